Background: an optimization exercise with open tools, aiming at small area. Do not read the settings as production practice. Function was checked by simulation only, so behaviour that the tests miss may differ from the original. The runs stand in the order in which they began. Some may have run side by side, so a run need not build on the results above it, and the first need not be the original design. Some runs may be left out. An edit can pass the tests and still lose a function that they never use. Power and IR drop assume default switching activity.

==> flow/design.v <==
`default_nettype none
package stepper_pkg;
  typedef enum logic [7:0] {
    COORDINATED_STEP = 8'h01,
    MOTOR_ENABLE     = 8'h0a,
    MOTOR_BRAKE      = 8'h0b,
    CLK_DIVISOR      = 8'h20,
    API_VERSION      = 8'hfe
  } cmd_e;
  typedef struct packed {
    logic [2-1:0]                dir;        
    logic [32-1:0]             duration;   
    logic [2-1:0][64-1:0] increment;
    logic [2-1:0][64-1:0] increment_increment;   
  } move_t;
  typedef struct packed {
    logic [2-1:0] step;
    logic [2-1:0] dir;
    logic [2-1:0] enable;
    logic [2-1:0] brake;
  } motor_ctrl_t;
endpackage
`default_nettype wire
`timescale 1ns/10ps
`default_nettype none
module tick_divider (
  input  wire                      CLK,
  input  wire                      resetn,
  input  wire [8-1:0]  divisor,
  output logic                     tick
);
  logic [8-1:0] count;
  always_ff @(posedge CLK) begin
    if (resetn) begin
      count <= '0;
      tick  <= 1'b0;
    end else if (count == '0) begin
      count <= divisor;   
      tick  <= 1'b1;
    end else begin
      count <= count - 1'b1;
      tick  <= 1'b0;
    end
  end
endmodule
`default_nettype wire
`timescale 1ns/10ps
`default_nettype none
module dda_axis (
  input  wire                       CLK,
  input  wire                       resetn,
  input  wire                       tick,
  input  wire                       loading_move,
  input  wire                       executing_move,
  input  wire  [64-1:0]      increment,
  input  wire  [64-1:0]      increment_increment,
  input  wire                       dir,
  output logic                      step,
  output logic signed [32-1:0] position
);
  logic [64-1:0] acc;
  logic [64-1:0] rate;   
  logic [64:0]   sum;    
  assign sum = {1'b0, acc} + {1'b0, rate};
  always_ff @(posedge CLK) begin
    if (resetn) begin
      acc      <= '0;
      rate     <= '0;
      step     <= 1'b0;
      position <= '0;
    end else begin
      step <= 1'b0;
      if (loading_move) begin
        acc  <= '0;
        rate <= increment;
      end else if (tick && executing_move) begin
        acc  <= sum[64-1:0];
        rate <= rate + increment_increment;
        step <= sum[64];
        if (sum[64])
          position <= dir ? position + 1'b1 : position - 1'b1;
      end
    end
  end
endmodule
`default_nettype wire
`timescale 1ns/10ps
`default_nettype none
module move_queue
(
  input  wire        CLK,
  input  wire        resetn,
  input  wire        tick,
  input  wire        halt,
  input  wire        push,
  input  stepper_pkg::move_t move,
  output logic       buffer_dtr,
  output logic       loading_move,
  output logic       executing_move,
  output stepper_pkg::move_t active_move,
  output logic       move_done
);
  localparam int IDX_BITS = $clog2(2);
  localparam int CNT_BITS = $clog2(2 + 1);
  typedef enum logic {
    IDLE,
    RUN
  } state_e;
  state_e                    state;
  logic [2 + 32 + 2 * 2 * 64 - 1:0] slots [2];
  stepper_pkg::move_t        rd_slot;
  logic [IDX_BITS-1:0]       wr_idx;
  logic [IDX_BITS-1:0]       rd_idx;
  logic [CNT_BITS-1:0]       fill;        
  logic [32-1:0] remaining;   
  logic                      tick_en;
  logic                      last_tick;
  logic                      do_push;
  logic                      do_load;
  assign tick_en        = tick & ~loading_move;
  assign last_tick      = (state == RUN) && tick_en && (remaining <= 32'(1));
  assign executing_move = (state == RUN);
  assign buffer_dtr     = (fill < CNT_BITS'(2));
  assign do_push        = push & buffer_dtr;   
  assign do_load        = (state == IDLE) && tick && (fill != '0);
  assign move_done      = last_tick & ~halt;
  assign rd_slot        = slots[rd_idx];
  always_ff @(posedge CLK) begin
    if (resetn) begin
      state           <= IDLE;
      wr_idx          <= '0;
      rd_idx          <= '0;
      fill            <= '0;
      remaining       <= '0;
      loading_move    <= 1'b0;
      active_move.dir <= '0;
    end else if (halt) begin
      state        <= IDLE;
      rd_idx       <= wr_idx;
      fill         <= '0;
      loading_move <= 1'b0;
    end else begin
      loading_move <= do_load;
      if (do_push) begin
        slots[wr_idx] <= move;
        wr_idx <= (wr_idx == IDX_BITS'(2 - 1)) ? '0 : wr_idx + 1'b1;
      end
      fill <= fill + CNT_BITS'(do_push) - CNT_BITS'(last_tick);
      if (do_load) begin
        state       <= RUN;
        remaining   <= rd_slot.duration;
        active_move <= rd_slot;
      end else if (last_tick) begin
        state  <= IDLE;
        rd_idx <= (rd_idx == IDX_BITS'(2 - 1)) ? '0 : rd_idx + 1'b1;
      end else if ((state == RUN) && tick_en) begin
        remaining <= remaining - 1'b1;
      end
    end
  end
endmodule
`default_nettype wire
`timescale 1ns/10ps
`default_nettype none
module word_parser
(
  input  wire                              CLK,
  input  wire                              resetn,
  input  wire        [64-1:0]      word_data_received,
  input  wire                              word_received,
  output logic       [64-1:0]      word_send_data,
  input  wire [2-1:0][32-1:0] position,
  output logic                             push,
  output stepper_pkg::move_t               move,
  output logic       [2-1:0]     enable,
  output logic       [2-1:0]     brake,
  output logic       [8-1:0]   divisor
);
  logic              word_received_q;
  logic              word_rise;
  logic [7:0]        message_header;
  logic [7:0]        word_count;
  logic              in_move;
  logic [7:0]        header_cmd;
  logic signed [32-1:0] pos_snap [2];   
  assign word_rise  = word_received & ~word_received_q;
  assign in_move    = (message_header == stepper_pkg::COORDINATED_STEP);
  assign header_cmd = word_data_received[64-1 -: 8];
  always_ff @(posedge CLK) begin
    if (word_rise) begin
      if (!in_move) begin
        if (header_cmd == stepper_pkg::COORDINATED_STEP) begin
          move.dir <= word_data_received[2-1:0];
          for (int n = 0; n < 2; n++) begin
            pos_snap[n] <= position[n];
          end
        end
      end else begin
        if (word_count == 8'd1)
          move.duration <= word_data_received[32-1:0];
        for (int n = 0; n < 2; n++) begin
          if (word_count == 8'(2 * n + 2))
            move.increment[n] <= word_data_received[64-1:0];
          if (word_count == 8'(2 * n + 3))
            move.increment_increment[n] <= word_data_received[64-1:0];
        end
      end
    end
  end
  always_ff @(posedge CLK) begin
    if (resetn) begin
      word_received_q <= 1'b0;
      message_header  <= 8'd0;
      word_count      <= 8'd0;
      word_send_data  <= '0;
      push            <= 1'b0;
      enable          <= '0;
      brake           <= '0;
      divisor         <= 8'(32);
    end else begin
      word_received_q <= word_received;
      push            <= 1'b0;   
      if (word_rise) begin
        word_send_data <= '0;
        if (!in_move) begin
          message_header <= header_cmd;
          word_count     <= 8'd1;
          case (header_cmd)
            stepper_pkg::MOTOR_ENABLE: enable  <= word_data_received[2-1:0];
            stepper_pkg::MOTOR_BRAKE:  brake   <= word_data_received[2-1:0];
            stepper_pkg::CLK_DIVISOR:  divisor <= word_data_received[8-1:0];
            stepper_pkg::API_VERSION: begin
              word_send_data[31:0] <= {8'd0, 8'd1,
                                       8'd0, 8'd3};
            end
            default: ;   
          endcase
        end else begin
          word_count <= word_count + 8'd1;
          if (word_count == 8'd1)
            word_send_data <= pos_snap[0];   
          for (int n = 0; n < 2; n++) begin
            if (word_count == 8'(2 * n + 3)) begin
              if (n < 2 - 1) begin
                word_send_data <= pos_snap[n+1];
              end else begin
                push           <= 1'b1;   
                message_header <= 8'd0;
                word_count     <= 8'd0;
              end
            end
          end
        end
      end
    end
  end
endmodule
`default_nettype wire
`timescale 1ns/10ps
`default_nettype none
module stepper_ctrl_top
(
  input  wire                    CLK,
  input  wire                    resetn,
  input  wire [64-1:0]   word_data_received,
  input  wire                    word_received,
  output logic [64-1:0]  word_send_data,
  output logic                   buffer_dtr,
  output logic                   move_done,
  input  wire                    halt,
  output stepper_pkg::motor_ctrl_t motor
);
  stepper_pkg::move_t         push_move;
  stepper_pkg::move_t         active_move;
  logic                       push;
  logic                       tick;
  logic                       loading_move;
  logic                       executing_move;
  logic [2-1:0]     enable;
  logic [2-1:0]     brake;
  logic [2-1:0]     step;
  logic [8-1:0]   divisor;
  logic [2-1:0][32-1:0] position;
  word_parser u_parser (
    .CLK                (CLK),
    .resetn             (resetn),
    .word_data_received (word_data_received),
    .word_received      (word_received),
    .word_send_data     (word_send_data),
    .position           (position),
    .push               (push),
    .move               (push_move),
    .enable             (enable),
    .brake              (brake),
    .divisor            (divisor)
  );
  move_queue u_queue (
    .CLK            (CLK),
    .resetn         (resetn),
    .tick           (tick),
    .halt           (halt),
    .push           (push),
    .move           (push_move),
    .buffer_dtr     (buffer_dtr),
    .loading_move   (loading_move),
    .executing_move (executing_move),
    .active_move    (active_move),
    .move_done      (move_done)
  );
  tick_divider u_divider (
    .CLK     (CLK),
    .resetn  (resetn),
    .divisor (divisor),
    .tick    (tick)
  );
  for (genvar i = 0; i < 2; i++) begin : g_axis
    dda_axis u_axis (
      .CLK                 (CLK),
      .resetn              (resetn),
      .tick                (tick),
      .loading_move        (loading_move),
      .executing_move      (executing_move),
      .increment           (active_move.increment[i]),
      .increment_increment (active_move.increment_increment[i]),
      .dir                 (active_move.dir[i]),
      .step                (step[i]),
      .position            (position[i])
    );
  end
  assign motor = {step, active_move.dir, enable, brake};
endmodule
`default_nettype wire
==> flow/run.sh <==
#!/bin/bash
# synth_recipe.tcl (not shown) runs the flow's synth.tcl, then flattens the netlist and writes it again
# the make line also repeats each setting of config.mk as NAME=value (left out here)
make -C /OpenROAD-flow-scripts/flow DESIGN_CONFIG=/design/flow/config.mk WORK_HOME=/design/flow/orfs CLKGATE_MAP_FILE= SYNTH_SCRIPT=/design/flow/synth_recipe.tcl finish
==> flow/config.mk <==
export PLATFORM = sky130hd
export DESIGN_NAME = stepper_ctrl_top
export DESIGN_NICKNAME = stepper_ctrl_top
export VERILOG_FILES = /design/flow/design.v
export SDC_FILE = /design/flow/constraint.sdc
export NUM_CORES = 4
export LEC_CHECK = 0
export CAP_MARGIN = 20
export CORE_MARGIN = 2
export CORE_UTILIZATION = 40
export SLEW_MARGIN = 20
==> flow/constraint.sdc <==
create_clock -name core_clock -period 7.0 [get_ports {CLK}]
set_input_delay 1.4000 -clock core_clock [delete_from_list [all_inputs] [get_ports {CLK}]]
set_output_delay 1.4000 -clock core_clock [all_outputs]
set_load 0.01 [all_outputs]
==> results_dict.tcl, run 1 <==
set metrics [dict create \
    synth_top_area_share_pct 48.6 \
    cts_tree "built" \
    crit_required_ns 5.60 \
    setup_ws_ns 1.98 \
    synthCells 6109 \
    num_io_pins 142 \
    period_needed_ns 5.02 \
    final_area_sq_um 82700 \
    multi_input_area_sq_um 27400 \
    holdCritStartpoint "u_parser.move[153]$_DFFE_PP_" \
    gp_congestion 0.931 \
    die_area_sq_um 187000 \
    async_reset_ff_share_pct 0 \
    crit_type "register to primary output" \
    yosys-top-cells-count "1190 x edfxtp_1, 580 x a21oi_1, 521 x nand2_1, 485 x nor2_1, 434 x dfxtp_1" \
    stdcell_count 8745 \
    synth_fa_ha_area_share_pct 5.67 \
    io_buffers 141 \
    synth_edf_count 1190 \
    cp-startpoint "u_queue.remaining[23]$_SDFFE_PP0P_" \
    grt_usage_pct 18.8 \
    antenna_left 0 \
    cts_inserted_buffers 162 \
    grt_max_degree 135 \
    clk_latency_ns 0.80 \
    arrival_ns 3.62 \
    critPathLaunchType "register" \
    dpl_worst_slack_ns 2.05 \
    yosysWarnings 5 \
    n_fill_cell 16553 \
    placedCellCount 8442 \
    layout-area-overhead-vs-synth_pct 12.5 \
    min_path_type "register to register" \
    cts.clk_slew.worst_paths_ns 0.06 \
    synth_xor_xnor_area_share_pct 3.58 \
    synthMostInstantiatedCell "edfxtp_1" \
    drv_cap 0 \
    grt_pass1_vias 46898 \
    cp-end-kind "primary output" \
    fin_crit_sh_pct 71.8 \
    antenna_found_initial 20 \
    ys_types 96 \
    routed_wirelength_mm 178 \
    first_iter_violations 4154 \
    muxShareOfSynthArea_pct 5.07 \
    drive_gt1_share_pct 10.3 \
    ctsRootBufferMaster "clkbuf_16" \
    synthTopCellsByArea "edfxtp_1 49%, dfxtp_1 12%, ha_1 5.5%" \
    coreArea_sq_um 183000 \
    firstDrtPassIters 6 \
    hold_viol 0 \
    synth_nets 6507 \
    clk_path_buf_depth 3 \
    numClockSinks 1624 \
    yosys.area_share.simple_pct 8.92 \
    synth_seq_area_share_pct 60.4 \
    hold_buffers 0 \
    dp_hpwl_mm 118 \
    viasPerCell 5.45 \
    synthFlopType "edfxtp_1" \
    grt_overflow_total 0 \
    drc_errors 0 \
    power_density_nw_per_um2 232 \
    initial_core_util_pct 40.2 \
    netlist_area_sq_um 73600 \
    yosys_register_bits 1624 \
    leakage_nw 30.5 \
    relSlewSlack_pct 26.4 \
    regArea_sq_um 44400 \
    wl_per_cell_microns 20.4 \
    die_y_microns 433 \
    rsz0062_at_grt "false" \
    fmax_mhz 199 \
    yosysTopAreaCell "edfxtp_1" \
    slew_violations 0 \
    vdd_drop_max_v 0.000213 \
    post_cts_resized 0 \
    critPathMaxFanout 5 \
    outcome "no timing/DRC/antenna violations" \
    vias 47619 \
    grt_pass1_wl_mm 273 \
    synth_compound_area_share_pct 13.8 \
    setup_viol 0 \
    rows 157 \
    skew_ns 0.0320 \
    syn_avg_cell_area_sq_um 12.0 \
    worst_pin_slew_ns 1.09 \
    synth_comb_area_leader "compound AO/OA/AOI/OAI gates" \
    r2r_start "g_axis[0].u_axis.rate[0]$_SDFFE_PP0P_" \
    fin_nets 6540 \
    power_w 0.0192 \
    place_area_sq_um 77400 \
    h-tree-depth 4 \
    cts_setup_buffers 0 \
    die_w_microns 433 \
]
sequential cells by signal, indices dropped and copies added, names as in the netlist, 2 cells and up, named ones only:
| register | flops |
|---|---|
| u_parser.brake | 2 |
| g_axis.u_axis.rate | 128 |
| u_queue.remaining | 32 |
| g_axis.u_axis.position | 64 |
| u_parser.word_send_data | 32 |
| u_parser.pos_snap | 64 |
| g_axis.u_axis.step | 2 |
| u_parser.message_header | 8 |
| g_axis.u_axis.acc | 128 |
| u_parser.divisor | 8 |
| u_queue.fill | 2 |
| u_queue.active_move | 258 |
| u_divider.count | 8 |
| u_parser.move | 290 |
| u_parser.word_count | 8 |
| u_parser.enable | 2 |
| u_queue.slots | 580 |
metrics by stage:
stage	hold WS [ns]	setup TNS (ns)	util, %
after detailed placement	0.429	0	42.3
after global placement	0.421	0	42.3
after CTS	0.436	0	45.2
after global routing	0.444	0	45.2
final	0.433	0	45.2
after floorplan	0.417	-347.23	-
cells by family (layout without fill, tap and decap cells):
logic type               count (synthesis)  after routing
buffers and inverters                  447            618
AO/OA/AOI/OAI                         1596           1596
other                                    0              1
adder cells (fa/ha/maj)                330            330
flip-flops                            1624           1624
AND/OR/NAND/NOR                       1471           1471
multiplexers                           340            340
XOR/XNOR                               301            301
worst paths after layout:
check / to / slack (ns) / cells past startpoint
worst max-delay path: move_done / 1.98 / 7
worst min-delay path: u_queue.slots[0][153]$_DFFE_PP_ / 0.43 / 0
worst max register to register: g_axis[0].u_axis.position[17]$_SDFFE_PP0P_ / 2.01 / 15
worst min register to register: u_queue.slots[0][153]$_DFFE_PP_ / 0.43 / 0
final cells by class:
type / instances / area share, %
multi-input combinational: 4038 / 33.1
clock buffer: 209 / 5.40
antenna: 1 / 0.00302
timing repair buffer: 206 / 2.51
clock inverter: 93 / 1.06
tap: 2464 / 3.73
inverter: 110 / 0.499
sequential: 1624 / 53.7
critical path: stages (launching register included):
cell             delay (ns)
dfxtp_1                0.35
nor3_1                 0.39
nand2b_1               0.20
or3_1                  0.41
nor3_1                 0.35
nand4_1                0.32
nor3_1                 0.24
clkdlybuf4s50_1        0.58
layer usage:
metal	vias to the layer above	GRT usage (%)	share of wire [%]
li1	22851	-	-
met1	23320	25.2	45
met2	1165	31.6	48
met3	271	2.55	4.8
met4	12	5.47	2.4
met5	-	0	0.041
power breakdown:
group | internal [W] | leakage, nW | total [W] | switching, W
sequential | 0.0102 | 14.2 | 0.0103 | 0.0000199
clock | 0.00486 | 2.60 | 0.00863 | 0.00377
combinational | 0.0000933 | 13.7 | 0.000288 | 0.000195
total | 0.0152 | 30.5 | 0.0192 | 0.00398
layout by cell type (no fill, tap or decap), types with 84 or more instances in the layout:
cell type | Yosys | layout
mux2_2 | 261 | 261
nand2_1 | 521 | 520
a21oi_1 | 580 | 580
xnor2_1 | 166 | 166
nor3_1 | 88 | 84
nor2_1 | 485 | 477
clkdlybuf4s50_1 | 0 | 140
a21o_1 | 219 | 219
ha_1 | 324 | 324
clkbuf_16 | 0 | 165
edfxtp_1 | 1190 | 1190
inv_1 | 109 | 109
dfxtp_1 | 434 | 432
xor2_1 | 135 | 135
o21ai_0 | 235 | 235
==> run 2, diff against run 1 <==
==> flow/design.v (replaced) <==
`default_nettype none
package stepper_pkg;
  typedef enum logic [7:0] {
    COORDINATED_STEP = 8'h01,
    MOTOR_ENABLE     = 8'h0a,
    MOTOR_BRAKE      = 8'h0b,
    CLK_DIVISOR      = 8'h20,
    API_VERSION      = 8'hfe
  } cmd_e;
  typedef struct packed {
    logic [2-1:0]                dir;        
    logic [32-1:0]             duration;   
    logic [2-1:0][64-1:0] increment;
    logic [2-1:0][64-1:0] increment_increment;   
  } move_t;
  typedef struct packed {
    logic [2-1:0] step;
    logic [2-1:0] dir;
    logic [2-1:0] enable;
    logic [2-1:0] brake;
  } motor_ctrl_t;
endpackage
`default_nettype wire
`default_nettype none
module dda_add64 (input wire [63:0] a, input wire [63:0] b, output wire [63:0] s, output wire co);
  wire [63:0] p = a ^ b;
  wire [63:0] g = a & b;
  wire G0 = g[1] | (p[1] & g[0]);
  wire G1 = g[3] | (p[3] & g[2]);
  wire P1 = p[3] & p[2];
  wire G2 = g[5] | (p[5] & g[4]);
  wire P2 = p[5] & p[4];
  wire G3 = g[7] | (p[7] & g[6]);
  wire P3 = p[7] & p[6];
  wire G4 = g[9] | (p[9] & g[8]);
  wire P4 = p[9] & p[8];
  wire G5 = g[11] | (p[11] & g[10]);
  wire P5 = p[11] & p[10];
  wire G6 = g[13] | (p[13] & g[12]);
  wire P6 = p[13] & p[12];
  wire G7 = g[15] | (p[15] & g[14]);
  wire P7 = p[15] & p[14];
  wire G8 = g[17] | (p[17] & g[16]);
  wire P8 = p[17] & p[16];
  wire G9 = g[19] | (p[19] & g[18]);
  wire P9 = p[19] & p[18];
  wire G10 = g[21] | (p[21] & g[20]);
  wire P10 = p[21] & p[20];
  wire G11 = g[23] | (p[23] & g[22]);
  wire P11 = p[23] & p[22];
  wire G12 = g[25] | (p[25] & g[24]);
  wire P12 = p[25] & p[24];
  wire G13 = g[27] | (p[27] & g[26]);
  wire P13 = p[27] & p[26];
  wire G14 = g[29] | (p[29] & g[28]);
  wire P14 = p[29] & p[28];
  wire G15 = g[31] | (p[31] & g[30]);
  wire P15 = p[31] & p[30];
  wire G16 = g[33] | (p[33] & g[32]);
  wire P16 = p[33] & p[32];
  wire G17 = g[35] | (p[35] & g[34]);
  wire P17 = p[35] & p[34];
  wire G18 = g[37] | (p[37] & g[36]);
  wire P18 = p[37] & p[36];
  wire G19 = g[39] | (p[39] & g[38]);
  wire P19 = p[39] & p[38];
  wire G20 = g[41] | (p[41] & g[40]);
  wire P20 = p[41] & p[40];
  wire G21 = g[43] | (p[43] & g[42]);
  wire P21 = p[43] & p[42];
  wire G22 = g[45] | (p[45] & g[44]);
  wire P22 = p[45] & p[44];
  wire G23 = g[47] | (p[47] & g[46]);
  wire P23 = p[47] & p[46];
  wire G24 = g[49] | (p[49] & g[48]);
  wire P24 = p[49] & p[48];
  wire G25 = g[51] | (p[51] & g[50]);
  wire P25 = p[51] & p[50];
  wire G26 = g[53] | (p[53] & g[52]);
  wire P26 = p[53] & p[52];
  wire G27 = g[55] | (p[55] & g[54]);
  wire P27 = p[55] & p[54];
  wire G28 = g[57] | (p[57] & g[56]);
  wire P28 = p[57] & p[56];
  wire G29 = g[59] | (p[59] & g[58]);
  wire P29 = p[59] & p[58];
  wire G30 = g[61] | (p[61] & g[60]);
  wire P30 = p[61] & p[60];
  wire G31 = g[63] | (p[63] & g[62]);
  wire P31 = p[63] & p[62];
  wire G32 = G1 | (P1 & G0);
  wire G33 = G3 | (P3 & G2);
  wire P33 = P3 & P2;
  wire G34 = G5 | (P5 & G4);
  wire P34 = P5 & P4;
  wire G35 = G7 | (P7 & G6);
  wire P35 = P7 & P6;
  wire G36 = G9 | (P9 & G8);
  wire P36 = P9 & P8;
  wire G37 = G11 | (P11 & G10);
  wire P37 = P11 & P10;
  wire G38 = G13 | (P13 & G12);
  wire P38 = P13 & P12;
  wire G39 = G15 | (P15 & G14);
  wire P39 = P15 & P14;
  wire G40 = G17 | (P17 & G16);
  wire P40 = P17 & P16;
  wire G41 = G19 | (P19 & G18);
  wire P41 = P19 & P18;
  wire G42 = G21 | (P21 & G20);
  wire P42 = P21 & P20;
  wire G43 = G23 | (P23 & G22);
  wire P43 = P23 & P22;
  wire G44 = G25 | (P25 & G24);
  wire P44 = P25 & P24;
  wire G45 = G27 | (P27 & G26);
  wire P45 = P27 & P26;
  wire G46 = G29 | (P29 & G28);
  wire P46 = P29 & P28;
  wire G47 = G31 | (P31 & G30);
  wire P47 = P31 & P30;
  wire G48 = G33 | (P33 & G32);
  wire G49 = G35 | (P35 & G34);
  wire P49 = P35 & P34;
  wire G50 = G37 | (P37 & G36);
  wire P50 = P37 & P36;
  wire G51 = G39 | (P39 & G38);
  wire P51 = P39 & P38;
  wire G52 = G41 | (P41 & G40);
  wire P52 = P41 & P40;
  wire G53 = G43 | (P43 & G42);
  wire P53 = P43 & P42;
  wire G54 = G45 | (P45 & G44);
  wire P54 = P45 & P44;
  wire G55 = G47 | (P47 & G46);
  wire P55 = P47 & P46;
  wire G56 = G49 | (P49 & G48);
  wire G57 = G51 | (P51 & G50);
  wire P57 = P51 & P50;
  wire G58 = G53 | (P53 & G52);
  wire P58 = P53 & P52;
  wire G59 = G55 | (P55 & G54);
  wire P59 = P55 & P54;
  wire G60 = G57 | (P57 & G56);
  wire G61 = G59 | (P59 & G58);
  wire P61 = P59 & P58;
  wire G62 = G61 | (P61 & G60);
  wire G63 = G58 | (P58 & G60);
  wire G64 = G50 | (P50 & G56);
  wire G65 = G52 | (P52 & G60);
  wire G66 = G54 | (P54 & G63);
  wire G67 = G34 | (P34 & G48);
  wire G68 = G36 | (P36 & G56);
  wire G69 = G38 | (P38 & G64);
  wire G70 = G40 | (P40 & G60);
  wire G71 = G42 | (P42 & G65);
  wire G72 = G44 | (P44 & G63);
  wire G73 = G46 | (P46 & G66);
  wire G74 = G2 | (P2 & G32);
  wire G75 = G4 | (P4 & G48);
  wire G76 = G6 | (P6 & G67);
  wire G77 = G8 | (P8 & G56);
  wire G78 = G10 | (P10 & G68);
  wire G79 = G12 | (P12 & G64);
  wire G80 = G14 | (P14 & G69);
  wire G81 = G16 | (P16 & G60);
  wire G82 = G18 | (P18 & G70);
  wire G83 = G20 | (P20 & G65);
  wire G84 = G22 | (P22 & G71);
  wire G85 = G24 | (P24 & G63);
  wire G86 = G26 | (P26 & G72);
  wire G87 = G28 | (P28 & G66);
  wire G88 = G30 | (P30 & G73);
  wire G89 = g[2] | (p[2] & G0);
  wire G90 = g[4] | (p[4] & G32);
  wire G91 = g[6] | (p[6] & G74);
  wire G92 = g[8] | (p[8] & G48);
  wire G93 = g[10] | (p[10] & G75);
  wire G94 = g[12] | (p[12] & G67);
  wire G95 = g[14] | (p[14] & G76);
  wire G96 = g[16] | (p[16] & G56);
  wire G97 = g[18] | (p[18] & G77);
  wire G98 = g[20] | (p[20] & G68);
  wire G99 = g[22] | (p[22] & G78);
  wire G100 = g[24] | (p[24] & G64);
  wire G101 = g[26] | (p[26] & G79);
  wire G102 = g[28] | (p[28] & G69);
  wire G103 = g[30] | (p[30] & G80);
  wire G104 = g[32] | (p[32] & G60);
  wire G105 = g[34] | (p[34] & G81);
  wire G106 = g[36] | (p[36] & G70);
  wire G107 = g[38] | (p[38] & G82);
  wire G108 = g[40] | (p[40] & G65);
  wire G109 = g[42] | (p[42] & G83);
  wire G110 = g[44] | (p[44] & G71);
  wire G111 = g[46] | (p[46] & G84);
  wire G112 = g[48] | (p[48] & G63);
  wire G113 = g[50] | (p[50] & G85);
  wire G114 = g[52] | (p[52] & G72);
  wire G115 = g[54] | (p[54] & G86);
  wire G116 = g[56] | (p[56] & G66);
  wire G117 = g[58] | (p[58] & G87);
  wire G118 = g[60] | (p[60] & G73);
  wire G119 = g[62] | (p[62] & G88);
  assign s = p ^ {G119, G88, G118, G73, G117, G87, G116, G66, G115, G86, G114, G72, G113, G85, G112, G63, G111, G84, G110, G71, G109, G83, G108, G65, G107, G82, G106, G70, G105, G81, G104, G60, G103, G80, G102, G69, G101, G79, G100, G64, G99, G78, G98, G68, G97, G77, G96, G56, G95, G76, G94, G67, G93, G75, G92, G48, G91, G74, G90, G32, G89, G0, g[0], 1'b0};
  assign co = G62;
endmodule
`default_nettype wire
`timescale 1ns/10ps
`default_nettype none
module stepper_ctrl_top
(
  input  wire                    CLK,
  input  wire                    resetn,
  input  wire [64-1:0]   word_data_received,
  input  wire                    word_received,
  output logic [64-1:0]  word_send_data,
  output logic                   buffer_dtr,
  output logic                   move_done,
  input  wire                    halt,
  output stepper_pkg::motor_ctrl_t motor
);
  logic        word_received_q;
  logic        word_rise;
  logic [2:0]  wstate;       
  logic        in_move;
  logic [7:0]  header_cmd;
  logic        push;
  logic [1:0]  enable;
  logic [1:0]  brake;
  logic [7:0]  divisor;
  logic [1:0]  wsel;         
  logic [31:0] snap0, snap1;
  logic [1:0]  p_dir;
  logic [31:0] p_dur;
  logic [63:0] p_inc0, p_ii0, p_inc1;   
  assign word_rise  = word_received & ~word_received_q;
  assign in_move    = (wstate != 3'd0);
  assign header_cmd = word_data_received[63:56];
  always_ff @(posedge CLK) begin
    if (word_rise) begin
      if (!in_move) begin
        if (header_cmd == 8'h01) begin
          p_dir <= word_data_received[1:0];
          snap0 <= pos0;
          snap1 <= pos1;
        end
      end else begin
        if (wstate == 3'd1) p_dur  <= word_data_received[31:0];
        if (wstate == 3'd2) p_inc0 <= word_data_received;
        if (wstate == 3'd3) p_ii0  <= word_data_received;
        if (wstate == 3'd4) p_inc1 <= word_data_received;
      end
    end
  end
  always_ff @(posedge CLK) begin
    if (resetn) begin
      word_received_q <= 1'b0;
      wstate          <= 3'd0;
      wsel            <= 2'd0;
      push            <= 1'b0;
      enable          <= '0;
      brake           <= '0;
      divisor         <= 8'(32);
    end else begin
      word_received_q <= word_received;
      push            <= 1'b0;
      if (word_rise) begin
        wsel <= 2'd0;
        if (!in_move) begin
          wstate <= (header_cmd == 8'h01) ? 3'd1 : 3'd0;
          case (header_cmd)
            8'h0a: enable  <= word_data_received[1:0];
            8'h0b: brake   <= word_data_received[1:0];
            8'h20: divisor <= word_data_received[7:0];
            8'hfe: wsel    <= 2'd1;
            default: ;
          endcase
        end else begin
          wstate <= (wstate == 3'd5) ? 3'd0 : wstate + 3'd1;
          if (wstate == 3'd1) wsel <= 2'd2;
          if (wstate == 3'd3) wsel <= 2'd3;
          if (wstate == 3'd5) push <= 1'b1;
        end
      end
    end
  end
  logic [31:0] wsd_lo;
  always_comb begin
    case (wsel)
      2'd1:    wsd_lo = 32'h0001_0003;
      2'd2:    wsd_lo = snap0;
      2'd3:    wsd_lo = snap1;
      default: wsd_lo = 32'd0;
    endcase
  end
  assign word_send_data = {{32{wsd_lo[31]}}, wsd_lo};
  logic [7:0] count;
  logic       tick;
  always_ff @(posedge CLK) begin
    if (resetn) begin
      count <= '0;
      tick  <= 1'b0;
    end else if (count == '0) begin
      count <= divisor;
      tick  <= 1'b1;
    end else begin
      count <= count - 1'b1;
      tick  <= 1'b0;
    end
  end
  logic [1:0]  fill;
  logic        running;
  logic        loading;
  logic [1:0]  m_dir;        
  logic [1:0]  h_dir;
  logic [63:0] h_ii0, h_ii1;
  logic [1:0]  b_dir;
  logic [31:0] b_dur;
  logic [63:0] b_inc0, b_ii0, b_inc1, b_ii1;
  logic [31:0] remaining;
  logic        ex;           
  logic        last_tick;
  logic        do_push;
  logic        do_load;
  logic        head_ld;      
  logic        b_front;      
  logic        b_cap;        
  assign ex         = tick & running & ~loading;
  assign last_tick  = ex & (remaining <= 32'd1);
  assign buffer_dtr = ~fill[1];
  assign do_push    = push & ~fill[1];
  assign do_load    = ~running & tick & (fill != 2'd0);
  assign move_done  = last_tick & ~halt;
  assign head_ld    = b_front | (last_tick & fill[1]);
  assign b_cap      = word_rise & (wstate == 3'd5) & ~(fill[1] & ~last_tick & ~halt & ~resetn);
  always_ff @(posedge CLK) begin
    if (b_cap) begin
      b_dir  <= p_dir;
      b_dur  <= p_dur;
      b_inc0 <= p_inc0;
      b_ii0  <= p_ii0;
      b_inc1 <= p_inc1;
      b_ii1  <= word_data_received;
    end
    b_front <= do_push & (~fill[0] | last_tick);
  end
  always_ff @(posedge CLK) begin
    if (head_ld) begin
      h_dir <= b_dir;
      h_ii0 <= b_ii0;
      h_ii1 <= b_ii1;
    end
  end
  always_ff @(posedge CLK) begin
    if (resetn) begin
      fill    <= 2'd0;
      running <= 1'b0;
      loading <= 1'b0;
      m_dir   <= 2'd0;
    end else if (halt) begin
      fill    <= 2'd0;
      running <= 1'b0;
      loading <= 1'b0;
    end else begin
      loading <= do_load;
      fill    <= fill + 2'(do_push) - 2'(last_tick);
      if (do_load) begin
        running <= 1'b1;
        m_dir   <= b_front ? b_dir : h_dir;
      end else if (last_tick) begin
        running <= 1'b0;
      end
    end
  end
  logic [63:0] acc0, acc1, rate0, rate1;
  logic [64:0] sum0, sum1;
  logic [31:0] pos0, pos1;
  logic [1:0]  step;
  logic [63:0] rsum0, rsum1;
  dda_add64 u_acc0  (.a(acc0),  .b(rate0), .s(sum0[63:0]), .co(sum0[64]));
  dda_add64 u_acc1  (.a(acc1),  .b(rate1), .s(sum1[63:0]), .co(sum1[64]));
  dda_add64 u_rate0 (.a(rate0), .b(h_ii0), .s(rsum0),      .co());
  dda_add64 u_rate1 (.a(rate1), .b(h_ii1), .s(rsum1),      .co());
  always_ff @(posedge CLK) begin
    if (head_ld) begin
      acc0      <= '0;
      acc1      <= '0;
      rate0     <= b_inc0;
      rate1     <= b_inc1;
      remaining <= b_dur;
    end else if (ex) begin
      acc0      <= sum0[63:0];
      acc1      <= sum1[63:0];
      rate0     <= rsum0;
      rate1     <= rsum1;
      remaining <= remaining - 1'b1;
    end
  end
  always_ff @(posedge CLK) begin
    if (resetn) begin
      step <= 2'b00;
      pos0 <= '0;
      pos1 <= '0;
    end else begin
      step <= {ex & sum1[64], ex & sum0[64]};
      if (ex & sum0[64]) pos0 <= m_dir[0] ? pos0 + 1'b1 : pos0 - 1'b1;
      if (ex & sum1[64]) pos1 <= m_dir[1] ? pos1 + 1'b1 : pos1 - 1'b1;
    end
  end
  assign motor = {step, m_dir, enable, brake};
endmodule
`default_nettype wire
--- a/flow/config.mk
+++ b/flow/config.mk
@@ -7,5 +7,5 @@
 export LEC_CHECK = 0
-export CAP_MARGIN = 20
+export CAP_MARGIN = 30
 export CORE_MARGIN = 2
 export CORE_UTILIZATION = 40
-export SLEW_MARGIN = 20
+export SLEW_MARGIN = 30
==> results_dict.tcl, run 2 <==
set metrics [dict create \
    h-tree-depth 3 \
    clk_path_buf_depth 3 \
    whs_endpoint "b_inc0[61]$_DFFE_PP_" \
    leakage_nw 21.3 \
    initial_core_util_pct 40.4 \
    synthMostInstantiatedCell "edfxtp_1" \
    synthTopCellsByArea "edfxtp_1 51%, dfxtp_1 9.0%, ha_1 7.7%" \
    num_io_pins 142 \
    async_reset_ff_share_pct 0 \
    ctsRootBufferMaster "clkbuf_16" \
    crit_type "register to primary output" \
    ys_types 77 \
    dpl_worst_slack_ns 1.81 \
    r2r_cells 15 \
    die_area_sq_um 130000 \
    viasPerCell 5.12 \
    r2r_start "rate1[4]$_DFFE_PP_" \
    setup_viol 0 \
    fmax_mhz 184 \
    slew_violations 0 \
    power_frac_comb_pct 1.7 \
    dp_hpwl_mm 68.4 \
    critPathMaxFanout 5 \
    synth_seq_area_share_pct 60.3 \
    antenna_found_initial 7 \
    p_clk_share_pct 45.9 \
    hold_depth 0 \
    clk_latency_ns 0.72 \
    cp-end-kind "primary output" \
    first_iter_violations 1878 \
    gp_congestion 0.818 \
    period_needed_ns 5.45 \
    skew_ns 0.0393 \
    numClockSinks 1099 \
    die_y_microns 361 \
    grt_overflow_total 0 \
    holdCritStartpoint "p_inc0[61]$_DFFE_PP_" \
    yosys_register_bits 1099 \
    grt_usage_pct 16.1 \
    grt_max_degree 136 \
    layout-area-overhead-vs-synth_pct 13.6 \
    rsz0062_at_grt "false" \
    outcome "no timing/DRC/antenna violations" \
    synthCells 3957 \
    layout_common_cells "870 x edfxtp_1, 464 x nand2_1, 315 x ha_1" \
    holdWs_ns 0.393 \
    fin_crit_sh_pct 77.8 \
    yosysTopAreaCell "edfxtp_1" \
    cts_inserted_buffers 113 \
    drv_cap 0 \
    wl_per_cell_microns 17.8 \
    yosysWarnings 1 \
    drive_gt1_share_pct 6.07 \
    coreArea_sq_um 126000 \
    cts_setup_buffers 0 \
    vdd_drop_max_v 0.000194 \
    seq_power_share_pct 52.4 \
    arrival_ns 4.05 \
    cts.clk_slew.worst_paths_ns 0.06 \
    firstDrtPassIters 5 \
    hold_viol 0 \
    min_path_type "register to register" \
    synthFlopType "edfxtp_1" \
    post_cts_resized 0 \
    swShare_pct 20.3 \
    synth_top_area_share_pct 51.3 \
    switchingPower_w 0.00271 \
    setup_ws_ns 1.55 \
    routed_wirelength_mm 104 \
    r2r_end "rate1[62]$_DFFE_PP_" \
    antenna_left 0 \
    hold_buffers 0 \
    die_w_microns 361 \
    crit_required_ns 5.60 \
    fin_nets 4613 \
    vias 29933 \
    layout_commonest_cell "edfxtp_1" \
    rrSetupSlack_ns 1.88 \
    rows 130 \
    power_density_nw_per_um2 231 \
    netlist_area_sq_um 50900 \
    synth_edf_count 870 \
    syn_avg_cell_area_sq_um 12.9 \
    grt_pass1_wl_mm 166 \
    io_buffers 141 \
    worst_pin_slew_ns 0.918 \
    critPathLaunchType "register" \
    intPower_w 0.0107 \
    yosys-top-cells-count "870 x edfxtp_1, 464 x nand2_1, 315 x ha_1, 271 x nor2_1, 256 x a21oi_1" \
    relSlewSlack_pct 38.3 \
    cts_tree "built" \
    grt_pass1_vias 29770 \
    drc_errors 0 \
    synth_nets 4470 \
]
-- run 2: final cells by class --
class,count,area (sq um)
well taps,1650,2060
diodes,1,2.50
repair buffers,172,1740
fillers,11290,68100
clock inverters,65,752
inverters,143,547
flip-flops and latches,1099,30700
multi-input cells,2571,18900
clock buffers,149,3050
-- run 2: logic make-up (layout without fill, tap and decap cells) --
kind of cell             after synthesis  after routing  share of synthesized area, %
flip-flops                          1099           1099                          60.3
AND/OR/NAND/NOR                      995            995                          8.62
AO/OA/AOI/OAI                        850            850                          10.5
adder cells (fa/ha/maj)              445            445                          12.9
buffers and inverters                287            529                          2.66
XOR/XNOR                             213            213                          3.67
multiplexers                          68             68                          1.34
other                                  0              1                             0
-- run 2: worst max-delay path by stage --
stage          cells after the start                    start                  end
2_1_floorplan                      7  remaining[20]$_DFFE_PP_   b_dir[0]$_DFFE_PP_
3_3_place_gp                      16       rate1[0]$_DFFE_PP_  rate1[47]$_DFFE_PP_
3_5_place_dp                      16       rate1[0]$_DFFE_PP_  rate1[47]$_DFFE_PP_
4_1_cts                            8  remaining[20]$_DFFE_PP_            move_done
5_1_grt                           15       rate1[4]$_DFFE_PP_  rate1[62]$_DFFE_PP_
6_report                           8  remaining[20]$_DFFE_PP_            move_done
-- run 2: per-layer routing --
metal  vias to the layer above  routed length, microns  track usage [%]
met3                       179                    4860             3.36
met1                     14534                   48400             21.9
met5                         -                      63                0
met4                        10                    2600             4.38
met2                       500                   48000             26.0
li1                      14710                       -                -
-- run 2: through the flow --
step | instances | cell area [sq um] | total power [W] | util [%] | setup TNS (ns)
finish | 5850 | 57800 | 0.0134 | 45.9 | 0
global placement | 5634 | 54000 | 0.00737 | 42.9 | 0
detailed placement | 5635 | 54000 | 0.00738 | 42.9 | 0
CTS | 5849 | 57800 | 0.0135 | 45.9 | 0
floorplan | 3957 | 50900 | 0.00726 | - | -62.48
global route | 5849 | 57800 | 0.0138 | 45.9 | 0
-- run 2: critical path: stages (launching register included) --
cell	delay, ns
edfxtp_1	0.47
or4_4	0.57
or4_4	0.44
nor4_1	0.27
nand3_1	0.12
nor2_2	0.39
inv_1	0.11
nor2_1	0.34
clkdlybuf4s50_1	0.63
-- run 2: power by group through the flow --
stage               clock network [W]  registers (W)  logic, W
floorplan                           0        0.00715  0.000115
global placement                    0        0.00715  0.000222
detailed placement                  0        0.00715  0.000225
CTS                           0.00631        0.00701  0.000226
global route                  0.00657        0.00701  0.000246
finish                        0.00614        0.00701  0.000221
==> run 3, diff against run 2 <==
--- a/flow/design.v
+++ b/flow/design.v
@@ -326,3 +326,2 @@
   logic        head_ld;      
-  logic        b_front;      
   logic        b_cap;        
@@ -334,3 +333,3 @@
   assign move_done  = last_tick & ~halt;
-  assign head_ld    = b_front | (last_tick & fill[1]);
+  assign head_ld    = (do_push & (~fill[0] | last_tick)) | (last_tick & fill[1]);
   assign b_cap      = word_rise & (wstate == 3'd5) & ~(fill[1] & ~last_tick & ~halt & ~resetn);
@@ -345,3 +344,2 @@
     end
-    b_front <= do_push & (~fill[0] | last_tick);
   end
@@ -369,3 +367,3 @@
         running <= 1'b1;
-        m_dir   <= b_front ? b_dir : h_dir;
+        m_dir   <= h_dir;
       end else if (last_tick) begin
--- a/flow/config.mk
+++ b/flow/config.mk
@@ -9,3 +9,5 @@
 export CORE_MARGIN = 2
-export CORE_UTILIZATION = 40
+export CORE_UTILIZATION = 60
+export CTS_CLUSTER_DIAMETER = 150
+export CTS_CLUSTER_SIZE = 30
 export SLEW_MARGIN = 30
==> results_dict.tcl, run 3 <==
set metrics [dict create \
    slew_violations 0 \
    layout_common_cells "870 x edfxtp_1, 361 x nor2_1, 355 x nand2_1" \
    post-route-util_pct 65.0 \
    hold_viol 0 \
    cts.clk_slew.worst_paths_ns 0.12 \
    switchingPower_w 0.00205 \
    hold_depth 0 \
    min_path_type "register to register" \
    yosys-top-cells-count "870 x edfxtp_1, 363 x nor2_1, 356 x nand2_1, 315 x ha_1, 295 x a21oi_1" \
    r2r_cells 16 \
    fmax_mhz 195 \
    swShare_pct 19.9 \
    cts_inserted_buffers 42 \
    hold_buffers 0 \
    cts_setup_buffers 0 \
    rrSetupSlack_ns 2.33 \
    worst_pin_slew_ns 1.04 \
    netlist_area_sq_um 50500 \
    layout-area-overhead-vs-synth_pct 7.55 \
    crit_type "register to primary output" \
    num_io_pins 142 \
    drv_cap 0 \
    layout_commonest_cell "edfxtp_1" \
    die_y_microns 294 \
    initial_core_util_pct 60.5 \
    outcome "no timing/DRC/antenna violations" \
    syn_avg_cell_area_sq_um 12.9 \
    ctsRootBufferMaster "clkbuf_16" \
    r2r_end "acc1[54]$_SDFFE_PP0P_" \
    synth_top_area_share_pct 51.7 \
    placedCellCount 5013 \
    first_iter_violations 2160 \
    drc_errors 0 \
    synth_seq_area_share_pct 60.8 \
    arrival_ns 3.74 \
    leakage_nw 20.8 \
    io_buffers 141 \
    critPathMaxFanout 4 \
    whs_endpoint "b_dur[5]$_DFFE_PP_" \
    synth_nets 4420 \
    seq_power_share_pct 68.0 \
    rows 106 \
    critPathLaunchType "register" \
    power_frac_comb_pct 1.9 \
    coreArea_sq_um 83600 \
    die_w_microns 294 \
    stdcell_count 5095 \
    cts_tree "built" \
    synthTopCellsByArea "edfxtp_1 52%, dfxtp_1 9.0%, ha_1 7.8%" \
    clk_path_buf_depth 3 \
    relSlewSlack_pct 30.3 \
    yosysWarnings 1 \
    grt_max_degree 169 \
    p_clk_share_pct 30.1 \
    yosysTopAreaCell "edfxtp_1" \
    setup_viol 0 \
    fin_nets 4491 \
    n_fill_cell 6172 \
    cp-end-kind "primary output" \
    wl_per_cell_microns 19.9 \
    antenna_found_initial 6 \
    grt_overflow_total 0 \
    viasPerCell 5.80 \
    rsz0062_at_grt "false" \
    gp_congestion 0.804 \
    vias 29560 \
    holdCritStartpoint "p_dur[5]$_DFFE_PP_" \
    power_density_nw_per_um2 189 \
    ys_types 72 \
    antenna_left 0 \
    async_reset_ff_share_pct 0 \
    crit_required_ns 5.60 \
    dp_hpwl_mm 69.1 \
    synthMostInstantiatedCell "edfxtp_1" \
    r2r_start "rate1[5]$_DFFE_PP_" \
    numClockSinks 1098 \
    intPower_w 0.00824 \
    vdd_drop_max_v 0.000270 \
    die_area_sq_um 86500 \
    firstDrtPassIters 5 \
    period_needed_ns 5.14 \
    grt_pass1_wl_mm 161 \
    synth_edf_count 870 \
    fin_crit_sh_pct 73.4 \
    h-tree-depth 2 \
    yosys_register_bits 1098 \
    post_cts_resized 0 \
    clk_latency_ns 0.64 \
    routed_wirelength_mm 102 \
    synthFlopType "edfxtp_1" \
    drive_gt1_share_pct 2.99 \
    grt_usage_pct 23.6 \
    skew_ns 0.0342 \
    synthCells 3907 \
    grt_pass1_vias 29708 \
]
==> run 3: metal layers <==
metal  vias up  global-route usage (%)  routed length [microns]
li1      14272                       -                        -
met1     14672                    33.7                    47200
met2       506                    39.4                    48600
met3       104                    2.41                     3980
met4         6                    5.05                     1850
met5         -                       0                       37
==> run 3: cell families after synthesis <==
logic type      count (synthesis)  synth area share [%]
compound gates                803                  10.0
simple gates                  974                  8.43
xor+xnor                      215                  3.73
flops                        1098                  60.8
fa+ha+maj                     445                  13.0
mux                            81                  1.61
buf+inv                       291                  2.50
==> run 3: area by class of cell <==
class                           count  area [sq um]  share of cell area, %
Antenna cell                        3          7.51                 0.0138
Clock buffer                       74          1170                   2.16
Clock inverter                      4          50.0                 0.0921
Inverter                          145           552                   1.02
Multi-Input combinational cell   2518         18700                   34.4
Sequential cell                  1098         30700                   56.5
Tap cell                         1080          1350                   2.49
Timing Repair Buffer              173          1790                   3.29
==> run 3: worst max-delay path by stage <==
stage	slack (ns)	to	start	depth (start not counted)
after floorplan	-0.01	b_dir[0]$_DFFE_PP_	remaining[9]$_DFFE_PP_	7
after global placement	2.24	pos1[10]$_SDFFE_PP0P_	rate1[0]$_DFFE_PP_	15
after detailed placement	2.17	pos1[6]$_SDFFE_PP0P_	rate1[0]$_DFFE_PP_	14
after CTS	1.91	move_done	remaining[26]$_DFFE_PP_	5
after global routing	1.75	move_done	remaining[26]$_DFFE_PP_	5
final	1.86	move_done	remaining[26]$_DFFE_PP_	5
==> run 3: power groups by stage <==
| stage | registers [W] | logic (W) | clock network [W] |
|---|---|---|---|
| 2_1_floorplan | 0.00714 | 0.000101 | 0 |
| 3_3_place_gp | 0.00714 | 0.000190 | 0 |
| 3_5_place_dp | 0.00714 | 0.000197 | 0 |
| 4_1_cts | 0.00700 | 0.000199 | 0.00319 |
| 5_1_grt | 0.00700 | 0.000219 | 0.00337 |
| 6_report | 0.00700 | 0.000197 | 0.00309 |
==> run 3: critical path, stage by stage (launching register included) <==
cell	delay, ns
edfxtp_1	0.45
or4_1	0.61
nor4_1	0.76
and3_1	0.49
nor2b_1	0.23
clkdlybuf4s50_1	0.57
==> run 3: stage by stage <==
| step | setup WS, ns | instance area (sq um) | TNS, ns | total power (W) | hold slack, ns |
|---|---|---|---|---|---|
| floorplan | -0.0137 | 50600 | -3.96 | 0.00724 | 0.400 |
| global placement | 2.24 | 53000 | 0 | 0.00733 | 0.401 |
| detailed placement | 2.17 | 53100 | 0 | 0.00734 | 0.405 |
| CTS | 1.91 | 54300 | 0 | 0.0104 | 0.405 |
| global route | 1.75 | 54300 | 0 | 0.0106 | 0.412 |
| finish | 1.86 | 54300 | 0 | 0.0103 | 0.406 |
==> run 4, diff against run 3 <==
--- a/flow/config.mk
+++ b/flow/config.mk
@@ -9,3 +9,3 @@
 export CORE_MARGIN = 2
-export CORE_UTILIZATION = 60
+export CORE_UTILIZATION = 40
 export CTS_CLUSTER_DIAMETER = 150
==> results_dict.tcl, run 4 <==
set metrics [dict create \
    outcome "no timing/DRC/antenna violations" \
    synth_seq_area_share_pct 60.8 \
    cts_setup_buffers 0 \
    fin_tns_setup_ns 0 \
    swShare_pct 20.1 \
    yosys.area_share.simple_pct 8.43 \
    setup_ws_ns 1.73 \
    intPower_w 0.00829 \
    fin_nets 4492 \
    leakage_nw 20.8 \
    antenna_cells 0 \
    fin_crit_sh_pct 75.4 \
    die_w_microns 359 \
    grt_pass1_vias 29118 \
    period_needed_ns 5.27 \
    yosysWarnings 1 \
    firstDrtPassIters 5 \
    rrSetupSlack_ns 2.17 \
    dpl_worst_slack_ns 2.20 \
    die_y_microns 359 \
    worst_pin_slew_ns 0.979 \
    antenna_found_initial 3 \
    fmax_mhz 190 \
    place_area_sq_um 53800 \
    syn_avg_cell_area_sq_um 12.9 \
    async_reset_ff_share_pct 0 \
    power_density_nw_per_um2 188 \
    hold_depth 0 \
    grt_usage_pct 15.8 \
    dp_hpwl_mm 68.6 \
    post_cts_resized 0 \
    rsz0062_at_grt "false" \
    clk_path_buf_depth 3 \
    slew_violations 0 \
    vdd_drop_max_v 0.000152 \
    arrival_ns 3.87 \
    final_area_sq_um 55000 \
    drv_cap 0 \
    muxShareOfSynthArea_pct 1.61 \
    hold_buffers 0 \
    layout_common_cells "870 x edfxtp_1, 361 x nor2_1, 355 x nand2_1" \
    synth_top_area_share_pct 51.7 \
    synthMostInstantiatedCell "edfxtp_1" \
    die_area_sq_um 129000 \
    skew_ns 0.0303 \
    placedCellCount 5584 \
    min_path_type "register to register" \
    synthCells 3907 \
    crit_required_ns 5.60 \
    grt_max_degree 169 \
    layout_commonest_cell "edfxtp_1" \
    drive_gt1_share_pct 3.02 \
    synth_fa_ha_area_share_pct 13.0 \
    cp-end-kind "primary output" \
    relSlewSlack_pct 34.7 \
    ys_types 72 \
    rows 130 \
    r2r_cells 9 \
    vias 28876 \
    synth_xor_xnor_area_share_pct 3.73 \
    io_buffers 141 \
    p_clk_share_pct 30.6 \
    switchingPower_w 0.00208 \
    synth_compound_area_share_pct 10.0 \
    coreArea_sq_um 125000 \
    crit_type "register to primary output" \
    yosys_register_bits 1098 \
    stdcell_count 5660 \
    antenna_left 0 \
    synth_comb_area_leader "adder cells" \
    grt_pass1_wl_mm 164 \
    cts_inserted_buffers 42 \
    power_frac_comb_pct 1.9 \
    yosysTopAreaCell "edfxtp_1" \
    numClockSinks 1098 \
    layout-area-overhead-vs-synth_pct 8.96 \
    ctsRootBufferMaster "clkbuf_16" \
    wl_per_cell_microns 18.0 \
    setup_viol 0 \
    synth_nets 4420 \
    netlist_area_sq_um 50500 \
    synth_edf_count 870 \
    power_w 0.0104 \
    critPathLaunchType "register" \
    grt_overflow_total 0 \
    yosys-top-cells-count "870 x edfxtp_1, 363 x nor2_1, 356 x nand2_1, 315 x ha_1, 295 x a21oi_1" \
    synthTopCellsByArea "edfxtp_1 52%, dfxtp_1 9.0%, ha_1 7.8%" \
    hold_viol 0 \
    num_io_pins 142 \
    cts.clk_slew.worst_paths_ns 0.12 \
    cts_tree "built" \
    viasPerCell 5.10 \
    clk_latency_ns 0.67 \
    seq_power_share_pct 67.5 \
    critPathMaxFanout 4 \
    h-tree-depth 2 \
    drc_errors 0 \
    synthFlopType "edfxtp_1" \
    routed_wirelength_mm 102 \
    first_iter_violations 1984 \
    gp_congestion 0.806 \
    initial_core_util_pct 40.3 \
]
-- run 4: logic make-up after synthesis --
kind of cell | Yosys count
adders and majority gates | 445
AOI/OAI and AO/OA | 803
DFF | 1098
muxes | 81
and+or+nand+nor | 974
xor gates and xnor gates | 215
buffers and inverters | 291
-- run 4: power by group through the flow --
stage	sequential [W]	combinational (W)	clock (W)
global route	0.00700	0.000225	0.00350
CTS	0.00700	0.000206	0.00332
finish	0.00700	0.000200	0.00318
floorplan	0.00714	0.000101	0
detailed placement	0.00715	0.000204	0
global placement	0.00715	0.000202	0
-- run 4: final cells by class --
| cell class | instances | area [sq um] |
|---|---|---|
| multi-input combinational | 2518 | 18700 |
| inverter | 145 | 552 |
| fill | 11339 | 70400 |
| tap | 1650 | 2060 |
| timing repair buffer | 174 | 1770 |
| clock inverter | 1 | 16.3 |
| clock buffer | 74 | 1230 |
| sequential | 1098 | 30700 |
-- run 4: worst paths after layout --
path                           from                   to
max          remaining[6]$_DFFE_PP_            move_done
min             b_ii1[17]$_DFFE_PP_  h_ii1[17]$_DFFE_PP_
max reg2reg  remaining[6]$_DFFE_PP_  rate0[49]$_DFFE_PP_
min reg2reg     b_ii1[17]$_DFFE_PP_  h_ii1[17]$_DFFE_PP_
-- run 4: metal layers --
metal / GRT usage [%] / share of wire, % / vias up
met1: 22.1 / 48 / 14146
met3: 1.91 / 3.2 / 109
li1: - / - / 14248
met4: 3.77 / 2.0 / 6
met5: 0 / 0.048 / -
met2: 26.3 / 47 / 367
-- run 4: worst max-delay path, cell delays in order (launching register included) --
cell             delay [ns]
edfxtp_1               0.44
nor4_1                 0.76
nand2_1                0.13
nor4_1                 0.56
and3_1                 0.50
nor2b_1                0.19
clkdlybuf4s50_1        0.64
-- run 4: through the flow --
| stage | hold WS, ns | utilization (%) |
|---|---|---|
| floorplan | 0.400 | - |
| global placement | 0.400 | 42.9 |
| detailed placement | 0.405 | 42.9 |
| CTS | 0.420 | 43.9 |
| global route | 0.427 | 43.9 |
| finish | 0.416 | 43.9 |
==> run 5, diff against run 4 <==
==> flow/design.v (replaced) <==
`default_nettype none
package stepper_pkg;
  typedef enum logic [7:0] {
    COORDINATED_STEP = 8'h01,
    MOTOR_ENABLE     = 8'h0a,
    MOTOR_BRAKE      = 8'h0b,
    CLK_DIVISOR      = 8'h20,
    API_VERSION      = 8'hfe
  } cmd_e;
  typedef struct packed {
    logic [2-1:0]                dir;        
    logic [32-1:0]             duration;   
    logic [2-1:0][64-1:0] increment;
    logic [2-1:0][64-1:0] increment_increment;   
  } move_t;
  typedef struct packed {
    logic [2-1:0] step;
    logic [2-1:0] dir;
    logic [2-1:0] enable;
    logic [2-1:0] brake;
  } motor_ctrl_t;
endpackage
`default_nettype wire
`timescale 1ns/10ps
`default_nettype none
module dda_axis (
  input  wire               CLK,
  input  wire               resetn,
  input  wire               head_ld,    
  input  wire               loading,    
  input  wire               ex,         
  input  wire        [63:0] inc,
  input  wire        [63:0] ii,
  input  wire               dir,
  output logic              step,
  output logic       [31:0] position
);
  logic [31:0] acc_lo, acc_hi, rate_lo, rate_hi;
  logic        acc_c, rate_c;         
  logic [31:0] acc_lo_n, acc_hi_n, rate_lo_n, rate_hi_n;
  logic        acc_c_n, rate_c_n, carry;
  dda_add32  u_acc_lo  (.a(acc_lo),  .b(rate_lo),     .s(acc_lo_n),  .co(acc_c_n));
  dda_add32c u_acc_hi  (.a(acc_hi),  .b(rate_hi),     .ci(acc_c),  .s(acc_hi_n),  .co(carry));
  dda_add32  u_rate_lo (.a(rate_lo), .b(ii[31:0]),    .s(rate_lo_n), .co(rate_c_n));
  dda_add32c u_rate_hi (.a(rate_hi), .b(ii[63:32]),   .ci(rate_c), .s(rate_hi_n), .co());
  always_ff @(posedge CLK) begin
    if (head_ld) begin
      acc_lo  <= '0;
      acc_hi  <= '0;
      rate_lo <= inc[31:0];
      rate_hi <= inc[63:32];
    end else begin
      if (ex | loading) begin
        acc_lo  <= acc_lo_n;
        acc_c   <= acc_c_n;
        rate_lo <= rate_lo_n;
        rate_c  <= rate_c_n;
      end
      if (ex) begin
        acc_hi  <= acc_hi_n;
        rate_hi <= rate_hi_n;
      end
    end
  end
  always_ff @(posedge CLK) begin
    if (resetn) begin
      step     <= 1'b0;
      position <= '0;
    end else begin
      step <= ex & carry;
      if (ex & carry) position <= dir ? position + 1'b1 : position - 1'b1;
    end
  end
endmodule
module dda_add32 (input wire [31:0] a, input wire [31:0] b, output wire [31:0] s, output wire co);
  wire [31:0] p = a ^ b;
  wire [31:0] g = a & b;
  wire gl0_0 = g[0];
  wire gl0_1 = g[1] | (p[1] & gl0_0);
  wire gl0_2 = g[2] | (p[2] & gl0_1);
  wire gl0_3 = g[3] | (p[3] & gl0_2);
  wire GG0 = gl0_3;
  wire PP0 = &p[3:0];
  wire gl1_0 = g[4];
  wire gl1_1 = g[5] | (p[5] & gl1_0);
  wire gl1_2 = g[6] | (p[6] & gl1_1);
  wire gl1_3 = g[7] | (p[7] & gl1_2);
  wire GG1 = gl1_3;
  wire PP1 = &p[7:4];
  wire gl2_0 = g[8];
  wire gl2_1 = g[9] | (p[9] & gl2_0);
  wire gl2_2 = g[10] | (p[10] & gl2_1);
  wire gl2_3 = g[11] | (p[11] & gl2_2);
  wire GG2 = gl2_3;
  wire PP2 = &p[11:8];
  wire gl3_0 = g[12];
  wire gl3_1 = g[13] | (p[13] & gl3_0);
  wire gl3_2 = g[14] | (p[14] & gl3_1);
  wire gl3_3 = g[15] | (p[15] & gl3_2);
  wire GG3 = gl3_3;
  wire PP3 = &p[15:12];
  wire gl4_0 = g[16];
  wire gl4_1 = g[17] | (p[17] & gl4_0);
  wire gl4_2 = g[18] | (p[18] & gl4_1);
  wire gl4_3 = g[19] | (p[19] & gl4_2);
  wire GG4 = gl4_3;
  wire PP4 = &p[19:16];
  wire gl5_0 = g[20];
  wire gl5_1 = g[21] | (p[21] & gl5_0);
  wire gl5_2 = g[22] | (p[22] & gl5_1);
  wire gl5_3 = g[23] | (p[23] & gl5_2);
  wire GG5 = gl5_3;
  wire PP5 = &p[23:20];
  wire gl6_0 = g[24];
  wire gl6_1 = g[25] | (p[25] & gl6_0);
  wire gl6_2 = g[26] | (p[26] & gl6_1);
  wire gl6_3 = g[27] | (p[27] & gl6_2);
  wire GG6 = gl6_3;
  wire PP6 = &p[27:24];
  wire gl7_0 = g[28];
  wire gl7_1 = g[29] | (p[29] & gl7_0);
  wire gl7_2 = g[30] | (p[30] & gl7_1);
  wire gl7_3 = g[31] | (p[31] & gl7_2);
  wire GG7 = gl7_3;
  wire PP7 = &p[31:28];
  wire X0 = GG1 | (PP1 & GG0);
  wire X1 = GG3 | (PP3 & GG2);
  wire Y1 = PP3 & PP2;
  wire X2 = GG5 | (PP5 & GG4);
  wire Y2 = PP5 & PP4;
  wire X3 = GG7 | (PP7 & GG6);
  wire Y3 = PP7 & PP6;
  wire X4 = X1 | (Y1 & X0);
  wire X5 = X3 | (Y3 & X2);
  wire Y5 = Y3 & Y2;
  wire X6 = X5 | (Y5 & X4);
  wire X7 = X2 | (Y2 & X4);
  wire X8 = GG2 | (PP2 & X0);
  wire X9 = GG4 | (PP4 & X4);
  wire X10 = GG6 | (PP6 & X7);
  wire c0 = 1'b0;
  wire c1 = g[0] | (p[0] & c0);
  wire c2 = g[1] | (p[1] & c1);
  wire c3 = g[2] | (p[2] & c2);
  wire c4 = GG0;
  wire c5 = g[4] | (p[4] & c4);
  wire c6 = g[5] | (p[5] & c5);
  wire c7 = g[6] | (p[6] & c6);
  wire c8 = X0;
  wire c9 = g[8] | (p[8] & c8);
  wire c10 = g[9] | (p[9] & c9);
  wire c11 = g[10] | (p[10] & c10);
  wire c12 = X8;
  wire c13 = g[12] | (p[12] & c12);
  wire c14 = g[13] | (p[13] & c13);
  wire c15 = g[14] | (p[14] & c14);
  wire c16 = X4;
  wire c17 = g[16] | (p[16] & c16);
  wire c18 = g[17] | (p[17] & c17);
  wire c19 = g[18] | (p[18] & c18);
  wire c20 = X9;
  wire c21 = g[20] | (p[20] & c20);
  wire c22 = g[21] | (p[21] & c21);
  wire c23 = g[22] | (p[22] & c22);
  wire c24 = X7;
  wire c25 = g[24] | (p[24] & c24);
  wire c26 = g[25] | (p[25] & c25);
  wire c27 = g[26] | (p[26] & c26);
  wire c28 = X10;
  wire c29 = g[28] | (p[28] & c28);
  wire c30 = g[29] | (p[29] & c29);
  wire c31 = g[30] | (p[30] & c30);
  assign s = p ^ {c31, c30, c29, c28, c27, c26, c25, c24, c23, c22, c21, c20, c19, c18, c17, c16, c15, c14, c13, c12, c11, c10, c9, c8, c7, c6, c5, c4, c3, c2, c1, c0};
  assign co = X6;
endmodule
module dda_add32c (input wire [31:0] a, input wire [31:0] b, input wire ci, output wire [31:0] s, output wire co);
  wire [31:0] p = a ^ b;
  wire [31:0] g = a & b;
  wire gl0_0 = g[0] | (p[0] & ci);
  wire gl0_1 = g[1] | (p[1] & gl0_0);
  wire gl0_2 = g[2] | (p[2] & gl0_1);
  wire gl0_3 = g[3] | (p[3] & gl0_2);
  wire GG0 = gl0_3;
  wire PP0 = &p[3:0];
  wire gl1_0 = g[4];
  wire gl1_1 = g[5] | (p[5] & gl1_0);
  wire gl1_2 = g[6] | (p[6] & gl1_1);
  wire gl1_3 = g[7] | (p[7] & gl1_2);
  wire GG1 = gl1_3;
  wire PP1 = &p[7:4];
  wire gl2_0 = g[8];
  wire gl2_1 = g[9] | (p[9] & gl2_0);
  wire gl2_2 = g[10] | (p[10] & gl2_1);
  wire gl2_3 = g[11] | (p[11] & gl2_2);
  wire GG2 = gl2_3;
  wire PP2 = &p[11:8];
  wire gl3_0 = g[12];
  wire gl3_1 = g[13] | (p[13] & gl3_0);
  wire gl3_2 = g[14] | (p[14] & gl3_1);
  wire gl3_3 = g[15] | (p[15] & gl3_2);
  wire GG3 = gl3_3;
  wire PP3 = &p[15:12];
  wire gl4_0 = g[16];
  wire gl4_1 = g[17] | (p[17] & gl4_0);
  wire gl4_2 = g[18] | (p[18] & gl4_1);
  wire gl4_3 = g[19] | (p[19] & gl4_2);
  wire GG4 = gl4_3;
  wire PP4 = &p[19:16];
  wire gl5_0 = g[20];
  wire gl5_1 = g[21] | (p[21] & gl5_0);
  wire gl5_2 = g[22] | (p[22] & gl5_1);
  wire gl5_3 = g[23] | (p[23] & gl5_2);
  wire GG5 = gl5_3;
  wire PP5 = &p[23:20];
  wire gl6_0 = g[24];
  wire gl6_1 = g[25] | (p[25] & gl6_0);
  wire gl6_2 = g[26] | (p[26] & gl6_1);
  wire gl6_3 = g[27] | (p[27] & gl6_2);
  wire GG6 = gl6_3;
  wire PP6 = &p[27:24];
  wire gl7_0 = g[28];
  wire gl7_1 = g[29] | (p[29] & gl7_0);
  wire gl7_2 = g[30] | (p[30] & gl7_1);
  wire gl7_3 = g[31] | (p[31] & gl7_2);
  wire GG7 = gl7_3;
  wire PP7 = &p[31:28];
  wire X0 = GG1 | (PP1 & GG0);
  wire X1 = GG3 | (PP3 & GG2);
  wire Y1 = PP3 & PP2;
  wire X2 = GG5 | (PP5 & GG4);
  wire Y2 = PP5 & PP4;
  wire X3 = GG7 | (PP7 & GG6);
  wire Y3 = PP7 & PP6;
  wire X4 = X1 | (Y1 & X0);
  wire X5 = X3 | (Y3 & X2);
  wire Y5 = Y3 & Y2;
  wire X6 = X5 | (Y5 & X4);
  wire X7 = X2 | (Y2 & X4);
  wire X8 = GG2 | (PP2 & X0);
  wire X9 = GG4 | (PP4 & X4);
  wire X10 = GG6 | (PP6 & X7);
  wire c0 = ci;
  wire c1 = g[0] | (p[0] & c0);
  wire c2 = g[1] | (p[1] & c1);
  wire c3 = g[2] | (p[2] & c2);
  wire c4 = GG0;
  wire c5 = g[4] | (p[4] & c4);
  wire c6 = g[5] | (p[5] & c5);
  wire c7 = g[6] | (p[6] & c6);
  wire c8 = X0;
  wire c9 = g[8] | (p[8] & c8);
  wire c10 = g[9] | (p[9] & c9);
  wire c11 = g[10] | (p[10] & c10);
  wire c12 = X8;
  wire c13 = g[12] | (p[12] & c12);
  wire c14 = g[13] | (p[13] & c13);
  wire c15 = g[14] | (p[14] & c14);
  wire c16 = X4;
  wire c17 = g[16] | (p[16] & c16);
  wire c18 = g[17] | (p[17] & c17);
  wire c19 = g[18] | (p[18] & c18);
  wire c20 = X9;
  wire c21 = g[20] | (p[20] & c20);
  wire c22 = g[21] | (p[21] & c21);
  wire c23 = g[22] | (p[22] & c22);
  wire c24 = X7;
  wire c25 = g[24] | (p[24] & c24);
  wire c26 = g[25] | (p[25] & c25);
  wire c27 = g[26] | (p[26] & c26);
  wire c28 = X10;
  wire c29 = g[28] | (p[28] & c28);
  wire c30 = g[29] | (p[29] & c29);
  wire c31 = g[30] | (p[30] & c30);
  assign s = p ^ {c31, c30, c29, c28, c27, c26, c25, c24, c23, c22, c21, c20, c19, c18, c17, c16, c15, c14, c13, c12, c11, c10, c9, c8, c7, c6, c5, c4, c3, c2, c1, c0};
  assign co = X6;
endmodule
`default_nettype wire
`timescale 1ns/10ps
`default_nettype none
module stepper_ctrl_top
(
  input  wire                    CLK,
  input  wire                    resetn,
  input  wire [64-1:0]   word_data_received,
  input  wire                    word_received,
  output logic [64-1:0]  word_send_data,
  output logic                   buffer_dtr,
  output logic                   move_done,
  input  wire                    halt,
  output stepper_pkg::motor_ctrl_t motor
);
  logic        word_received_q;
  logic        word_rise;
  logic [2:0]  wstate;       
  logic        in_move;
  logic [7:0]  header_cmd;
  logic        push;
  logic [1:0]  enable;
  logic [1:0]  brake;
  logic [7:0]  divisor;
  logic [1:0]  wsel;         
  logic [31:0] snap0, snap1;
  logic [31:0] pos0, pos1;     
  logic [1:0]  p_dir;
  logic [31:0] p_dur;
  logic [63:0] p_inc0, p_ii0, p_inc1;   
  assign word_rise  = word_received & ~word_received_q;
  assign in_move    = (wstate != 3'd0);
  assign header_cmd = word_data_received[63:56];
  always_ff @(posedge CLK) begin
    if (word_rise) begin
      if (!in_move) begin
        if (header_cmd == 8'h01) begin
          p_dir <= word_data_received[1:0];
          snap0 <= pos0;
          snap1 <= pos1;
        end
      end else begin
        if (wstate == 3'd1) p_dur  <= word_data_received[31:0];
        if (wstate == 3'd2) p_inc0 <= word_data_received;
        if (wstate == 3'd3) p_ii0  <= word_data_received;
        if (wstate == 3'd4) p_inc1 <= word_data_received;
      end
    end
  end
  always_ff @(posedge CLK) begin
    if (resetn) begin
      word_received_q <= 1'b0;
      wstate          <= 3'd0;
      wsel            <= 2'd0;
      push            <= 1'b0;
      enable          <= '0;
      brake           <= '0;
      divisor         <= 8'(32);
    end else begin
      word_received_q <= word_received;
      push            <= 1'b0;
      if (word_rise) begin
        wsel <= 2'd0;
        if (!in_move) begin
          wstate <= (header_cmd == 8'h01) ? 3'd1 : 3'd0;
          case (header_cmd)
            8'h0a: enable  <= word_data_received[1:0];
            8'h0b: brake   <= word_data_received[1:0];
            8'h20: divisor <= word_data_received[7:0];
            8'hfe: wsel    <= 2'd1;
            default: ;
          endcase
        end else begin
          wstate <= (wstate == 3'd5) ? 3'd0 : wstate + 3'd1;
          if (wstate == 3'd1) wsel <= 2'd2;
          if (wstate == 3'd3) wsel <= 2'd3;
          if (wstate == 3'd5) push <= 1'b1;
        end
      end
    end
  end
  logic [31:0] wsd_lo;
  always_comb begin
    case (wsel)
      2'd1:    wsd_lo = 32'h0001_0003;
      2'd2:    wsd_lo = snap0;
      2'd3:    wsd_lo = snap1;
      default: wsd_lo = 32'd0;
    endcase
  end
  assign word_send_data = {{32{wsd_lo[31]}}, wsd_lo};
  logic [7:0] count;
  logic       tick;
  always_ff @(posedge CLK) begin
    if (resetn) begin
      count <= '0;
      tick  <= 1'b0;
    end else if (count == '0) begin
      count <= divisor;
      tick  <= 1'b1;
    end else begin
      count <= count - 1'b1;
      tick  <= 1'b0;
    end
  end
  logic [1:0]  fill;
  logic        running;
  logic        loading;
  logic [1:0]  m_dir;        
  logic [1:0]  h_dir;
  logic [63:0] h_ii0, h_ii1;
  logic [1:0]  b_dir;
  logic [31:0] b_dur;
  logic [63:0] b_inc0, b_ii0, b_inc1, b_ii1;
  logic [31:0] remaining;
  logic        ex;           
  logic        last_tick;
  logic        do_push;
  logic        do_load;
  logic        head_ld;      
  logic        b_cap;        
  assign ex         = tick & running & ~loading;
  assign last_tick  = ex & (remaining <= 32'd1);
  assign buffer_dtr = ~fill[1];
  assign do_push    = push & ~fill[1];
  assign do_load    = ~running & tick & (fill != 2'd0);
  assign move_done  = last_tick & ~halt;
  assign head_ld    = (do_push & (~fill[0] | last_tick)) | (last_tick & fill[1]);
  assign b_cap      = word_rise & (wstate == 3'd5) & ~(fill[1] & ~last_tick & ~halt & ~resetn);
  always_ff @(posedge CLK) begin
    if (b_cap) begin
      b_dir  <= p_dir;
      b_dur  <= p_dur;
      b_inc0 <= p_inc0;
      b_ii0  <= p_ii0;
      b_inc1 <= p_inc1;
      b_ii1  <= word_data_received;
    end
  end
  always_ff @(posedge CLK) begin
    if (head_ld) begin
      h_dir <= b_dir;
      h_ii0 <= b_ii0;
      h_ii1 <= b_ii1;
    end
  end
  always_ff @(posedge CLK) begin
    if (resetn) begin
      fill    <= 2'd0;
      running <= 1'b0;
      loading <= 1'b0;
      m_dir   <= 2'd0;
    end else if (halt) begin
      fill    <= 2'd0;
      running <= 1'b0;
      loading <= 1'b0;
    end else begin
      loading <= do_load;
      fill    <= fill + 2'(do_push) - 2'(last_tick);
      if (do_load) begin
        running <= 1'b1;
        m_dir   <= h_dir;
      end else if (last_tick) begin
        running <= 1'b0;
      end
    end
  end
  logic [1:0]  step;
  always_ff @(posedge CLK) begin
    if (head_ld) begin
      remaining <= b_dur;
    end else if (ex) begin
      remaining <= remaining - 1'b1;
    end
  end
  dda_axis u_axis0 (
    .CLK      (CLK),
    .resetn   (resetn),
    .head_ld  (head_ld),
    .loading  (loading),
    .ex       (ex),
    .inc      (b_inc0),
    .ii       (h_ii0),
    .dir      (m_dir[0]),
    .step     (step[0]),
    .position (pos0)
  );
  dda_axis u_axis1 (
    .CLK      (CLK),
    .resetn   (resetn),
    .head_ld  (head_ld),
    .loading  (loading),
    .ex       (ex),
    .inc      (b_inc1),
    .ii       (h_ii1),
    .dir      (m_dir[1]),
    .step     (step[1]),
    .position (pos1)
  );
  assign motor = {step, m_dir, enable, brake};
endmodule
`default_nettype wire
--- a/flow/config.mk
+++ b/flow/config.mk
@@ -10,4 +10,4 @@
 export CORE_UTILIZATION = 40
-export CTS_CLUSTER_DIAMETER = 150
-export CTS_CLUSTER_SIZE = 30
+export CTS_CLUSTER_DIAMETER = 100
+export CTS_CLUSTER_SIZE = 20
 export SLEW_MARGIN = 30
==> results_dict.tcl, run 5 <==
set metrics [dict create \
    wl_met1_mm 47.1 \
    post_cts_resized 0 \
    regArea_sq_um 30800 \
    synthCells 3765 \
    netlist_area_sq_um 50400 \
    hold_viol 0 \
    synth_top_area_share_pct 52.1 \
    vdd_drop_max_v 0.000162 \
    clk_latency_ns 0.66 \
    cts_tree "built" \
    max_stage_delay_ns 0.42 \
    routed_wirelength_mm 99.2 \
    synth_nets 4318 \
    yosysTopAreaCell "edfxtp_1" \
    r2r_cells 18 \
    skew_ns 0.0370 \
    firstDrtPassIters 6 \
    multi_input_area_sq_um 18600 \
    gp_congestion 0.814 \
    rsz0062_at_grt "false" \
    min_path_type "register to register" \
    fmax_mhz 173 \
    hold_buffers 0 \
    synthMostInstantiatedCell "edfxtp_1" \
    drv_cap 0 \
    drive_gt1_share_pct 4.45 \
    dr_wl_met2_mm 46.3 \
    die_area_sq_um 129000 \
    crit_required_ns 7.38 \
    coreArea_sq_um 125000 \
    syn_avg_cell_area_sq_um 13.4 \
    cp_common_cell "fa_1" \
    n_fill_cell 11338 \
    grt_pass1_wl_mm 158 \
    wl_per_cell_microns 17.8 \
    crit_buf_inv 0 \
    slowest_stage "fa_1" \
    worst_pin_slew_ns 0.944 \
    antenna_left 0 \
    layout_common_cells "874 x edfxtp_1, 658 x nand2_1, 287 x ha_1" \
    yosysWarnings 2 \
    ctsRootBufferMaster "clkbuf_16" \
    layout-area-overhead-vs-synth_pct 10.2 \
    critPathLaunchType "register" \
    yosys-top-cells-count "874 x edfxtp_1, 660 x nand2_1, 287 x ha_1, 245 x a21oi_1, 228 x dfxtp_1" \
    layout_commonest_cell "edfxtp_1" \
    ys_types 82 \
    initial_core_util_pct 40.2 \
    power_density_nw_per_um2 206 \
    crit_chain "ha_1, fa_1, fa_1, fa_1, a21o_1, a21oi_1, nor2b_1, o21ai_0, a21oi_1, a21oi_1, o21ai_0, o21ai_0, nand3b_1, fa_1, fa_1, fa_1, xnor2_1, o21ai_0" \
    io_buffers 141 \
    hold_depth 0 \
    power_w 0.0114 \
    post-route-util_pct 44.3 \
    async_reset_ff_share_pct 0 \
    cts_setup_buffers 0 \
    synthFlopType "edfxtp_1" \
    cp_top_family "adder cells" \
    numClockSinks 1102 \
    cts.clk_slew.worst_paths_ns 0.08 \
    first_iter_violations 1820 \
    cp-end-kind "register" \
    viasPerCell 5.08 \
    drc_errors 0 \
    num_io_pins 142 \
    grt_overflow_total 0 \
    critical_path_depth 18 \
    leakage_nw 20.4 \
    relSlewSlack_pct 37.1 \
    arrival_ns 6.15 \
    grt_max_degree 140 \
    clk_path_buf_depth 3 \
    slew_violations 0 \
    setup_viol 0 \
    outcome "no timing/DRC/antenna violations" \
    antenna_found_initial 5 \
    top_layer "met5" \
    grt_pass1_vias 28454 \
    die_y_microns 359 \
    grt_usage_pct 15.3 \
    yosys_register_bits 1102 \
    cts_inserted_buffers 68 \
    fin_nets 4407 \
    critPathMaxFanout 3 \
    vias 28256 \
    fin_crit_sh_pct 82.5 \
    synth_edf_count 874 \
    route.met3.wl_mm 3.91 \
    period_needed_ns 5.77 \
    die_w_microns 359 \
    h-tree-depth 3 \
    rows 130 \
    dp_hpwl_mm 64.0 \
    synthTopCellsByArea "edfxtp_1 52%, dfxtp_1 9.1%, fa_1 7.9%" \
    crit_type "register to register" \
    synth_seq_area_share_pct 61.2 \
]
-- run 5: cell count changes after synthesis, sizes merged, moves of 21 or more --
cell	change
mux2i	-21
xnor2	-21
a211oi	-29
inv	-88
a21oi	-51
nor2	-191
nand4	-23
xor2	-59
o21ai	-21
a21o	-51
ha	-28
fa	+68
nand2	+314
-- run 5: cell type report --
class                      instances  share of cell area (%)
multi-input combinational       2455                    33.5
tap                             1650                    3.72
clock buffer                     110                    3.39
timing repair buffer             170                    3.08
clock inverter                    14                   0.390
antenna                            2                 0.00902
inverter                          57                   0.401
sequential                      1102                    55.5
-- run 5: power by group --
group | internal, W | switching (W)
Combinational | 0.000102 | 0.000132
Clock | 0.00195 | 0.00222
Sequential | 0.00701 | 0.0000231
Total | 0.00906 | 0.00238
-- run 5: worst paths after layout --
| kind | slack [ns] | endpoint | start |
|---|---|---|---|
| setup / recovery | 1.23 | u_axis1.rate_lo[31]$_DFFE_PP_ | u_axis1.rate_lo[0]$_DFFE_PP_ |
| hold / removal | 0.40 | b_inc1[48]$_DFFE_PP_ | p_inc1[48]$_DFFE_PP_ |
| setup reg to reg | 1.23 | u_axis1.rate_lo[31]$_DFFE_PP_ | u_axis1.rate_lo[0]$_DFFE_PP_ |
| hold reg to reg | 0.40 | b_inc1[48]$_DFFE_PP_ | p_inc1[48]$_DFFE_PP_ |
-- run 5: logic make-up after synthesis --
| logic type | share of synthesized area [%] |
|---|---|
| AND/OR/NAND/NOR | 9.58 |
| flip-flops | 61.2 |
| AO/OA/AOI/OAI | 8.50 |
| multiplexers | 1.24 |
| adder cells (fa/ha/maj) | 15.0 |
| XOR/XNOR | 2.35 |
| buffers and inverters | 2.15 |
-- run 5: stage by stage --
stage | std cells | setup slack, ns | hold slack (ns) | instance area, sq um | TNS (ns)
floorplan | 3765 | -0.167 | 0.400 | 50400 | -48.43
global placement | 5433 | 1.37 | 0.400 | 53300 | 0
detailed placement | 5433 | 1.28 | 0.405 | 53400 | 0
CTS | 5557 | 1.26 | 0.396 | 55500 | 0
global route | 5559 | 0.908 | 0.408 | 55500 | 0
finish | 5560 | 1.23 | 0.397 | 55500 | 0
-- run 5: per-layer routing --
layer	track usage, %	vias to the layer above
met4	3.46	4
met2	25.1	352
met5	0	-
met3	2.46	113
met1	21.5	14021
li1	-	13766
==> run 6, diff against run 5 <==
--- a/flow/config.mk
+++ b/flow/config.mk
@@ -10,4 +10,4 @@
 export CORE_UTILIZATION = 40
-export CTS_CLUSTER_DIAMETER = 100
-export CTS_CLUSTER_SIZE = 20
+export CTS_CLUSTER_DIAMETER = 150
+export CTS_CLUSTER_SIZE = 24
 export SLEW_MARGIN = 30
==> results_dict.tcl, run 6 <==
set metrics [dict create \
    p_clk_share_pct 32.1 \
    initial_core_util_pct 40.2 \
    intPower_w 0.00853 \
    yosys_register_bits 1102 \
    seq_power_share_pct 65.7 \
    r2r_end "u_axis1.rate_lo[31]$_DFFE_PP_" \
    yosysTopAreaCell "edfxtp_1" \
    crit_type "register to register" \
    yosys-top-cells-count "874 x edfxtp_1, 660 x nand2_1, 287 x ha_1, 245 x a21oi_1, 228 x dfxtp_1" \
    slew_violations 0 \
    synthFlopType "edfxtp_1" \
    drc_errors 0 \
    num_io_pins 142 \
    die_w_microns 359 \
    hold_depth 0 \
    cts.clk_slew.worst_paths_ns 0.10 \
    holdCritStartpoint "b_ii0[5]$_DFFE_PP_" \
    layout_commonest_cell "edfxtp_1" \
    switchingPower_w 0.00218 \
    min_path_type "register to register" \
    hold_buffers 0 \
    hold_viol 0 \
    placedCellCount 5433 \
    arrival_ns 6.16 \
    swShare_pct 20.3 \
    async_reset_ff_share_pct 0 \
    layout_common_cells "874 x edfxtp_1, 658 x nand2_1, 287 x ha_1" \
    slowest_stage "fa_1" \
    skew_ns 0.0319 \
    vdd_drop_max_v 0.000177 \
    firstDrtPassIters 7 \
    r2r_cells 18 \
    cts_setup_buffers 0 \
    syn_avg_cell_area_sq_um 13.4 \
    h-tree-depth 2 \
    power_frac_comb_pct 2.2 \
    synth_nets 4318 \
    coreArea_sq_um 125000 \
    relSlewSlack_pct 37.4 \
    netlist_area_sq_um 50400 \
    fin_tns_setup_ns 0 \
    grt_pass1_vias 28320 \
    dp_hpwl_mm 64.0 \
    routed_wirelength_mm 98.7 \
    synthCells 3765 \
    drive_gt1_share_pct 3.76 \
    rrSetupSlack_ns 1.24 \
    setup_viol 0 \
    critPathLaunchType "register" \
    drv_cap 0 \
    ys_types 82 \
    clk_latency_ns 0.68 \
    max_stage_delay_ns 0.42 \
    grt_max_degree 140 \
    synthMostInstantiatedCell "edfxtp_1" \
    die_y_microns 359 \
    leakage_nw 20.1 \
    grt_pass1_wl_mm 157 \
    cts_tree "built" \
    clk_path_buf_depth 3 \
    wl_per_cell_microns 17.8 \
    fmax_mhz 174 \
    layout-area-overhead-vs-synth_pct 9.03 \
    grt_usage_pct 15.2 \
    viasPerCell 5.09 \
    period_needed_ns 5.76 \
    cp-end-kind "register" \
    post_cts_resized 0 \
    crit_chain "ha_1, fa_1, fa_1, fa_1, a21o_1, a21oi_1, nor2b_1, o21ai_0, a21oi_1, a21oi_1, o21ai_0, o21ai_0, nand3b_1, fa_1, fa_1, fa_1, xnor2_1, o21ai_0" \
    synth_top_area_share_pct 52.1 \
    yosysWarnings 2 \
    cp_common_cell "fa_1" \
    whs_endpoint "h_ii0[5]$_DFFE_PP_" \
    worst_pin_slew_ns 0.939 \
    rows 130 \
    stdcell_count 5530 \
    die_area_sq_um 129000 \
    io_buffers 141 \
    fin_nets 4390 \
    outcome "no timing/DRC/antenna violations" \
    numClockSinks 1102 \
    crit_required_ns 7.40 \
    antenna_found_initial 5 \
    fin_crit_sh_pct 82.3 \
    r2r_start "u_axis1.rate_lo[0]$_DFFE_PP_" \
    synthTopCellsByArea "edfxtp_1 52%, dfxtp_1 9.1%, fa_1 7.9%" \
    power_w 0.0107 \
    gp_congestion 0.814 \
    synth_edf_count 874 \
    power_density_nw_per_um2 195 \
    vias 28152 \
    ctsRootBufferMaster "clkbuf_16" \
    grt_overflow_total 0 \
    antenna_left 0 \
    rsz0062_at_grt "false" \
    critPathMaxFanout 3 \
    cts_inserted_buffers 51 \
    synth_seq_area_share_pct 61.2 \
    first_iter_violations 1709 \
]
-- run 6: final cells by class --
class	count	area [sq um]
sequential	1102	30800
fill	11403	70300
clock inverter	3	55.1
clock buffer	92	1440
inverter	57	223
tap	1650	2060
antenna	1	2.50
multi-input combinational	2455	18600
timing repair buffer	170	1710
-- run 6: critical path, delay by kind of cell, from the launching register on --
| kind | cells | cell delay, ns |
|---|---|---|
| DFF | 1 | 0.41 |
| AOI/OAI and AO/OA | 8 | 2.10 |
| xor gates and xnor gates | 1 | 0.16 |
| adders and majority gates | 7 | 2.60 |
| and+or+nand+nor | 2 | 0.22 |
-- run 6: kinds of logic after synthesis --
| kind of cell | share of synthesized area, % |
|---|---|
| muxes | 1.24 |
| adders and majority gates | 15.0 |
| buffers and inverters | 2.15 |
| and+or+nand+nor | 9.58 |
| xor gates and xnor gates | 2.35 |
| DFF | 61.2 |
| AOI/OAI and AO/OA | 8.50 |
-- run 6: metrics by stage --
step / hold slack (ns) / utilization (%) / worst slack [ns] / instance area [sq um]
after floorplan: 0.400 / - / -0.167 / 50400
after global placement: 0.400 / 42.6 / 1.37 / 53300
after detailed placement: 0.405 / 42.6 / 1.28 / 53400
after CTS: 0.395 / 43.8 / 1.28 / 54900
after global routing: 0.411 / 43.8 / 0.905 / 54900
final: 0.396 / 43.8 / 1.24 / 54900
-- run 6: routing by layer --
metal / share of wire, % / track usage, % / up-vias
li1: - / - / 13699
met1: 48 / 21.4 / 14050
met2: 47 / 25.4 / 318
met3: 3.9 / 2.19 / 81
met4: 1.4 / 2.54 / 4
met5: 0.015 / 0 / -
-- run 6: worst max path at each step --
stage	start	slack, ns	end	cells after the start
finish	u_axis1.rate_lo[0]$_DFFE_PP_	1.24	u_axis1.rate_lo[31]$_DFFE_PP_	18
global route	u_axis0.rate_lo[0]$_DFFE_PP_	0.90	u_axis0.rate_lo[27]$_DFFE_PP_	18
CTS	u_axis1.rate_hi[0]$_DFFE_PP_	1.28	u_axis1.rate_hi[31]$_DFFE_PP_	20
detailed placement	u_axis1.rate_lo[0]$_DFFE_PP_	1.28	u_axis1.rate_lo[31]$_DFFE_PP_	18
global placement	u_axis1.rate_hi[0]$_DFFE_PP_	1.37	u_axis1.rate_hi[31]$_DFFE_PP_	20
floorplan	word_received	-0.17	b_dir[0]$_DFFE_PP_	4
-- run 6: power groups by stage --
stage / combinational [W] / clock (W) / sequential [W]
6_report: 0.000234 / 0.00344 / 0.00703
5_1_grt: 0.000262 / 0.00380 / 0.00704
4_1_cts: 0.000239 / 0.00359 / 0.00703
3_5_place_dp: 0.000237 / 0 / 0.00718
3_3_place_gp: 0.000234 / 0 / 0.00718
2_1_floorplan: 0.000130 / 0 / 0.00718
==> run 7, diff against run 6 <==
==> flow/flow/run.sh (new file) <==
#!/bin/bash
# The standard layout, except that the port buffers are the smallest
# buffer cell instead of the flow's default delay buffer.
set -uo pipefail
bash standard.sh BUFFER_PORTS_ARGS="-buffer_cell sky130_fd_sc_hd__buf_1" finish > standard.log 2>&1
==> flow/standard.sh (new file) <==
#!/bin/bash
# synth_recipe.tcl (not shown) runs the flow's synth.tcl, then flattens the netlist and writes it again
# the make line also repeats each setting of config.mk as NAME=value (left out here)
make -C /OpenROAD-flow-scripts/flow DESIGN_CONFIG=/design/flow/config.mk WORK_HOME=/design/flow/orfs CLKGATE_MAP_FILE= SYNTH_SCRIPT=/design/flow/synth_recipe.tcl "${@:-finish}"
removed: flow/run.sh
==> results_dict.tcl, run 7 <==
set metrics [dict create \
    outcome "no timing/DRC/antenna violations" \
    yosys_register_bits 1102 \
    rows 130 \
    grt_pass1_wl_mm 158 \
    first_iter_violations 1884 \
    switchingPower_w 0.00220 \
    crit_required_ns 7.43 \
    syn_avg_cell_area_sq_um 13.4 \
    antenna_left 0 \
    leakage_nw 19.7 \
    post-route-util_pct 43.2 \
    cts_setup_buffers 0 \
    numClockSinks 1102 \
    grt_pass1_vias 28171 \
    ys_types 82 \
    synth_seq_area_share_pct 61.2 \
    cp-end-kind "register" \
    seq_power_share_pct 65.6 \
    fin_crit_sh_pct 81.4 \
    fmax_mhz 176 \
    vias 28089 \
    num_io_pins 142 \
    yosysTopAreaCell "edfxtp_1" \
    yosys-top-cells-count "874 x edfxtp_1, 660 x nand2_1, 287 x ha_1, 245 x a21oi_1, 228 x dfxtp_1" \
    routed_wirelength_mm 97.9 \
    drc_errors 0 \
    clk_path_buf_depth 3 \
    grt_max_degree 128 \
    skew_ns 0.0622 \
    synth_nets 4318 \
    crit_type "register to register" \
    setup_ws_ns 1.30 \
    viasPerCell 5.08 \
    cts.clk_slew.worst_paths_ns 0.10 \
    post_cts_resized 0 \
    grt_usage_pct 15.3 \
    rsz0062_at_grt "false" \
    dp_hpwl_mm 64.5 \
    fin_nets 4393 \
    synthMostInstantiatedCell "edfxtp_1" \
    placedCellCount 5437 \
    io_buffers 141 \
    slew_violations 0 \
    vdd_drop_max_v 0.000230 \
    intPower_w 0.00852 \
    layout-area-overhead-vs-synth_pct 7.37 \
    die_w_microns 359 \
    synth_top_area_share_pct 52.1 \
    crit_chain "ha_1, fa_1, fa_1, fa_1, a21o_1, a21oi_1, nor2b_1, o21ai_0, a21oi_1, a21oi_1, o21ai_0, o21ai_0, nand3b_1, fa_1, fa_1, fa_1, xnor2_1, o21ai_0" \
    setup_viol 0 \
    wl_per_cell_microns 17.7 \
    yosysWarnings 2 \
    cts_inserted_buffers 51 \
    clk_latency_ns 0.70 \
    worst_pin_slew_ns 0.915 \
    cp_common_cell "fa_1" \
    critPathLaunchType "register" \
    cts_tree "built" \
    arrival_ns 6.13 \
    synth_edf_count 874 \
    antenna_found_initial 6 \
    slowest_stage "edfxtp_1" \
    synthCells 3765 \
    die_area_sq_um 129000 \
    period_needed_ns 5.70 \
    ctsRootBufferMaster "clkbuf_16" \
    gp_congestion 0.792 \
    relSlewSlack_pct 39.0 \
    final_area_sq_um 54100 \
    synthTopCellsByArea "edfxtp_1 52%, dfxtp_1 9.1%, fa_1 7.9%" \
    swShare_pct 20.5 \
    drive_gt1_share_pct 3.84 \
    power_frac_comb_pct 1.9 \
    dpl_worst_slack_ns 1.34 \
    hold_buffers 0 \
    layout_commonest_cell "edfxtp_1" \
    h-tree-depth 2 \
    layout_common_cells "874 x edfxtp_1, 658 x nand2_1, 287 x ha_1" \
    min_path_type "register to register" \
    hold_viol 0 \
    drv_cap 0 \
    place_area_sq_um 52500 \
    die_y_microns 359 \
    stdcell_count 5533 \
    critPathMaxFanout 3 \
    coreArea_sq_um 125000 \
    power_density_nw_per_um2 198 \
    async_reset_ff_share_pct 0 \
    grt_overflow_total 0 \
    max_stage_delay_ns 0.41 \
    n_fill_cell 11474 \
    netlist_area_sq_um 50400 \
    p_clk_share_pct 32.4 \
    firstDrtPassIters 5 \
    synthFlopType "edfxtp_1" \
    fin_tns_setup_ns 0 \
    initial_core_util_pct 40.2 \
]
run 7: area by class of cell:
type | instances | area (sq um) | share of cell area (%)
inverters | 57 | 223 | 0.412
flip-flops and latches | 1102 | 30800 | 57.0
well taps | 1650 | 2060 | 3.82
diodes | 1 | 2.50 | 0.00463
clock inverters | 3 | 90.1 | 0.167
multi-input cells | 2455 | 18600 | 34.4
clock buffers | 92 | 1440 | 2.66
repair buffers | 173 | 838 | 1.55
run 7: power by group through the flow:
stage	logic (W)	clock network [W]	registers (W)
after global placement	0.000209	0	0.00718
after floorplan	0.000130	0	0.00718
final	0.000208	0.00348	0.00703
after CTS	0.000213	0.00362	0.00703
after global routing	0.000237	0.00383	0.00704
after detailed placement	0.000211	0	0.00718
run 7: logic make-up after synthesis:
logic type	share of synthesized area, %
DFF	61.2
muxes	1.24
AOI/OAI and AO/OA	8.50
adders and majority gates	15.0
buffers and inverters	2.15
xor gates and xnor gates	2.35
and+or+nand+nor	9.58
run 7: through the flow:
| stage | hold WS (ns) | power [W] |
|---|---|---|
| detailed placement | 0.405 | 0.00739 |
| global placement | 0.400 | 0.00739 |
| floorplan | 0.400 | 0.00731 |
| finish | 0.385 | 0.0107 |
| global route | 0.390 | 0.0111 |
| CTS | 0.378 | 0.0109 |
run 7: critical path: cells and delay by family, from the launching register on:
kind,cells,cell delay [ns]
fa+ha+maj,7,2.57
compound gates,8,2.05
flops,1,0.41
simple gates,2,0.22
xor+xnor,1,0.16
run 7: worst paths after layout:
kind | depth (start not counted) | start | to | slack, ns
hold reg to reg | 0 | p_ii0[5]$_DFFE_PP_ | b_ii0[5]$_DFFE_PP_ | 0.38
setup / recovery | 18 | u_axis1.rate_lo[0]$_DFFE_PP_ | u_axis1.rate_lo[31]$_DFFE_PP_ | 1.30
setup reg to reg | 18 | u_axis1.rate_lo[0]$_DFFE_PP_ | u_axis1.rate_lo[31]$_DFFE_PP_ | 1.30
hold / removal | 0 | p_ii0[5]$_DFFE_PP_ | b_ii0[5]$_DFFE_PP_ | 0.38
run 7: metal layers:
metal / up-vias / share of wire (%) / global-route usage [%]
li1: 13736 / - / -
met2: 322 / 47 / 25.2
met1: 13948 / 48 / 21.6
met5: - / 0.013 / 0
met4: 2 / 1.6 / 3.01
met3: 81 / 3.7 / 2.26
==> run 8, diff against run 7 <==
--- a/flow/design.v
+++ b/flow/design.v
@@ -81,46 +81,44 @@
   wire gl0_3 = g[3] | (p[3] & gl0_2);
-  wire GG0 = gl0_3;
-  wire PP0 = &p[3:0];
-  wire gl1_0 = g[4];
-  wire gl1_1 = g[5] | (p[5] & gl1_0);
-  wire gl1_2 = g[6] | (p[6] & gl1_1);
-  wire gl1_3 = g[7] | (p[7] & gl1_2);
-  wire GG1 = gl1_3;
-  wire PP1 = &p[7:4];
-  wire gl2_0 = g[8];
-  wire gl2_1 = g[9] | (p[9] & gl2_0);
-  wire gl2_2 = g[10] | (p[10] & gl2_1);
-  wire gl2_3 = g[11] | (p[11] & gl2_2);
-  wire GG2 = gl2_3;
-  wire PP2 = &p[11:8];
-  wire gl3_0 = g[12];
-  wire gl3_1 = g[13] | (p[13] & gl3_0);
-  wire gl3_2 = g[14] | (p[14] & gl3_1);
-  wire gl3_3 = g[15] | (p[15] & gl3_2);
-  wire GG3 = gl3_3;
-  wire PP3 = &p[15:12];
-  wire gl4_0 = g[16];
-  wire gl4_1 = g[17] | (p[17] & gl4_0);
-  wire gl4_2 = g[18] | (p[18] & gl4_1);
-  wire gl4_3 = g[19] | (p[19] & gl4_2);
-  wire GG4 = gl4_3;
-  wire PP4 = &p[19:16];
-  wire gl5_0 = g[20];
-  wire gl5_1 = g[21] | (p[21] & gl5_0);
-  wire gl5_2 = g[22] | (p[22] & gl5_1);
-  wire gl5_3 = g[23] | (p[23] & gl5_2);
-  wire GG5 = gl5_3;
-  wire PP5 = &p[23:20];
-  wire gl6_0 = g[24];
-  wire gl6_1 = g[25] | (p[25] & gl6_0);
-  wire gl6_2 = g[26] | (p[26] & gl6_1);
-  wire gl6_3 = g[27] | (p[27] & gl6_2);
-  wire GG6 = gl6_3;
-  wire PP6 = &p[27:24];
-  wire gl7_0 = g[28];
-  wire gl7_1 = g[29] | (p[29] & gl7_0);
-  wire gl7_2 = g[30] | (p[30] & gl7_1);
-  wire gl7_3 = g[31] | (p[31] & gl7_2);
-  wire GG7 = gl7_3;
-  wire PP7 = &p[31:28];
+  wire gl0_4 = g[4] | (p[4] & gl0_3);
+  wire GG0 = gl0_4;
+  wire PP0 = &p[4:0];
+  wire gl1_0 = g[5];
+  wire gl1_1 = g[6] | (p[6] & gl1_0);
+  wire gl1_2 = g[7] | (p[7] & gl1_1);
+  wire gl1_3 = g[8] | (p[8] & gl1_2);
+  wire gl1_4 = g[9] | (p[9] & gl1_3);
+  wire GG1 = gl1_4;
+  wire PP1 = &p[9:5];
+  wire gl2_0 = g[10];
+  wire gl2_1 = g[11] | (p[11] & gl2_0);
+  wire gl2_2 = g[12] | (p[12] & gl2_1);
+  wire gl2_3 = g[13] | (p[13] & gl2_2);
+  wire gl2_4 = g[14] | (p[14] & gl2_3);
+  wire GG2 = gl2_4;
+  wire PP2 = &p[14:10];
+  wire gl3_0 = g[15];
+  wire gl3_1 = g[16] | (p[16] & gl3_0);
+  wire gl3_2 = g[17] | (p[17] & gl3_1);
+  wire gl3_3 = g[18] | (p[18] & gl3_2);
+  wire gl3_4 = g[19] | (p[19] & gl3_3);
+  wire GG3 = gl3_4;
+  wire PP3 = &p[19:15];
+  wire gl4_0 = g[20];
+  wire gl4_1 = g[21] | (p[21] & gl4_0);
+  wire gl4_2 = g[22] | (p[22] & gl4_1);
+  wire gl4_3 = g[23] | (p[23] & gl4_2);
+  wire gl4_4 = g[24] | (p[24] & gl4_3);
+  wire GG4 = gl4_4;
+  wire PP4 = &p[24:20];
+  wire gl5_0 = g[25];
+  wire gl5_1 = g[26] | (p[26] & gl5_0);
+  wire gl5_2 = g[27] | (p[27] & gl5_1);
+  wire gl5_3 = g[28] | (p[28] & gl5_2);
+  wire gl5_4 = g[29] | (p[29] & gl5_3);
+  wire GG5 = gl5_4;
+  wire PP5 = &p[29:25];
+  wire gl6_0 = g[30];
+  wire gl6_1 = g[31] | (p[31] & gl6_0);
+  wire GG6 = gl6_1;
+  wire PP6 = &p[31:30];
   wire X0 = GG1 | (PP1 & GG0);
@@ -130,12 +128,7 @@
   wire Y2 = PP5 & PP4;
-  wire X3 = GG7 | (PP7 & GG6);
-  wire Y3 = PP7 & PP6;
-  wire X4 = X1 | (Y1 & X0);
-  wire X5 = X3 | (Y3 & X2);
-  wire Y5 = Y3 & Y2;
-  wire X6 = X5 | (Y5 & X4);
-  wire X7 = X2 | (Y2 & X4);
-  wire X8 = GG2 | (PP2 & X0);
-  wire X9 = GG4 | (PP4 & X4);
-  wire X10 = GG6 | (PP6 & X7);
+  wire X3 = X1 | (Y1 & X0);
+  wire X4 = X2 | (Y2 & X3);
+  wire X5 = GG2 | (PP2 & X0);
+  wire X6 = GG4 | (PP4 & X3);
+  wire X7 = GG6 | (PP6 & X4);
   wire c0 = 1'b0;
@@ -144,15 +137,15 @@
   wire c3 = g[2] | (p[2] & c2);
-  wire c4 = GG0;
-  wire c5 = g[4] | (p[4] & c4);
+  wire c4 = g[3] | (p[3] & c3);
+  wire c5 = GG0;
   wire c6 = g[5] | (p[5] & c5);
   wire c7 = g[6] | (p[6] & c6);
-  wire c8 = X0;
+  wire c8 = g[7] | (p[7] & c7);
   wire c9 = g[8] | (p[8] & c8);
-  wire c10 = g[9] | (p[9] & c9);
+  wire c10 = X0;
   wire c11 = g[10] | (p[10] & c10);
-  wire c12 = X8;
+  wire c12 = g[11] | (p[11] & c11);
   wire c13 = g[12] | (p[12] & c12);
   wire c14 = g[13] | (p[13] & c13);
-  wire c15 = g[14] | (p[14] & c14);
-  wire c16 = X4;
+  wire c15 = X5;
+  wire c16 = g[15] | (p[15] & c15);
   wire c17 = g[16] | (p[16] & c16);
@@ -160,3 +153,3 @@
   wire c19 = g[18] | (p[18] & c18);
-  wire c20 = X9;
+  wire c20 = X3;
   wire c21 = g[20] | (p[20] & c20);
@@ -164,12 +157,12 @@
   wire c23 = g[22] | (p[22] & c22);
-  wire c24 = X7;
-  wire c25 = g[24] | (p[24] & c24);
+  wire c24 = g[23] | (p[23] & c23);
+  wire c25 = X6;
   wire c26 = g[25] | (p[25] & c25);
   wire c27 = g[26] | (p[26] & c26);
-  wire c28 = X10;
+  wire c28 = g[27] | (p[27] & c27);
   wire c29 = g[28] | (p[28] & c28);
-  wire c30 = g[29] | (p[29] & c29);
+  wire c30 = X4;
   wire c31 = g[30] | (p[30] & c30);
   assign s = p ^ {c31, c30, c29, c28, c27, c26, c25, c24, c23, c22, c21, c20, c19, c18, c17, c16, c15, c14, c13, c12, c11, c10, c9, c8, c7, c6, c5, c4, c3, c2, c1, c0};
-  assign co = X6;
+  assign co = X7;
 endmodule
@@ -182,46 +175,44 @@
   wire gl0_3 = g[3] | (p[3] & gl0_2);
-  wire GG0 = gl0_3;
-  wire PP0 = &p[3:0];
-  wire gl1_0 = g[4];
-  wire gl1_1 = g[5] | (p[5] & gl1_0);
-  wire gl1_2 = g[6] | (p[6] & gl1_1);
-  wire gl1_3 = g[7] | (p[7] & gl1_2);
-  wire GG1 = gl1_3;
-  wire PP1 = &p[7:4];
-  wire gl2_0 = g[8];
-  wire gl2_1 = g[9] | (p[9] & gl2_0);
-  wire gl2_2 = g[10] | (p[10] & gl2_1);
-  wire gl2_3 = g[11] | (p[11] & gl2_2);
-  wire GG2 = gl2_3;
-  wire PP2 = &p[11:8];
-  wire gl3_0 = g[12];
-  wire gl3_1 = g[13] | (p[13] & gl3_0);
-  wire gl3_2 = g[14] | (p[14] & gl3_1);
-  wire gl3_3 = g[15] | (p[15] & gl3_2);
-  wire GG3 = gl3_3;
-  wire PP3 = &p[15:12];
-  wire gl4_0 = g[16];
-  wire gl4_1 = g[17] | (p[17] & gl4_0);
-  wire gl4_2 = g[18] | (p[18] & gl4_1);
-  wire gl4_3 = g[19] | (p[19] & gl4_2);
-  wire GG4 = gl4_3;
-  wire PP4 = &p[19:16];
-  wire gl5_0 = g[20];
-  wire gl5_1 = g[21] | (p[21] & gl5_0);
-  wire gl5_2 = g[22] | (p[22] & gl5_1);
-  wire gl5_3 = g[23] | (p[23] & gl5_2);
-  wire GG5 = gl5_3;
-  wire PP5 = &p[23:20];
-  wire gl6_0 = g[24];
-  wire gl6_1 = g[25] | (p[25] & gl6_0);
-  wire gl6_2 = g[26] | (p[26] & gl6_1);
-  wire gl6_3 = g[27] | (p[27] & gl6_2);
-  wire GG6 = gl6_3;
-  wire PP6 = &p[27:24];
-  wire gl7_0 = g[28];
-  wire gl7_1 = g[29] | (p[29] & gl7_0);
-  wire gl7_2 = g[30] | (p[30] & gl7_1);
-  wire gl7_3 = g[31] | (p[31] & gl7_2);
-  wire GG7 = gl7_3;
-  wire PP7 = &p[31:28];
+  wire gl0_4 = g[4] | (p[4] & gl0_3);
+  wire GG0 = gl0_4;
+  wire PP0 = &p[4:0];
+  wire gl1_0 = g[5];
+  wire gl1_1 = g[6] | (p[6] & gl1_0);
+  wire gl1_2 = g[7] | (p[7] & gl1_1);
+  wire gl1_3 = g[8] | (p[8] & gl1_2);
+  wire gl1_4 = g[9] | (p[9] & gl1_3);
+  wire GG1 = gl1_4;
+  wire PP1 = &p[9:5];
+  wire gl2_0 = g[10];
+  wire gl2_1 = g[11] | (p[11] & gl2_0);
+  wire gl2_2 = g[12] | (p[12] & gl2_1);
+  wire gl2_3 = g[13] | (p[13] & gl2_2);
+  wire gl2_4 = g[14] | (p[14] & gl2_3);
+  wire GG2 = gl2_4;
+  wire PP2 = &p[14:10];
+  wire gl3_0 = g[15];
+  wire gl3_1 = g[16] | (p[16] & gl3_0);
+  wire gl3_2 = g[17] | (p[17] & gl3_1);
+  wire gl3_3 = g[18] | (p[18] & gl3_2);
+  wire gl3_4 = g[19] | (p[19] & gl3_3);
+  wire GG3 = gl3_4;
+  wire PP3 = &p[19:15];
+  wire gl4_0 = g[20];
+  wire gl4_1 = g[21] | (p[21] & gl4_0);
+  wire gl4_2 = g[22] | (p[22] & gl4_1);
+  wire gl4_3 = g[23] | (p[23] & gl4_2);
+  wire gl4_4 = g[24] | (p[24] & gl4_3);
+  wire GG4 = gl4_4;
+  wire PP4 = &p[24:20];
+  wire gl5_0 = g[25];
+  wire gl5_1 = g[26] | (p[26] & gl5_0);
+  wire gl5_2 = g[27] | (p[27] & gl5_1);
+  wire gl5_3 = g[28] | (p[28] & gl5_2);
+  wire gl5_4 = g[29] | (p[29] & gl5_3);
+  wire GG5 = gl5_4;
+  wire PP5 = &p[29:25];
+  wire gl6_0 = g[30];
+  wire gl6_1 = g[31] | (p[31] & gl6_0);
+  wire GG6 = gl6_1;
+  wire PP6 = &p[31:30];
   wire X0 = GG1 | (PP1 & GG0);
@@ -231,12 +222,7 @@
   wire Y2 = PP5 & PP4;
-  wire X3 = GG7 | (PP7 & GG6);
-  wire Y3 = PP7 & PP6;
-  wire X4 = X1 | (Y1 & X0);
-  wire X5 = X3 | (Y3 & X2);
-  wire Y5 = Y3 & Y2;
-  wire X6 = X5 | (Y5 & X4);
-  wire X7 = X2 | (Y2 & X4);
-  wire X8 = GG2 | (PP2 & X0);
-  wire X9 = GG4 | (PP4 & X4);
-  wire X10 = GG6 | (PP6 & X7);
+  wire X3 = X1 | (Y1 & X0);
+  wire X4 = X2 | (Y2 & X3);
+  wire X5 = GG2 | (PP2 & X0);
+  wire X6 = GG4 | (PP4 & X3);
+  wire X7 = GG6 | (PP6 & X4);
   wire c0 = ci;
@@ -245,15 +231,15 @@
   wire c3 = g[2] | (p[2] & c2);
-  wire c4 = GG0;
-  wire c5 = g[4] | (p[4] & c4);
+  wire c4 = g[3] | (p[3] & c3);
+  wire c5 = GG0;
   wire c6 = g[5] | (p[5] & c5);
   wire c7 = g[6] | (p[6] & c6);
-  wire c8 = X0;
+  wire c8 = g[7] | (p[7] & c7);
   wire c9 = g[8] | (p[8] & c8);
-  wire c10 = g[9] | (p[9] & c9);
+  wire c10 = X0;
   wire c11 = g[10] | (p[10] & c10);
-  wire c12 = X8;
+  wire c12 = g[11] | (p[11] & c11);
   wire c13 = g[12] | (p[12] & c12);
   wire c14 = g[13] | (p[13] & c13);
-  wire c15 = g[14] | (p[14] & c14);
-  wire c16 = X4;
+  wire c15 = X5;
+  wire c16 = g[15] | (p[15] & c15);
   wire c17 = g[16] | (p[16] & c16);
@@ -261,3 +247,3 @@
   wire c19 = g[18] | (p[18] & c18);
-  wire c20 = X9;
+  wire c20 = X3;
   wire c21 = g[20] | (p[20] & c20);
@@ -265,12 +251,12 @@
   wire c23 = g[22] | (p[22] & c22);
-  wire c24 = X7;
-  wire c25 = g[24] | (p[24] & c24);
+  wire c24 = g[23] | (p[23] & c23);
+  wire c25 = X6;
   wire c26 = g[25] | (p[25] & c25);
   wire c27 = g[26] | (p[26] & c26);
-  wire c28 = X10;
+  wire c28 = g[27] | (p[27] & c27);
   wire c29 = g[28] | (p[28] & c28);
-  wire c30 = g[29] | (p[29] & c29);
+  wire c30 = X4;
   wire c31 = g[30] | (p[30] & c30);
   assign s = p ^ {c31, c30, c29, c28, c27, c26, c25, c24, c23, c22, c21, c20, c19, c18, c17, c16, c15, c14, c13, c12, c11, c10, c9, c8, c7, c6, c5, c4, c3, c2, c1, c0};
-  assign co = X6;
+  assign co = X7;
 endmodule
==> results_dict.tcl, run 8 <==
set metrics [dict create \
    yosys-top-cells-count "874 x edfxtp_1, 660 x nand2_1, 283 x ha_1, 228 x dfxtp_1, 226 x a21oi_1" \
    power_density_nw_per_um2 200 \
    fin_crit_sh_pct 92.7 \
    post_cts_resized 0 \
    fin_nets 4359 \
    drv_cap 0 \
    cts.clk_slew.worst_paths_ns 0.10 \
    num_io_pins 142 \
    yosysWarnings 2 \
    syn_avg_cell_area_sq_um 13.4 \
    io_buffers 141 \
    period_needed_ns 6.49 \
    stdcell_count 5484 \
    dp_hpwl_mm 62.8 \
    n_fill_cell 11352 \
    initial_core_util_pct 40.3 \
    grt_usage_pct 15.2 \
    cp-end-kind "register" \
    min_path_type "register to register" \
    routed_wirelength_mm 95.9 \
    wl_per_cell_microns 17.5 \
    die_w_microns 357 \
    multi_input_area_sq_um 18200 \
    clk_latency_ns 0.69 \
    setup_ws_ns 0.514 \
    viasPerCell 5.03 \
    ys_types 65 \
    synth_top_area_share_pct 52.7 \
    skew_ns 0.0374 \
    setup_viol 0 \
    synth_seq_area_share_pct 61.8 \
    grt_pass1_vias 27383 \
    r2r_cells 21 \
    coreArea_sq_um 124000 \
    ctsRootBufferMaster "clkbuf_16" \
    numClockSinks 1102 \
    antenna_left 0 \
    relSlewSlack_pct 33.3 \
    die_y_microns 357 \
    synth_fa_ha_area_share_pct 15.4 \
    first_iter_violations 1532 \
    rrSetupSlack_ns 0.51 \
    cts_tree "built" \
    hold_viol 0 \
    antenna_found_initial 9 \
    drive_gt1_share_pct 2.96 \
    synthFlopType "edfxtp_1" \
    synthTopCellsByArea "edfxtp_1 53%, dfxtp_1 9.2%, fa_1 8.3%" \
    regArea_sq_um 30800 \
    synthMostInstantiatedCell "edfxtp_1" \
    cp-startpoint "u_axis1.rate_hi[0]$_DFFE_PP_" \
    async_reset_ff_share_pct 0 \
    synth_xor_xnor_area_share_pct 2.35 \
    synthCells 3726 \
    r2r_end "u_axis1.rate_hi[29]$_DFFE_PP_" \
    layout-area-overhead-vs-synth_pct 7.74 \
    critPathLaunchType "register" \
    synth_edf_count 874 \
    hold_buffers 0 \
    grt_max_degree 152 \
    leakage_nw 19.3 \
    synth_compound_area_share_pct 7.07 \
    outcome "no timing/DRC/antenna violations" \
    r2r_start "u_axis1.rate_hi[0]$_DFFE_PP_" \
    placedCellCount 5383 \
    post-route-util_pct 43.4 \
    layout_commonest_cell "edfxtp_1" \
    yosysTopAreaCell "edfxtp_1" \
    cts_inserted_buffers 52 \
    netlist_area_sq_um 49800 \
    clk_path_buf_depth 3 \
    holdWs_ns 0.395 \
    drc_errors 0 \
    critPathMaxFanout 2 \
    dpl_worst_slack_ns 0.432 \
    cp-endpoint "u_axis1.rate_hi[29]$_DFFE_PP_" \
    rsz0062_at_grt "false" \
    synth_comb_area_leader "adder cells" \
    rows 129 \
    gp_congestion 0.859 \
    grt_pass1_wl_mm 153 \
    muxShareOfSynthArea_pct 1.79 \
    yosys.area_share.simple_pct 9.72 \
    die_area_sq_um 127000 \
    slew_violations 0 \
    grt_overflow_total 0 \
    h-tree-depth 2 \
    vdd_drop_max_v 0.000193 \
    firstDrtPassIters 7 \
    worst_pin_slew_ns 1.00 \
    crit_required_ns 7.41 \
    synth_nets 4283 \
    vias 27560 \
    cts_setup_buffers 0 \
    arrival_ns 6.90 \
    yosys_register_bits 1102 \
    crit_type "register to register" \
    layout_common_cells "874 x edfxtp_1, 658 x nand2_1, 283 x ha_1" \
    fmax_mhz 154 \
]
## run 8: worst min path at each step
stage | end | slack, ns | start | depth (start not counted)
floorplan | b_dir[0]$_DFFE_PP_ | 0.40 | p_dir[0]$_DFFE_PP_ | 0
global placement | b_inc1[24]$_DFFE_PP_ | 0.40 | p_inc1[24]$_DFFE_PP_ | 0
detailed placement | b_dur[17]$_DFFE_PP_ | 0.40 | p_dur[17]$_DFFE_PP_ | 0
CTS | b_ii0[12]$_DFFE_PP_ | 0.40 | p_ii0[12]$_DFFE_PP_ | 0
global route | b_dur[1]$_DFFE_PP_ | 0.41 | p_dur[1]$_DFFE_PP_ | 0
finish | b_ii0[11]$_DFFE_PP_ | 0.39 | p_ii0[11]$_DFFE_PP_ | 0
## run 8: kinds of logic after synthesis
| logic type | after synthesis |
|---|---|
| simple gates | 1127 |
| flops | 1102 |
| compound gates | 584 |
| fa+ha+maj | 489 |
| buf+inv | 201 |
| xor+xnor | 134 |
| mux | 89 |
## run 8: worst max-delay path: stages, from the launching register on
cell and delay (ns):
edfxtp_1 0.38, inv_1 0.11, fa_1 0.17, inv_1 0.05
fa_1 0.38, fa_1 0.38, fa_1 0.40, fa_1 0.44
a21o_1 0.19, a21o_1 0.17, a21o_1 0.18, a21o_1 0.17
a21o_1 0.21, a221o_1 0.40, a221o_1 0.40, a221o_1 0.38
fa_1 0.40, fa_1 0.39, fa_1 0.40, fa_1 0.39
xnor2_1 0.15, o21ai_1 0.08
## run 8: layout make-up
class / instances / area share [%]
clock buffers: 93 / 2.71
inverters: 53 / 0.396
multi-input cells: 2423 / 34.0
well taps: 1637 / 3.81
diodes: 1 / 0.00466
repair buffers: 170 / 1.59
clock inverters: 5 / 0.137
flip-flops and latches: 1102 / 57.4
## run 8: stage by stage
step	TNS, ns	total power (W)	instance area (sq um)
2_1_floorplan	-61.34	0.00730	49900
3_5_place_dp	0	0.00739	52100
5_1_grt	0	0.0111	53700
3_3_place_gp	0	0.00739	52100
6_report	0	0.0107	53700
4_1_cts	0	0.0109	53700
## run 8: where the power goes
group	internal, W	switching (W)
registers	0.00701	0.0000234
clock network	0.00144	0.00204
logic	0.0000743	0.000130
total	0.00853	0.00219
## run 8: routing by layer
layer | track usage [%] | share of wire, % | vias to the layer above
met1 | 20.6 | 46 | 13607
met5 | 0 | 0.072 | -
met2 | 25.3 | 48 | 336
met3 | 2.86 | 4.2 | 104
li1 | - | - | 13501
met4 | 3.50 | 2.1 | 12
==> run 9, diff against run 8 <==
==> flow/flow/run.sh (replaced) <==
#!/bin/bash
# The standard layout, except that the port buffers are the smallest
# buffer cell instead of the flow's default delay buffer, and clock tree
# synthesis adds no dummy loads.
set -uo pipefail
bash standard.sh \
  BUFFER_PORTS_ARGS="-buffer_cell sky130_fd_sc_hd__buf_1" \
  CTS_ARGS="-sink_clustering_enable -repair_clock_nets -sink_clustering_size 24 -sink_clustering_max_diameter 150 -dont_use_dummy_load" \
  finish > standard.log 2>&1
==> results_dict.tcl, run 9 <==
set metrics [dict create \
    arrival_ns 6.88 \
    yosys.area_share.simple_pct 9.72 \
    synth_xor_xnor_area_share_pct 2.35 \
    min_path_type "register to register" \
    async_reset_ff_share_pct 0 \
    placedCellCount 5383 \
    cts_setup_buffers 0 \
    wl_per_cell_microns 17.6 \
    r2r_start "u_axis1.rate_hi[0]$_DFFE_PP_" \
    antenna_cells 0 \
    synth_compound_area_share_pct 7.07 \
    place_area_sq_um 52100 \
    crit_required_ns 7.39 \
    period_needed_ns 6.49 \
    die_y_microns 357 \
    holdWs_ns 0.368 \
    synth_top_area_share_pct 52.7 \
    dpl_worst_slack_ns 0.432 \
    synth_comb_area_leader "adder cells" \
    drc_errors 0 \
    synthMostInstantiatedCell "edfxtp_1" \
    slowest_stage "fa_1" \
    grt_max_degree 152 \
    num_io_pins 142 \
    cp-endpoint "u_axis1.rate_hi[29]$_DFFE_PP_" \
    synthTopCellsByArea "edfxtp_1 53%, dfxtp_1 9.2%, fa_1 8.3%" \
    synthCells 3726 \
    coreArea_sq_um 124000 \
    slew_violations 0 \
    critPathMaxFanout 2 \
    antenna_left 0 \
    hold_buffers 0 \
    critPathLaunchType "register" \
    numClockSinks 1102 \
    setup_viol 0 \
    grt_pass1_vias 27352 \
    regArea_sq_um 30800 \
    skew_ns 0.0769 \
    clk_latency_ns 0.66 \
    relSlewSlack_pct 34.6 \
    rrSetupSlack_ns 0.51 \
    grt_overflow_total 0 \
    cp-startpoint "u_axis1.rate_hi[0]$_DFFE_PP_" \
    grt_usage_pct 15.2 \
    gp_congestion 0.859 \
    leakage_nw 19.2 \
    antenna_found_initial 9 \
    r2r_cells 21 \
    routed_wirelength_mm 95.8 \
    holdCritStartpoint "p_ii0[11]$_DFFE_PP_" \
    layout_commonest_cell "edfxtp_1" \
    syn_avg_cell_area_sq_um 13.4 \
    r2r_end "u_axis1.rate_hi[29]$_DFFE_PP_" \
    yosys-top-cells-count "874 x edfxtp_1, 660 x nand2_1, 283 x ha_1, 228 x dfxtp_1, 226 x a21oi_1" \
    vias 27461 \
    viasPerCell 5.05 \
    outcome "no timing/DRC/antenna violations" \
    io_buffers 141 \
    final_area_sq_um 53500 \
    cp-end-kind "register" \
    cp_common_cell "fa_1" \
    dp_hpwl_mm 62.8 \
    layout_common_cells "874 x edfxtp_1, 658 x nand2_1, 283 x ha_1" \
    yosysTopAreaCell "edfxtp_1" \
    drive_gt1_share_pct 2.87 \
    initial_core_util_pct 40.3 \
    fmax_mhz 154 \
    crit_type "register to register" \
    muxShareOfSynthArea_pct 1.79 \
    stdcell_count 5437 \
    firstDrtPassIters 6 \
    n_fill_cell 11346 \
    cts.clk_slew.worst_paths_ns 0.10 \
    die_area_sq_um 127000 \
    power_density_nw_per_um2 196 \
    clk_path_buf_depth 3 \
    yosys_register_bits 1102 \
    ys_types 65 \
    hold_viol 0 \
    synth_nets 4283 \
    fin_crit_sh_pct 92.7 \
    ctsRootBufferMaster "clkbuf_16" \
    rsz0062_at_grt "false" \
    multi_input_area_sq_um 18200 \
    cts_tree "built" \
    grt_pass1_wl_mm 153 \
    synthFlopType "edfxtp_1" \
    layout-area-overhead-vs-synth_pct 7.27 \
    cts_inserted_buffers 52 \
    vdd_drop_max_v 0.000183 \
    yosysWarnings 2 \
    first_iter_violations 1598 \
    die_w_microns 357 \
    rows 129 \
    fin_nets 4359 \
    synth_fa_ha_area_share_pct 15.4 \
    crit_chain "inv_1, fa_1, inv_1, fa_1, fa_1, fa_1, fa_1, a21o_1, a21o_1, a21o_1, a21o_1, a21o_1, a221o_1, a221o_1, a221o_1, fa_1, fa_1, fa_1, fa_1, xnor2_1, o21ai_1" \
    drv_cap 0 \
    fin_tns_setup_ns 0 \
    worst_pin_slew_ns 0.981 \
    synth_seq_area_share_pct 61.8 \
    post_cts_resized 0 \
    setup_ws_ns 0.512 \
    h-tree-depth 2 \
    synth_edf_count 874 \
    netlist_area_sq_um 49800 \
    max_stage_delay_ns 0.45 \
]
[run 9: power breakdown]
part / internal (W) / leakage [nW] / switching [W]
Sequential: 0.00701 / 9.71 / 0.0000234
Clock: 0.00133 / 0.641 / 0.00193
Combinational: 0.0000743 / 8.82 / 0.000130
Total: 0.00841 / 19.2 / 0.00209
[run 9: layer usage]
layer / wire length [microns] / track usage, % / part of all wire, % / up-vias
li1: - / - / - / 13450
met1: 44000 / 20.6 / 46 / 13552
met2: 45500 / 25.2 / 48 / 335
met3: 4030 / 2.78 / 4.2 / 112
met4: 2170 / 3.66 / 2.3 / 12
met5: 69 / 0 / 0.072 / -
[run 9: layout make-up]
class | count | area share (%)
multi-input cells | 2423 | 34.1
clock buffers | 52 | 2.43
repair buffers | 170 | 1.60
flip-flops and latches | 1102 | 57.6
inverters | 53 | 0.398
well taps | 1637 | 3.83
[run 9: worst min-delay path by stage]
stage / end / slack [ns] / cells after the start
after floorplan: b_dir[0]$_DFFE_PP_ / 0.40 / 0
after global placement: b_inc1[24]$_DFFE_PP_ / 0.40 / 0
after detailed placement: b_dur[17]$_DFFE_PP_ / 0.40 / 0
after CTS: b_ii0[12]$_DFFE_PP_ / 0.37 / 0
after global routing: b_inc0[12]$_DFFE_PP_ / 0.37 / 0
final: b_ii0[11]$_DFFE_PP_ / 0.37 / 0
[run 9: through the flow]
step / total power (W) / utilization, %
final: 0.0105 / 43.2
after global placement: 0.00739 / 42.1
after global routing: 0.0109 / 43.2
after CTS: 0.0107 / 43.2
after floorplan: 0.00730 / -
after detailed placement: 0.00739 / 42.2
[run 9: critical path, delay by kind of cell, from the launching register on]
family / cells / cell delay [ns]
AOI/OAI and AO/OA: 9 / 2.18
buffers and inverters: 2 / 0.16
xor gates and xnor gates: 1 / 0.15
adders and majority gates: 9 / 3.35
DFF: 1 / 0.38
[run 9: cell families after synthesis]
group	after synthesis
DFF	1102
adders and majority gates	489
xor gates and xnor gates	134
buffers and inverters	201
AOI/OAI and AO/OA	584
and+or+nand+nor	1127
muxes	89
==> run 10, diff against run 9 <==
--- a/flow/design.v
+++ b/flow/design.v
@@ -64,2 +64,7 @@
   end
+  logic [31:0] toggle;
+  assign toggle[0] = 1'b1;
+  for (genvar i = 0; i < 31; i++) begin : g_toggle
+    assign toggle[i+1] = toggle[i] & ~(position[i] ^ dir);
+  end
   always_ff @(posedge CLK) begin
@@ -69,4 +74,4 @@
     end else begin
-      step <= ex & carry;
-      if (ex & carry) position <= dir ? position + 1'b1 : position - 1'b1;
+      step     <= ex & carry;
+      position <= position ^ ({32{ex & carry}} & toggle);
     end
@@ -286,3 +291,3 @@
   logic [7:0]  divisor;
-  logic [1:0]  wsel;         
+  logic [2:0]  wsel;         
   logic [31:0] snap0, snap1;
@@ -315,3 +320,3 @@
       wstate          <= 3'd0;
-      wsel            <= 2'd0;
+      wsel            <= 3'b000;
       push            <= 1'b0;
@@ -324,3 +329,3 @@
       if (word_rise) begin
-        wsel <= 2'd0;
+        wsel <= 3'b000;
         if (!in_move) begin
@@ -331,3 +336,3 @@
             8'h20: divisor <= word_data_received[7:0];
-            8'hfe: wsel    <= 2'd1;
+            8'hfe: wsel    <= 3'b001;
             default: ;
@@ -336,4 +341,4 @@
           wstate <= (wstate == 3'd5) ? 3'd0 : wstate + 3'd1;
-          if (wstate == 3'd1) wsel <= 2'd2;
-          if (wstate == 3'd3) wsel <= 2'd3;
+          if (wstate == 3'd1) wsel <= 3'b010;
+          if (wstate == 3'd3) wsel <= 3'b100;
           if (wstate == 3'd5) push <= 1'b1;
@@ -344,10 +349,3 @@
   logic [31:0] wsd_lo;
-  always_comb begin
-    case (wsel)
-      2'd1:    wsd_lo = 32'h0001_0003;
-      2'd2:    wsd_lo = snap0;
-      2'd3:    wsd_lo = snap1;
-      default: wsd_lo = 32'd0;
-    endcase
-  end
+  assign wsd_lo = ({32{wsel[0]}} & 32'h0001_0003) | ({32{wsel[1]}} & snap0) | ({32{wsel[2]}} & snap1);
   assign word_send_data = {{32{wsd_lo[31]}}, wsd_lo};
==> results_dict.tcl, run 10 <==
set metrics [dict create \
    grt_overflow_total 0 \
    critPathMaxFanout 2 \
    multi_input_area_sq_um 16600 \
    regArea_sq_um 30800 \
    post_cts_resized 0 \
    outcome "no timing/DRC/antenna violations" \
    fmax_mhz 165 \
    rows 127 \
    layout-area-overhead-vs-synth_pct 7.41 \
    max_stage_delay_ns 0.41 \
    antenna_left 0 \
    intPower_w 0.00843 \
    yosysWarnings 2 \
    rrSetupSlack_ns 0.93 \
    setup_ws_ns 0.926 \
    hold_viol 0 \
    drive_gt1_share_pct 3.69 \
    h-tree-depth 2 \
    layout_common_cells "874 x edfxtp_1, 621 x nand2_1, 229 x dfxtp_1" \
    cp_top_family "adder cells" \
    synthMostInstantiatedCell "edfxtp_1" \
    ctsRootBufferMaster "clkbuf_16" \
    first_iter_violations 1730 \
    cts_inserted_buffers 51 \
    power_frac_comb_pct 2.4 \
    die_y_microns 351 \
    power_w 0.0105 \
    clk_path_buf_depth 3 \
    viasPerCell 5.04 \
    min_path_type "register to register" \
    slowest_stage "fa_1" \
    die_area_sq_um 123000 \
    routed_wirelength_mm 92.4 \
    switchingPower_w 0.00211 \
    async_reset_ff_share_pct 0 \
    initial_core_util_pct 40.3 \
    skew_ns 0.0742 \
    crit_required_ns 7.38 \
    seq_power_share_pct 66.9 \
    synth_seq_area_share_pct 63.9 \
    synth_edf_count 874 \
    cts_tree "built" \
    worst_pin_slew_ns 0.936 \
    vdd_drop_max_v 0.000178 \
    dpl_worst_slack_ns 0.792 \
    crit_chain "inv_1, fa_1, inv_1, fa_1, fa_1, fa_1, fa_1, a21o_1, a21o_1, a21oi_1, o21ai_0, a31o_2, a311o_1, a221o_1, fa_1, fa_1, fa_1, fa_1, xnor2_1, o21ai_0" \
    place_area_sq_um 50500 \
    drv_cap 0 \
    vias 26160 \
    placedCellCount 5139 \
    arrival_ns 6.46 \
    cp_common_cell "fa_1" \
    rsz0062_at_grt "false" \
    io_buffers 141 \
    antenna_found_initial 6 \
    grt_pass1_wl_mm 150 \
    yosys_register_bits 1103 \
    setup_viol 0 \
    synth_nets 4004 \
    clk_latency_ns 0.66 \
    stdcell_count 5192 \
    firstDrtPassIters 7 \
    swShare_pct 20.0 \
    yosys-top-cells-count "874 x edfxtp_1, 623 x nand2_1, 229 x dfxtp_1, 223 x ha_1, 215 x a21oi_1" \
    grt_max_degree 136 \
    wl_per_cell_microns 17.8 \
    syn_avg_cell_area_sq_um 13.7 \
    grt_usage_pct 15.3 \
    fin_nets 4076 \
    hold_buffers 0 \
    die_w_microns 351 \
    p_clk_share_pct 30.7 \
    num_io_pins 142 \
    cts.clk_slew.worst_paths_ns 0.10 \
    relSlewSlack_pct 37.6 \
    numClockSinks 1103 \
    synthTopCellsByArea "edfxtp_1 54%, dfxtp_1 9.5%, fa_1 8.5%" \
    synthCells 3509 \
    crit_type "register to register" \
    n_fill_cell 10937 \
    critPathLaunchType "register" \
    yosysTopAreaCell "edfxtp_1" \
    synth_top_area_share_pct 54.4 \
    crit_buf_inv 2 \
    power_density_nw_per_um2 203 \
    coreArea_sq_um 120000 \
    synthFlopType "edfxtp_1" \
    ys_types 71 \
    leakage_nw 18.3 \
    gp_congestion 0.779 \
    cts_setup_buffers 0 \
    grt_pass1_vias 26441 \
    fin_crit_sh_pct 86.8 \
    period_needed_ns 6.07 \
    slew_violations 0 \
    dp_hpwl_mm 59.7 \
    cp-end-kind "register" \
    drc_errors 0 \
    final_area_sq_um 51800 \
    layout_commonest_cell "edfxtp_1" \
    netlist_area_sq_um 48200 \
]
run 10: worst reg2reg max path, stage by stage (launching register included):
cell      delay [ns]
edfxtp_1        0.37
inv_1           0.12
fa_1            0.19
inv_1           0.05
fa_1            0.38
fa_1            0.40
fa_1            0.39
fa_1            0.41
a21o_1          0.20
a21o_1          0.17
a21oi_1         0.13
o21ai_0         0.17
a31o_2          0.32
a311o_1         0.40
a221o_1         0.35
fa_1            0.40
fa_1            0.39
fa_1            0.40
fa_1            0.40
xnor2_1         0.14
o21ai_0         0.08
run 10: final timing paths:
check                               start                            end  depth (start not counted)
min reg2reg           p_dur[31]$_DFFE_PP_            b_dur[31]$_DFFE_PP_                          0
max reg2reg  u_axis0.rate_hi[0]$_DFFE_PP_  u_axis0.rate_hi[29]$_DFFE_PP_                         20
min                   p_dur[31]$_DFFE_PP_            b_dur[31]$_DFFE_PP_                          0
max          u_axis0.rate_hi[0]$_DFFE_PP_  u_axis0.rate_hi[29]$_DFFE_PP_                         20
run 10: through the flow:
step	util [%]	TNS, ns	hold slack (ns)
after floorplan	-	-48.93	0.400
after CTS	43.2	0	0.353
final	43.2	0	0.365
after global placement	42.1	0	0.400
after detailed placement	42.2	0	0.405
after global routing	43.2	0	0.391
run 10: logic make-up (layout without fill, tap and decap cells):
kind of cell,count (synthesis),after routing,synth area share [%]
AO/OA/AOI/OAI,556,556,7.23
multiplexers,23,23,0.524
flip-flops,1103,1103,63.9
buffers and inverters,209,279,1.97
XOR/XNOR,124,124,2.25
other,0,1,0
AND/OR/NAND/NOR,1067,1067,9.85
adder cells (fa/ha/maj),427,427,14.3
run 10: layout make-up:
type / instances / area share [%]
Multi-Input combinational cell: 2197 / 32.1
Clock buffer: 51 / 2.46
Tap cell: 1612 / 3.89
Inverter: 51 / 0.384
Timing Repair Buffer: 177 / 1.69
Sequential cell: 1103 / 59.5
Antenna cell: 1 / 0.00483
run 10: power by group through the flow:
stage | Sequential (W) | Combinational [W] | Clock (W)
global placement | 0.00720 | 0.000253 | 0
finish | 0.00705 | 0.000255 | 0.00323
detailed placement | 0.00720 | 0.000259 | 0
floorplan | 0.00720 | 0.000168 | 0
global route | 0.00706 | 0.000292 | 0.00358
CTS | 0.00705 | 0.000260 | 0.00337
run 10: routing by layer:
metal	vias up	global-route usage, %	share of wire [%]
li1	12766	-	-
met1	13029	21.7	48
met2	270	25.2	47
met3	87	2.06	3.1
met4	8	3.17	1.9
met5	-	0	0.051
==> run 11, diff against run 10 <==
--- a/flow/flow/run.sh
+++ b/flow/flow/run.sh
@@ -7,3 +7,3 @@
   BUFFER_PORTS_ARGS="-buffer_cell sky130_fd_sc_hd__buf_1" \
-  CTS_ARGS="-sink_clustering_enable -repair_clock_nets -sink_clustering_size 24 -sink_clustering_max_diameter 150 -dont_use_dummy_load" \
+  CTS_ARGS="-sink_clustering_enable -repair_clock_nets -sink_clustering_size 16 -sink_clustering_max_diameter 150 -buf_list sky130_fd_sc_hd__clkbuf_8 -dont_use_dummy_load" \
   finish > standard.log 2>&1
--- a/flow/config.mk
+++ b/flow/config.mk
@@ -10,4 +10,5 @@
 export CORE_UTILIZATION = 40
+export CTS_BUF_LIST = sky130_fd_sc_hd__clkbuf_8
 export CTS_CLUSTER_DIAMETER = 150
-export CTS_CLUSTER_SIZE = 24
+export CTS_CLUSTER_SIZE = 16
 export SLEW_MARGIN = 30
==> results_dict.tcl, run 11 <==
set metrics [dict create \
    hold_buffers 0 \
    drive_gt1_share_pct 4.41 \
    syn_avg_cell_area_sq_um 13.7 \
    gp_congestion 0.779 \
    swShare_pct 20.8 \
    cts_tree "built" \
    antenna_left 0 \
    rsz0062_at_grt "false" \
    firstDrtPassIters 5 \
    post_cts_resized 0 \
    netlist_area_sq_um 48200 \
    drv_cap 0 \
    antenna_found_initial 7 \
    setup_viol 0 \
    slew_violations 0 \
    vdd_drop_max_v 0.000150 \
    first_iter_violations 1719 \
    cts_setup_buffers 0 \
    grt_usage_pct 15.5 \
    yosys_register_bits 1103 \
    worst_pin_slew_ns 0.928 \
    hold_viol 0 \
    die_w_microns 351 \
    vias 26309 \
    synthTopCellsByArea "edfxtp_1 54%, dfxtp_1 9.5%, fa_1 8.5%" \
    synthCells 3509 \
    initial_core_util_pct 40.3 \
    numClockSinks 1103 \
    die_y_microns 351 \
    min_path_type "register to register" \
    wl_per_cell_microns 17.8 \
    p_clk_share_pct 28.8 \
    relSlewSlack_pct 38.1 \
    routed_wirelength_mm 93.2 \
    synthMostInstantiatedCell "edfxtp_1" \
    synth_nets 4004 \
    ctsRootBufferMaster "clkbuf_8" \
    cts_inserted_buffers 78 \
    yosysTopAreaCell "edfxtp_1" \
    crit_type "register to register" \
    fin_crit_sh_pct 86.8 \
    viasPerCell 5.04 \
    drc_errors 0 \
    coreArea_sq_um 120000 \
    intPower_w 0.00813 \
    yosys-top-cells-count "874 x edfxtp_1, 623 x nand2_1, 229 x dfxtp_1, 223 x ha_1, 215 x a21oi_1" \
    switchingPower_w 0.00214 \
    cp-end-kind "register" \
    h-tree-depth 3 \
    holdWs_ns 0.395 \
    clk_path_buf_depth 3 \
    rows 127 \
    grt_overflow_total 0 \
    grt_max_degree 136 \
    leakage_nw 18.3 \
    power_density_nw_per_um2 199 \
    dpl_worst_slack_ns 0.792 \
    arrival_ns 6.56 \
    synth_top_area_share_pct 54.4 \
    layout-area-overhead-vs-synth_pct 7.00 \
    die_area_sq_um 123000 \
    clk_latency_ns 0.75 \
    grt_pass1_vias 26750 \
    skew_ns 0.0624 \
    power_frac_comb_pct 2.5 \
    post-route-util_pct 43.1 \
    ys_types 71 \
    io_buffers 141 \
    synth_seq_area_share_pct 63.9 \
    setup_ws_ns 0.923 \
    dp_hpwl_mm 59.7 \
    critPathLaunchType "register" \
    period_needed_ns 6.08 \
    async_reset_ff_share_pct 0 \
    grt_pass1_wl_mm 151 \
    synthFlopType "edfxtp_1" \
    synth_edf_count 874 \
    critPathMaxFanout 2 \
    seq_power_share_pct 68.7 \
    num_io_pins 142 \
    crit_required_ns 7.48 \
    cts.clk_slew.worst_paths_ns 0.10 \
    layout_commonest_cell "edfxtp_1" \
    yosysWarnings 2 \
    fmax_mhz 165 \
    fin_nets 4103 \
    outcome "no timing/DRC/antenna violations" \
    layout_common_cells "874 x edfxtp_1, 621 x nand2_1, 229 x dfxtp_1" \
]
-- run 11: worst paths after layout --
path                                startpoint                            end  slack (ns)  depth (start not counted)
setup / recovery  u_axis0.rate_hi[0]$_DFFE_PP_  u_axis0.rate_hi[29]$_DFFE_PP_        0.92                         20
hold / removal             b_ii1[46]$_DFFE_PP_            h_ii1[46]$_DFFE_PP_        0.39                          0
setup reg to reg  u_axis0.rate_hi[0]$_DFFE_PP_  u_axis0.rate_hi[29]$_DFFE_PP_        0.92                         20
hold reg to reg            b_ii1[46]$_DFFE_PP_            h_ii1[46]$_DFFE_PP_        0.39                          0
-- run 11: logic make-up (layout without fill, tap and decap cells) --
family	count (synthesis)	after routing	share of synthesized area, %
compound gates	556	556	7.23
flops	1103	1103	63.9
xor+xnor	124	124	2.25
buf+inv	209	306	1.97
simple gates	1067	1067	9.85
mux	23	23	0.524
fa+ha+maj	427	427	14.3
other cells	0	3	0
-- run 11: layout make-up --
type	instances	area (sq um)
fillers	10955	68200
flip-flops and latches	1103	30800
multi-input cells	2197	16600
well taps	1612	2020
clock buffers	78	1070
repair buffers	177	873
inverters	51	199
diodes	3	7.51
-- run 11: metal layers --
layer	vias to the layer above	GRT usage (%)	share of wire [%]
met2	312	25.4	47
met5	-	0	0.046
met3	125	2.48	3.5
met1	13068	21.6	47
met4	8	4.06	2.3
li1	12796	-	-
-- run 11: stage by stage --
| stage | instance area, sq um | std cells | total power (W) | TNS (ns) |
|---|---|---|---|---|
| final | 51600 | 5221 | 0.0103 | 0 |
| after detailed placement | 50500 | 5139 | 0.00746 | 0 |
| after global placement | 50500 | 5139 | 0.00746 | 0 |
| after CTS | 51600 | 5217 | 0.0104 | 0 |
| after floorplan | 48300 | 3509 | 0.00737 | -48.93 |
| after global routing | 51600 | 5220 | 0.0107 | 0 |
-- run 11: worst max-delay path, cell delays in order, from the launching register on --
cell,delay [ns]
edfxtp_1,0.37
inv_1,0.12
fa_1,0.19
inv_1,0.05
fa_1,0.38
fa_1,0.40
fa_1,0.39
fa_1,0.41
a21o_1,0.20
a21o_1,0.17
a21oi_1,0.13
o21ai_0,0.17
a31o_2,0.32
a311o_1,0.40
a221o_1,0.35
fa_1,0.40
fa_1,0.39
fa_1,0.41
fa_1,0.40
xnor2_1,0.14
o21ai_0,0.08
-- run 11: power by group through the flow --
| stage | clock network [W] | registers (W) | logic, W |
|---|---|---|---|
| 6_report | 0.00296 | 0.00705 | 0.000255 |
| 5_1_grt | 0.00333 | 0.00706 | 0.000292 |
| 4_1_cts | 0.00311 | 0.00705 | 0.000260 |
| 3_5_place_dp | 0 | 0.00720 | 0.000259 |
| 3_3_place_gp | 0 | 0.00720 | 0.000253 |
| 2_1_floorplan | 0 | 0.00720 | 0.000168 |

separate check: timing with driven ports:
The results above use ideal ports. As a check the final layouts listed here were re-extracted and re-timed, cells and wires unchanged. Step 1 sets driving cells, clkbuf_16 on the clock port and buf_2 on the other inputs (assumed; they add their load-dependent delay and slew). Step 2 adds t to the input delays and takes it off the output delays; t is the mean of the earliest and latest rising clock arrival at the registers after step 1. Input paths then give back, and output paths get back, about the clock's delay inside the block. a / b / c = no drivers / after step 1 / after step 2; a / b = the first two.
run	t, ns	slack for setup (ns)	worst register clock-pin slew, ns	worst data-port slew with drivers (ns)
run 1	0.867	1.975 / 1.892 / 2.013	0.07 / 0.07	0.14
run 2	0.776	1.554 / 1.480 / 1.877	0.07 / 0.07	0.12
run 3	0.684	1.860 / 1.796 / 2.328	0.12 / 0.12	0.12
run 4	0.724	1.725 / 1.656 / 2.172	0.12 / 0.12	0.09
run 5	0.716	1.226 / 1.226 / 1.226	0.09 / 0.09	0.16
run 6	0.736	1.242 / 1.242 / 1.242	0.10 / 0.10	0.15
run 7	0.746	1.302 / 1.302 / 1.302	0.10 / 0.10	0.20
run 8	0.736	0.514 / 0.514 / 0.514	0.10 / 0.10	0.19
run 9	0.701	0.512 / 0.512 / 0.512	0.10 / 0.10	0.17
run 10	0.693	0.926 / 0.926 / 0.926	0.10 / 0.10	0.15
run 11	0.788	0.923 / 0.923 / 0.923	0.12 / 0.12	0.14
After both steps setup and hold are still met in every run listed.
